Source: an optimization exercise on an open RTL-to-GDS flow (aim: small area, a short achievable clock period and few clock cycles per item). Production flows keep margins and buffers that such runs may drop. In this exercise RTL edits were held to simulation tests only and were not proved equivalent to the original. Order is by start time. A run may have started before the one above it ended, and the first run may already hold edits. Not every run is shown, and edits may drop behaviour that the tests do not exercise.

`design/flow/design.v`:
```
package mna_pkg;
  localparam int unsigned WHOLE_W = 33;
  localparam int unsigned NUM_W   = 32;
  localparam int unsigned DEN_W   = 32;
  typedef enum logic [3:0] {
    ST_IDLE,
    ST_MUL0,
    ST_MUL1,
    ST_MUL2,
    ST_PREP,
    ST_RUN,
    ST_INIT2,
    ST_DIV2,
    ST_FIN
  } mna_state_e;
  typedef enum logic [1:0] {
    MUL_AD,   
    MUL_BC,   
    MUL_DD    
  } mna_mul_e;
  typedef struct packed {
    logic     load;        
    mna_mul_e mul_sel;
    logic     mul_en;
    logic     num_first;   
    logic     num_add;     
    logic     prep;        
    logic     run;         
    logic     div2_init;   
    logic     out_load;    
  } mna_cmd_t;
  typedef struct packed {
    logic zero_den;
    logic gcd_done;
    logic div_done;
  } mna_sts_t;
endpackage
module mna_ctrl (
  input  logic              clk_i,
  input  logic              rst_ni,
  input  logic              in_valid_i,
  output logic              in_ready_o,
  output logic              out_valid_o,
  input  logic              out_ready_i,
  input  mna_pkg::mna_sts_t sts_i,
  output mna_pkg::mna_cmd_t cmd_o
);
  mna_pkg::mna_state_e state_q, state_d;
  logic                out_valid_q, out_valid_d;
  logic                out_room;
  assign out_room = !out_valid_q || out_ready_i;
  always_comb begin
    state_d = state_q;
    case (state_q)
      mna_pkg::ST_IDLE: begin
        if (in_valid_i) begin
          state_d = sts_i.zero_den ? mna_pkg::ST_FIN : mna_pkg::ST_MUL0;
        end
      end
      mna_pkg::ST_MUL0:  state_d = mna_pkg::ST_MUL1;
      mna_pkg::ST_MUL1:  state_d = mna_pkg::ST_MUL2;
      mna_pkg::ST_MUL2:  state_d = mna_pkg::ST_PREP;
      mna_pkg::ST_PREP:  state_d = mna_pkg::ST_RUN;
      mna_pkg::ST_RUN: begin
        if (sts_i.gcd_done && sts_i.div_done) begin
          state_d = mna_pkg::ST_INIT2;
        end
      end
      mna_pkg::ST_INIT2: state_d = mna_pkg::ST_DIV2;
      mna_pkg::ST_DIV2: begin
        if (sts_i.div_done) begin
          state_d = mna_pkg::ST_FIN;
        end
      end
      mna_pkg::ST_FIN: begin
        if (out_room) begin
          state_d = mna_pkg::ST_IDLE;
        end
      end
      default: state_d = mna_pkg::ST_IDLE;
    endcase
  end
  always_comb begin
    cmd_o      = '0;
    cmd_o.mul_sel = mna_pkg::MUL_AD;
    in_ready_o = 1'b0;
    case (state_q)
      mna_pkg::ST_IDLE: begin
        in_ready_o = 1'b1;
        cmd_o.load = in_valid_i;
      end
      mna_pkg::ST_MUL0: begin
        cmd_o.mul_en  = 1'b1;
        cmd_o.mul_sel = mna_pkg::MUL_AD;
      end
      mna_pkg::ST_MUL1: begin
        cmd_o.mul_en    = 1'b1;
        cmd_o.mul_sel   = mna_pkg::MUL_BC;
        cmd_o.num_first = 1'b1;
      end
      mna_pkg::ST_MUL2: begin
        cmd_o.mul_en  = 1'b1;
        cmd_o.mul_sel = mna_pkg::MUL_DD;
        cmd_o.num_add = 1'b1;
      end
      mna_pkg::ST_PREP:  cmd_o.prep = 1'b1;
      mna_pkg::ST_RUN:   cmd_o.run = 1'b1;
      mna_pkg::ST_INIT2: cmd_o.div2_init = 1'b1;
      mna_pkg::ST_DIV2:  cmd_o.run = 1'b1;
      mna_pkg::ST_FIN:   cmd_o.out_load = out_room;
      default: begin
        cmd_o = '0;
      end
    endcase
  end
  always_comb begin
    out_valid_d = out_valid_q;
    if (cmd_o.out_load) begin
      out_valid_d = 1'b1;
    end else if (out_ready_i) begin
      out_valid_d = 1'b0;
    end
  end
  always_ff @(posedge clk_i or negedge rst_ni) begin
    if (!rst_ni) begin
      state_q     <= mna_pkg::ST_IDLE;
      out_valid_q <= 1'b0;
    end else begin
      state_q     <= state_d;
      out_valid_q <= out_valid_d;
    end
  end
  assign out_valid_o = out_valid_q;
endmodule
module mna_dp #(
  parameter int unsigned FIELD_WIDTH = 16
) (
  input  logic                                 clk_i,
  input  logic                                 rst_ni,
  input  mna_pkg::mna_cmd_t                    cmd_i,
  output mna_pkg::mna_sts_t                    sts_o,
  input  logic signed [FIELD_WIDTH-1:0]        whole_a_i,
  input  logic signed [FIELD_WIDTH-1:0]        num_a_i,
  input  logic signed [FIELD_WIDTH-1:0]        den_a_i,
  input  logic signed [FIELD_WIDTH-1:0]        whole_b_i,
  input  logic signed [FIELD_WIDTH-1:0]        num_b_i,
  input  logic signed [FIELD_WIDTH-1:0]        den_b_i,
  output logic signed [mna_pkg::WHOLE_W-1:0]   whole_sum_o,
  output logic signed [mna_pkg::NUM_W-1:0]     num_sum_o,
  output logic signed [mna_pkg::DEN_W-1:0]     den_sum_o,
  output logic                                 div_error_o
);
  localparam int unsigned FW = FIELD_WIDTH;
  localparam int unsigned PW = 2 * FIELD_WIDTH;
  localparam int unsigned NW = (2 * FIELD_WIDTH + 1 > 64) ? 64 : 2 * FIELD_WIDTH + 1;
  localparam int unsigned EW = (NW > mna_pkg::WHOLE_W) ? NW : mna_pkg::WHOLE_W;
  localparam int unsigned KW = $clog2(NW);
  localparam int unsigned CW = $clog2(NW + 1);
  logic signed [FW-1:0] wa_q, na_q, da_q, wb_q, nb_q, db_q;
  logic                 err_q;
  logic signed [FW-1:0] ma, mb;
  logic signed [PW-1:0] prod;
  logic signed [PW-1:0] p_q;
  logic signed [NW-1:0] p_ext;
  logic signed [NW-1:0] num_q;
  logic [NW-1:0] mag_num, mag_den;
  logic          sn_q, sd_q;
  logic [NW-1:0] md_q;
  logic [NW-1:0] ga_q, gb_q;
  logic [KW-1:0] k_q;
  logic [NW-1:0] gcd_val;
  logic [NW-1:0] dq0_q, dq1_q, rm0_q, rm1_q, dsor_q;
  logic [CW-1:0] cnt_q;
  logic [NW:0]   sh0, sh1, df0, df1;
  logic [NW-1:0] q_q;
  logic [EW-1:0] wa_e, wb_e, q_e, r_e, d_e, whole_e, num_e, den_e;
  logic [mna_pkg::WHOLE_W-1:0] whole_sum_q;
  logic [mna_pkg::NUM_W-1:0]   num_sum_q;
  logic [mna_pkg::DEN_W-1:0]   den_sum_q;
  logic                        div_error_q;
  assign sts_o.zero_den = (den_a_i == '0) || (den_b_i == '0);
  assign sts_o.gcd_done = (ga_q == '0);
  assign sts_o.div_done = (cnt_q == '0);
  always_ff @(posedge clk_i) begin
    if (cmd_i.load) begin
      wa_q  <= whole_a_i;
      na_q  <= num_a_i;
      da_q  <= den_a_i;
      wb_q  <= whole_b_i;
      nb_q  <= num_b_i;
      db_q  <= den_b_i;
      err_q <= sts_o.zero_den;
    end
  end
  always_comb begin
    case (cmd_i.mul_sel)
      mna_pkg::MUL_AD: begin
        ma = na_q;
        mb = db_q;
      end
      mna_pkg::MUL_BC: begin
        ma = nb_q;
        mb = da_q;
      end
      mna_pkg::MUL_DD: begin
        ma = da_q;
        mb = db_q;
      end
      default: begin
        ma = da_q;
        mb = db_q;
      end
    endcase
  end
  assign prod  = PW'(ma) * PW'(mb);
  assign p_ext = NW'(p_q);
  always_ff @(posedge clk_i) begin
    if (cmd_i.mul_en) begin
      p_q <= prod;
    end
    if (cmd_i.num_first) begin
      num_q <= p_ext;
    end else if (cmd_i.num_add) begin
      num_q <= num_q + p_ext;
    end
  end
  assign mag_num = num_q[NW-1] ? NW'(-num_q) : NW'(num_q);
  assign mag_den = p_ext[NW-1] ? NW'(-p_ext) : NW'(p_ext);
  assign gcd_val = gb_q << k_q;
  always_ff @(posedge clk_i) begin
    if (cmd_i.prep) begin
      sn_q <= num_q[NW-1];
      sd_q <= p_ext[NW-1];
      md_q <= mag_den;
      ga_q <= mag_num;
      gb_q <= mag_den;
      k_q  <= '0;
    end else if (cmd_i.run && (ga_q != '0)) begin
      if (!ga_q[0] && !gb_q[0]) begin
        ga_q <= ga_q >> 1;
        gb_q <= gb_q >> 1;
        k_q  <= k_q + KW'(1);
      end else if (!ga_q[0]) begin
        ga_q <= ga_q >> 1;
      end else if (!gb_q[0]) begin
        gb_q <= gb_q >> 1;
      end else if (ga_q >= gb_q) begin
        ga_q <= (ga_q - gb_q) >> 1;
      end else begin
        gb_q <= (gb_q - ga_q) >> 1;
      end
    end
  end
  assign sh0 = {rm0_q, dq0_q[NW-1]};
  assign sh1 = {rm1_q, dq1_q[NW-1]};
  assign df0 = sh0 - {1'b0, dsor_q};
  assign df1 = sh1 - {1'b0, dsor_q};
  always_ff @(posedge clk_i or negedge rst_ni) begin
    if (!rst_ni) begin
      cnt_q <= '0;
    end else if (cmd_i.prep || cmd_i.div2_init) begin
      cnt_q <= CW'(NW);
    end else if (cmd_i.run && (cnt_q != '0)) begin
      cnt_q <= cnt_q - CW'(1);
    end
  end
  always_ff @(posedge clk_i) begin
    if (cmd_i.prep) begin
      dq0_q  <= mag_num;
      dq1_q  <= '0;
      rm0_q  <= '0;
      rm1_q  <= '0;
      dsor_q <= mag_den;
    end else if (cmd_i.div2_init) begin
      q_q    <= dq0_q;
      dq0_q  <= md_q;
      dq1_q  <= rm0_q;
      rm0_q  <= '0;
      rm1_q  <= '0;
      dsor_q <= gcd_val;
    end else if (cmd_i.run && (cnt_q != '0)) begin
      if (!df0[NW]) begin
        rm0_q <= df0[NW-1:0];
        dq0_q <= {dq0_q[NW-2:0], 1'b1};
      end else begin
        rm0_q <= sh0[NW-1:0];
        dq0_q <= {dq0_q[NW-2:0], 1'b0};
      end
      if (!df1[NW]) begin
        rm1_q <= df1[NW-1:0];
        dq1_q <= {dq1_q[NW-2:0], 1'b1};
      end else begin
        rm1_q <= sh1[NW-1:0];
        dq1_q <= {dq1_q[NW-2:0], 1'b0};
      end
    end
  end
  assign wa_e    = EW'(wa_q);
  assign wb_e    = EW'(wb_q);
  assign q_e     = EW'(q_q);
  assign r_e     = EW'(dq1_q);
  assign d_e     = EW'(dq0_q);
  assign whole_e = wa_e + wb_e + ((sn_q ^ sd_q) ? (EW'(0) - q_e) : q_e);
  assign num_e   = sn_q ? (EW'(0) - r_e) : r_e;
  assign den_e   = sd_q ? (EW'(0) - d_e) : d_e;
  always_ff @(posedge clk_i) begin
    if (cmd_i.out_load) begin
      div_error_q <= err_q;
      if (err_q) begin
        whole_sum_q <= '0;
        num_sum_q   <= '0;
        den_sum_q   <= '0;
      end else begin
        whole_sum_q <= whole_e[mna_pkg::WHOLE_W-1:0];
        num_sum_q   <= num_e[mna_pkg::NUM_W-1:0];
        den_sum_q   <= den_e[mna_pkg::DEN_W-1:0];
      end
    end
  end
  assign whole_sum_o = whole_sum_q;
  assign num_sum_o   = num_sum_q;
  assign den_sum_o   = den_sum_q;
  assign div_error_o = div_error_q;
endmodule
module mixed_number_adder #(
  parameter int unsigned FIELD_WIDTH = 16
) (
  input  logic                               clk_i,
  input  logic                               rst_ni,
  input  logic                               in_valid_i,
  output logic                               in_ready_o,
  input  logic signed [FIELD_WIDTH-1:0]      whole_a_i,
  input  logic signed [FIELD_WIDTH-1:0]      num_a_i,
  input  logic signed [FIELD_WIDTH-1:0]      den_a_i,
  input  logic signed [FIELD_WIDTH-1:0]      whole_b_i,
  input  logic signed [FIELD_WIDTH-1:0]      num_b_i,
  input  logic signed [FIELD_WIDTH-1:0]      den_b_i,
  output logic                               out_valid_o,
  input  logic                               out_ready_i,
  output logic signed [mna_pkg::WHOLE_W-1:0] whole_sum_o,
  output logic signed [mna_pkg::NUM_W-1:0]   num_sum_o,
  output logic signed [mna_pkg::DEN_W-1:0]   den_sum_o,
  output logic                               div_error_o
);
  mna_pkg::mna_cmd_t cmd;
  mna_pkg::mna_sts_t sts;
  mna_ctrl u_ctrl (
    .clk_i       (clk_i),
    .rst_ni      (rst_ni),
    .in_valid_i  (in_valid_i),
    .in_ready_o  (in_ready_o),
    .out_valid_o (out_valid_o),
    .out_ready_i (out_ready_i),
    .sts_i       (sts),
    .cmd_o       (cmd)
  );
  mna_dp #(
    .FIELD_WIDTH (FIELD_WIDTH)
  ) u_dp (
    .clk_i       (clk_i),
    .rst_ni      (rst_ni),
    .cmd_i       (cmd),
    .sts_o       (sts),
    .whole_a_i   (whole_a_i),
    .num_a_i     (num_a_i),
    .den_a_i     (den_a_i),
    .whole_b_i   (whole_b_i),
    .num_b_i     (num_b_i),
    .den_b_i     (den_b_i),
    .whole_sum_o (whole_sum_o),
    .num_sum_o   (num_sum_o),
    .den_sum_o   (den_sum_o),
    .div_error_o (div_error_o)
  );
endmodule
```
`design/flow/constraint.sdc`:
```
create_clock -name core_clock -period 10.0 [get_ports {clk_i}]
set_input_delay 2.0000 -clock core_clock [delete_from_list [all_inputs] [get_ports {clk_i}]]
set_output_delay 2.0000 -clock core_clock [all_outputs]
set_load 0.01 [all_outputs]
```
`design/flow/run.sh`:
```
#!/bin/bash
# synth_recipe.tcl (not shown) runs the flow's synth.tcl, then flattens the netlist and writes it again
# the make line also repeats each setting of config.mk as NAME=value (left out here)
make -C /OpenROAD-flow-scripts/flow DESIGN_CONFIG=/design/flow/config.mk WORK_HOME=/design/flow/orfs CLKGATE_MAP_FILE= SYNTH_SCRIPT=/design/flow/synth_recipe.tcl finish
```
`design/flow/config.mk`:
```
export PLATFORM = sky130hd
export DESIGN_NAME = mixed_number_adder
export DESIGN_NICKNAME = mixed_number_adder
export VERILOG_FILES = /design/flow/design.v
export SDC_FILE = /design/flow/constraint.sdc
export NUM_CORES = 4
export LEC_CHECK = 0
export CAP_MARGIN = 20
export CORE_MARGIN = 2
export CORE_UTILIZATION = 40
export SLEW_MARGIN = 20
```
==> reports/results.tsv, run 1 <==
stage	metric	value	unit
synthesis	synth_warnings	2	
grt	grt_remaining_overflow	0	
synthesis	syn_area	47200	um2
grt	grt_pass1_vias	36900	
cts	cts_setup_buffers	0	
cts	cts_made_buffers	70	
cts	cts_max_path_buffers	3	
routing	met3_length	8.66	mm
worst_hold_path	hp-class	reg2reg	
critical_path	cp_max_fo	25	
cts	clkLatencyLatePin	0.66	ns
routing	highest_layer	met5	
routing	drt_iter0_markers	3144	
placed_design	placed_cell_area	50800	um2
placed_design	hpwlAfterDp	113	mm
synthesis	ys_async_sr_fraction	1.91	%
routing	post_drt_wl_per_cell	21.4	um
placed_design	placed_cells	6613	
synthesis	ys_ff_latch	576	
grt	grt_start_max_net_pins	87	
cts	cts_hold_buf	0	
synthesis	synth-edff-count	460	
sta	max_freq	116	MHz
flow_run	drv_cap	0	
cells_and_area	final_common_cell	nand2_1	
routing	viasPerCell	5.58	
sta	relSlewSlack	24.2	%
synthesis	post_synth_inst_count	5033	
cts	cts.sinks	576	
routing	met2WireLength	65.9	mm
routing	vias	37600	
sta	finalSetupViolations	0	
floorplanning	dieHeight	348	um
cells_and_area	nets	5822	
outcome	status	finished clean	
sta	min_period	8.64	ns
floorplanning	core.rowCount	126	
synthesis	synth.avg_cell_area	9.38	um2
sta	finalCritPeriodShare	86.4	%
critical_path	crit_path_end_kind	flop	
floorplanning	fp.dieW	348	um
sta	worst_pin_slew	1.13	ns
sta	setup_tns	0	ns
routing	wl	144	mm
sta	drv_slew	0	
floorplanning	die_area	121000	um2
synthesis	synth_flop_cell	edfxtp_1	
cts	htree_levels	3	
cts	clockRootBuffer	clkbuf_16	
synthesis	seq_area_frac_synth	34.3	%
routing	ant_nets	0	
grt	grtUsageTotal	23.7	%
cells_and_area	finish.instance_area	53100	um2
cts	path_clk_slew	0.06	ns
routing	first_pass_iters	6	
sta	finalHoldViolations	0	
routing	drc	0	
cts	tritoncts	done	
synthesis	ys_types	90	
placed_design	io_buffer_count	199	
floorplanning	ios	200	
cells_and_area	drive_gt1_share	4.94	%
critical_path	startpoint_type	flop	
cells_and_area	layout.cells.non_filler	6741	
critical_path	crit_arrival	9.03	ns
critical_path	crit_type	reg2reg	
cts	post_cts_resize_count	0	
sta	fin_skew	0.0330	ns
cells_and_area	area_growth	12.6	%
cells_and_area	mostFrequentLayoutCells	nand2_1 (536), inv_1 (496), edfxtp_1 (460)	
critical_path	crit_required	10.39	ns
grt	antenna_found_initial	8	
routing	drt-met1-wl	65.3	mm
floorplanning	core_area	118000	um2
sta	rsz0062_at_grt	false	
placed_design	gp_congestion	0.952	
floorplanning	initial_core_util	40.1	%
grt	grt_pass1_wl	222	mm
[cells in the mapped netlist, drive strengths merged, types with 32 or more instances]
master / count / area, um2
nor2b: 32 / 200
a22oi: 47 / 353
a21o: 140 / 1050
nor4: 40 / 265
or3: 33 / 216
inv: 501 / 1880
nand2b: 39 / 244
xnor2: 199 / 1740
nor3: 53 / 265
o21a: 36 / 270
o211ai: 33 / 248
xor2: 165 / 1450
dfxtp: 105 / 2100
clkbuf: 194 / 728
a211oi: 40 / 300
a31oi: 47 / 294
mux2i: 115 / 1150
fa: 269 / 5390
nor2: 453 / 1710
o21ai: 297 / 1490
nand3: 107 / 546
a21oi: 309 / 1550
o31ai: 61 / 472
edfxtp: 460 / 13800
nand2: 536 / 2010
ha: 303 / 3790
[layout make-up]
type                       instances  area (um2)
timing repair buffer             262        2480
tap                             1536        1920
multi-input combinational       3737       28400
sequential                       576       16200
antenna                            1        2.50
fill                           11300       64500
inverter                         503        1890
clock inverter                    43         395
clock buffer                      83        1870
[per-layer routing]
layer  up-vias  track usage, %
li1      18000               -
met1     18300            32.6
met2      1176            38.6
met3       193            3.21
met4         2            7.38
met5         -               0
[cell families after synthesis]
family,count (synthesis),synth area share (%)
flops,576,34.3
buf+inv,721,5.75
compound gates,1221,16.6
simple gates,1440,13.8
mux,138,3.37
other cells,1,0.00794
fa+ha+maj,572,19.4
xor+xnor,364,6.75
[final timing paths]
check | cells past startpoint | start | to | slack [ns]
max reg2reg | 25 | u_ctrl.state_q[2]$_DFFE_PN0P_ | u_dp.p_q[31]$_DFFE_PP_ | 1.36
min | 2 | u_dp.dq1_q[32]$_SDFFE_PP0P_ | u_dp.dq1_q[32]$_SDFFE_PP0P_ | 0.47
min reg2reg | 2 | u_dp.dq1_q[32]$_SDFFE_PP0P_ | u_dp.dq1_q[32]$_SDFFE_PP0P_ | 0.47
min in group asynchronous | 1 | rst_ni | u_ctrl.state_q[0]$_DFFE_PN0P_ | 1.34
max | 25 | u_ctrl.state_q[2]$_DFFE_PN0P_ | u_dp.p_q[31]$_DFFE_PP_ | 1.36
max in group asynchronous | 1 | rst_ni | u_dp.cnt_q[0]$_DFFE_PN0P_ | 8.28
[worst max-delay path, stage by stage (launching register included)]
cell and delay, ns:
dfrtp_1 0.46, nor2_1 0.22, and2_4 0.40, nor2b_4 0.34
mux2i_1 0.91, nor2_1 0.15, fa_1 0.58, inv_1 0.05
fa_1 0.46, fa_1 0.53, inv_1 0.05, ha_1 0.28
fa_1 0.49, inv_1 0.05, fa_1 0.47, inv_1 0.04
ha_1 0.32, and3_1 0.22, a211o_1 0.32, a2111oi_0 0.58
o31ai_1 0.29, a21bo_2 0.28, a211oi_1 0.43, o21ai_0 0.16
a21oi_1 0.19, xnor2_1 0.09
[state kept, by name, indices dropped and copies added (netlist names), 6 cells and up]
signal            count
u_dp.cnt_q            6
u_dp.da_q            16
u_dp.db_q            16
u_dp.den_sum_q       32
u_dp.dq0_q           33
u_dp.dq1_q           33
u_dp.dsor_q          33
u_dp.ga_q            33
u_dp.gb_q            33
u_dp.k_q              6
u_dp.md_q            33
u_dp.na_q            16
u_dp.nb_q            16
u_dp.num_q           33
u_dp.num_sum_q       32
u_dp.p_q             32
u_dp.q_q             33
u_dp.rm0_q           33
u_dp.rm1_q           33
u_dp.wa_q            16
u_dp.wb_q            16
u_dp.whole_sum_q     33
[through the flow]
step	worst slack (ns)	hold WS (ns)	utilization, %
6_report	1.36	0.468	45.2
5_1_grt	0.786	0.492	45.2
4_1_cts	1.38	0.472	45.2
3_5_place_dp	1.41	0.461	43.2
3_3_place_gp	1.48	0.448	43.2
2_1_floorplan	1.60	0.424	-
Testbench counts, summed over its fixed seeds: cycles 234,523, items 3,200.
Power of run 1 is not shown: default switching activity piles up to over one toggle a cycle in this logic, so the estimate is an artifact.
==> run 2: changes to the inputs <==
==> design/flow/design.v (replaced) <==
package mna_pkg;
  localparam int unsigned WHOLE_W = 33;
  localparam int unsigned NUM_W   = 32;
  localparam int unsigned DEN_W   = 32;
  typedef enum logic [3:0] {
    ST_IDLE,
    ST_MUL0,
    ST_MUL1,
    ST_MUL2,
    ST_PREP,
    ST_RUN,
    ST_INIT2,
    ST_DIV2,
    ST_FIN
  } mna_state_e;
  typedef enum logic [1:0] {
    MUL_AD,   
    MUL_BC,   
    MUL_DD    
  } mna_mul_e;
  typedef struct packed {
    logic     load;        
    mna_mul_e mul_sel;
    logic     mul_en;
    logic     num_first;   
    logic     num_add;     
    logic     prep;        
    logic     run;         
    logic     div2_init;   
    logic     out_load;    
  } mna_cmd_t;
  typedef struct packed {
    logic zero_den;
    logic gcd_done;
    logic div_done;
  } mna_sts_t;
endpackage
module mixed_number_adder #(
  parameter int unsigned FIELD_WIDTH = 16
) (
  input  logic                               clk_i,
  input  logic                               rst_ni,
  input  logic                               in_valid_i,
  output logic                               in_ready_o,
  input  logic signed [FIELD_WIDTH-1:0]      whole_a_i,
  input  logic signed [FIELD_WIDTH-1:0]      num_a_i,
  input  logic signed [FIELD_WIDTH-1:0]      den_a_i,
  input  logic signed [FIELD_WIDTH-1:0]      whole_b_i,
  input  logic signed [FIELD_WIDTH-1:0]      num_b_i,
  input  logic signed [FIELD_WIDTH-1:0]      den_b_i,
  output logic                               out_valid_o,
  input  logic                               out_ready_i,
  output logic signed [mna_pkg::WHOLE_W-1:0] whole_sum_o,
  output logic signed [mna_pkg::NUM_W-1:0]   num_sum_o,
  output logic signed [mna_pkg::DEN_W-1:0]   den_sum_o,
  output logic                               div_error_o
);
  typedef enum logic [2:0] {
    S_IDLE, S_MULT, S_NCOMP, S_GCD, S_UP, S_DOWN, S_FINAL, S_OUT
  } state_e;
  typedef enum logic [1:0] {OP_NOP, OP_A2, OP_AB, OP_BA} op_e;
  state_e state_q, state_d;
  logic   in_ready_q, out_valid_q;
  logic [31:0] a_q, b_q, p_q, q_q, s_q;
  logic [32:0] r_q;
  logic [2:0]  cnt_q;
  logic        sn_q, sd_q, flip_q, errn_q, erro_q;
  op_e         op_q;
  logic        op_b2_q;   
  logic [2:0]  dig1, dig2;
  logic        neg1, neg2, neg3;
  logic [17:0] mag1, mag2, mag3;
  assign dig1 = p_q[31:29];
  assign dig2 = p_q[15:13];
  assign neg1 = dig1[2] & ~(dig1[1] & dig1[0]);
  assign neg2 = dig2[2] & ~(dig2[1] & dig2[0]);
  assign neg3 = neg1 ^ sd_q;
  logic one1, two1, one2, two2;
  logic [17:0] na_e, da_e;
  assign one1 = dig1[1] ^ dig1[0];
  assign two1 = (dig1 == 3'b011) || (dig1 == 3'b100);
  assign one2 = dig2[1] ^ dig2[0];
  assign two2 = (dig2 == 3'b011) || (dig2 == 3'b100);
  assign na_e = {{2{q_q[31]}}, q_q[31:16]};
  assign da_e = {{2{q_q[15]}}, q_q[15:0]};
  assign mag1 = one1 ? na_e : two1 ? {na_e[16:0], 1'b0} : 18'd0;   
  assign mag2 = one2 ? da_e : two2 ? {da_e[16:0], 1'b0} : 18'd0;   
  assign mag3 = one1 ? da_e : two1 ? {da_e[16:0], 1'b0} : 18'd0;   
  logic first;
  assign first = (cnt_q == 3'd0);
  logic        in_mult, in_gcd, in_div, in_fin;
  assign in_mult = (state_q == S_MULT);
  assign in_gcd  = (state_q == S_GCD);
  assign in_div  = (state_q == S_UP) || (state_q == S_DOWN);
  assign in_fin  = (state_q == S_FINAL);
  logic        ext;
  logic [32:0] sub_ab, sub_ba;
  assign ext = (state_q == S_NCOMP);
  assign sub_ab = {ext & a_q[31], a_q} - {ext & b_q[31], b_q};
  logic [32:0] ba_x, ba_y;
  logic        ba_c;
  always_comb begin
    if (in_mult) begin
      ba_x = first ? 33'd0 : {b_q[30:0], 2'b00};
      ba_y = {{15{~(mag2[17] ^ neg2)}}, ~(mag2 ^ {18{neg2}})};
      ba_c = ~neg2;
    end else begin
      ba_x = {ext & b_q[31], b_q};
      ba_y = ~{ext & a_q[31], a_q};
      ba_c = 1'b1;
    end
  end
  assign sub_ba = ba_x + ba_y + {32'd0, ba_c};
  logic [33:0] pq_x, pq_y, add_pq;
  logic        pq_c;
  always_comb begin
    pq_x = {2'b00, p_q};
    pq_y = {2'b00, q_q};
    pq_c = 1'b0;
    if (in_mult) begin
      pq_x = first ? 34'd0 : {a_q, 2'b00};
      pq_y = {{16{mag1[17] ^ neg1}}, mag1 ^ {18{neg1}}};
      pq_c = neg1;
    end else if (in_div) begin
      pq_x = {2'b00, a_q};
      pq_y = ~{1'b0, b_q, 1'b0};
      pq_c = 1'b1;
    end else if (in_fin) begin
      pq_x = '0;
      pq_y = errn_q ? 34'd0 : {2'b00, a_q ^ {32{sn_q}}};
      pq_c = sn_q & ~errn_q;
    end
  end
  assign add_pq = pq_x + pq_y + {33'd0, pq_c};
  logic [32:0] rs_x, rs_y, add_rs;
  logic        rs_c;
  always_comb begin
    rs_x = r_q;
    rs_y = {1'b0, s_q};
    rs_c = 1'b0;
    if (in_mult) begin
      rs_x = first ? 33'd0 : {r_q[30:0], 2'b00};
      rs_y = {{15{mag3[17] ^ neg3}}, mag3 ^ {18{neg3}}};
      rs_c = neg3;
    end else if (in_div) begin
      rs_x = r_q;
      rs_y = {1'b0, p_q} ^ {33{flip_q}};
      rs_c = flip_q;
    end else if (in_fin) begin
      rs_x = '0;
      rs_y = errn_q ? 33'd0 : {1'b0, s_q ^ {32{sd_q}}};
      rs_c = sd_q & ~errn_q;
    end
  end
  assign add_rs = rs_x + rs_y + {32'd0, rs_c};
  logic a_zero, a_ge_b, a_ge_2b;
  assign a_zero  = (a_q == 32'd0);
  assign a_ge_b  = ~sub_ab[32];
  assign a_ge_2b = ~add_pq[33];
  logic in_take;      
  logic zero_den;
  assign zero_den = (den_a_i == '0) || (den_b_i == '0);
  always_comb begin
    state_d = state_q;
    in_take = 1'b0;
    case (state_q)
      S_IDLE: begin
        in_take = in_valid_i;
        if (in_valid_i) state_d = zero_den ? S_FINAL : S_MULT;
      end
      S_MULT:  if (cnt_q == 3'd7) state_d = S_NCOMP;
      S_NCOMP: state_d = S_GCD;
      S_GCD:   if (a_zero) state_d = S_UP;
      S_UP: begin
        if (!a_ge_2b) state_d = p_q[0] ? S_FINAL : S_DOWN;
      end
      S_DOWN:  if (p_q[0]) state_d = S_FINAL;
      S_FINAL: state_d = S_OUT;
      S_OUT: begin
        in_take = in_valid_i;
        if (out_ready_i) begin
          if (in_valid_i) state_d = zero_den ? S_FINAL : S_MULT;
          else state_d = S_IDLE;
        end
      end
      default: state_d = S_IDLE;
    endcase
  end
  always_ff @(posedge clk_i or negedge rst_ni) begin
    if (!rst_ni) begin
      state_q     <= S_IDLE;
      in_ready_q  <= 1'b0;
      out_valid_q <= 1'b0;
    end else begin
      state_q     <= state_d;
      in_ready_q  <= (state_d == S_FINAL);
      if (in_fin) out_valid_q <= 1'b1;
      else if (out_ready_i) out_valid_q <= 1'b0;
    end
  end
  assign in_ready_o  = in_ready_q;
  assign out_valid_o = out_valid_q;
  always_ff @(posedge clk_i) begin
    if (in_take) begin
      p_q    <= {den_b_i, num_b_i};
      q_q    <= {num_a_i, den_a_i};
      sd_q   <= den_a_i[15] ^ den_b_i[15];
      errn_q <= zero_den;
      cnt_q  <= 3'd0;
    end
    case (state_q)
      S_MULT: begin
        a_q   <= add_pq[31:0];
        b_q   <= sub_ba[31:0];
        r_q   <= add_rs;
        p_q   <= {p_q[29:16], 2'b00, p_q[13:0], 2'b00};
        cnt_q <= cnt_q + 3'd1;
      end
      S_NCOMP: begin
        sn_q   <= sub_ab[32];
        flip_q <= sub_ab[32] ^ sd_q;
        a_q    <= sub_ab[32] ? sub_ba[31:0] : sub_ab[31:0];
        b_q    <= r_q[31:0];
        p_q    <= {31'd0, (sub_ab != 33'd0)};
        q_q    <= '0;
        r_q    <= '0;
        s_q    <= 32'd1;
        op_q   <= OP_NOP;
        op_b2_q <= 1'b0;
      end
      S_GCD: begin
        if (op_b2_q) begin
          q_q <= q_q << 1;
          s_q <= s_q << 1;
        end else begin
          case (op_q)
            OP_A2: begin
              p_q <= p_q << 1;
              r_q <= r_q << 1;
            end
            OP_AB: begin
              q_q <= add_pq[31:0];
              s_q <= add_rs[31:0];
              p_q <= p_q << 1;
              r_q <= r_q << 1;
            end
            OP_BA: begin
              p_q <= add_pq[31:0];
              r_q <= add_rs;
              q_q <= q_q << 1;
              s_q <= s_q << 1;
            end
            default: ;
          endcase
        end
        op_b2_q <= 1'b0;
        op_q    <= OP_NOP;
        if (a_zero) begin
          a_q <= add_pq[31:0];
          b_q <= add_rs[31:0];
          s_q <= add_rs[31:0];
          r_q <= {{17{whole_a_i[15]}}, whole_a_i} + {{17{whole_b_i[15]}}, whole_b_i};
          p_q <= 32'd1;
        end else if (!a_q[0] && !b_q[0]) begin
          a_q <= a_q >> 1;
          b_q <= b_q >> 1;
        end else if (!a_q[0]) begin
          a_q  <= a_q >> 1;
          op_q <= OP_A2;
        end else if (!b_q[0]) begin
          b_q     <= b_q >> 1;
          op_b2_q <= 1'b1;
        end else if (a_ge_b) begin
          a_q  <= sub_ab[32:1];
          op_q <= OP_AB;
        end else begin
          b_q  <= sub_ba[32:1];
          op_q <= OP_BA;
        end
      end
      S_UP, S_DOWN: begin
        if ((state_q == S_UP) && a_ge_2b) begin
          b_q <= b_q << 1;
          p_q <= p_q << 1;
        end else begin
          if (a_ge_b) begin
            a_q <= sub_ab[31:0];
            r_q <= add_rs;
          end
          if (!p_q[0]) begin
            b_q <= b_q >> 1;
            p_q <= p_q >> 1;
          end
        end
      end
      S_FINAL: begin
        a_q    <= add_pq[31:0];
        s_q    <= add_rs[31:0];
        if (errn_q) r_q <= '0;
        erro_q <= errn_q;
      end
      default: ;
    endcase
  end
  assign whole_sum_o = r_q;
  assign num_sum_o   = a_q;
  assign den_sum_o   = s_q;
  assign div_error_o = erro_q;
endmodule
==> reports/results.tsv, run 2 <==
stage	metric	value	unit	change
outcome	status	finished clean		
sta	finalHoldViolations	0		unchanged
worst_hold_path	hp-class	reg2reg		
critical_path	crit_type	reg2reg		
grt	grt_start_max_net_pins	82		-5.7%
synthesis	ys_ff_latch	209		-64%
placed_design	placed_cells	4345		-34%
cts	cts_setup_buffers	0		unchanged
critical_path	crit_path_end_kind	flop		
routing	post_drt_wl_per_cell	32.5	um	+52%
cells_and_area	largest-register	r_q		
floorplanning	ios	200		unchanged
worst_hold_path	whs_endpoint	out_valid_q$_DFFE_PN0P_		
synthesis	synth.most_common_cell	a21oi_1		
flow_run	drv_cap	0		unchanged
cells_and_area	final_common_cell	a21oi_1		
floorplanning	die_area	68100	um2	-44%
routing	ant_nets	0		unchanged
sta	rsz0062_at_grt	false		
placed_design	placed_cell_area	29100	um2	-43%
synthesis	synth_common_cells	a21oi_1 (393), o21ai_0 (316), nand2_1 (276)		
sta	setup_tns	0	ns	unchanged
critical_path	critPathMaxStageDelay	0.76	ns	-0.15 ns
cells_and_area	layout.cells.non_filler	4403		-35%
critical_path	regToRegEndpoint	b_q[5]$_DFFE_PP_		
cts	post_cts_resize_count	0		unchanged
synthesis	seq_area_frac_synth	21.2	%	-13 points
synthesis	ys_types	92		+2.2%
placed_design	hpwlAfterDp	107	mm	-6.1%
sta	timing.hold.ws	0.530	ns	+0.0622 ns
critical_path	startpoint_type	flop		
routing	drc	0		unchanged
cells_and_area	largest_reg_flops	33		
sta	drv_slew	0		unchanged
routing	viasPerCell	6.99		+25%
cts	clkLatencyLatePin	0.60	ns	-0.06 ns
cells_and_area	drive_gt1_share	5.49	%	+0.55 points
synthesis	syn_area	26400	um2	-44%
cells_and_area	nets	3776		-35%
critical_path	r2r_slack	2.77	ns	+1.41 ns
floorplanning	dieHeight	261	um	-25%
critical_path	rr_startpoint	state_q[0]$_DFF_PN0_		
critical_path	cp_top_family	compound AO/OA/AOI/OAI gates		
worst_hold_path	whs_path_depth	2		unchanged
synthesis	synth_warnings	1		-1
critical_path	cp_num_buf_inv	4		unchanged
sta	fin_skew	0.0189	ns	-0.0141 ns
synthesis	ys_async_sr_fraction	2.39	%	+0.48 points
floorplanning	core.rowCount	94		-25%
critical_path	crit_required	10.24	ns	-0.15 ns
synthesis	netlist_top_cells_area	edfxtp_1 (16%), a21oi_1 (7.4%), ha_1 (7.4%)		
cells_and_area	area_growth	13.9	%	
grt	antenna_found_initial	8		unchanged
cts	clockRootBuffer	clkbuf_16		
sta	worst_pin_slew	1.29	ns	+0.161 ns
sta	min_period	7.23	ns	-1.41 ns
synthesis	post_synth_inst_count	3492		-31%
floorplanning	core_area	65500	um2	-44%
routing	first_pass_iters	10		+4
sta	finalSetupViolations	0		unchanged
grt	grt_remaining_overflow	0		unchanged
placed_design	gp_congestion	1.05		+11%
cts	htree_levels	1		-2
placed_design	io_buffer_count	199		unchanged
synthesis	synth.avg_cell_area	7.56	um2	-19%
critical_path	cp_slowest_cell	a21oi_4		
synthesis	synth_flop_cell	edfxtp_1		
grt	grt_pass1_wl	201	mm	-9.5%
critical_path	cp_max_fo	67		+170%
cts	tritoncts	done		
routing	vias	30800		-18%
grt	grtUsageTotal	40.3	%	+17 points
routing	wl	143	mm	-0.68%
synthesis	synth_top_cell_by_area	edfxtp_1		
critical_path	crit_arrival	7.46	ns	-1.57 ns
cts	cts_hold_buf	0		unchanged
sta	relSlewSlack	13.4	%	-11 points
cells_and_area	finish.instance_area	30100	um2	-43%
synthesis	yosys.area.top_type_share	15.9	%	-13 points
cts	cts.sinks	209		-64%
floorplanning	initial_core_util	40.3	%	+0.17 points
cts	cts_max_path_buffers	3		unchanged
grt	grt_pass1_vias	28000		-24%
critical_path	crit_chain	buf_4 > nor2b_1 > nand2_2 > a21oi_4 > buf_4 > a222oi_1 > inv_1 > ha_1 > and3_1 > and3_1 > a21oi_1 > a21oi_1 > o311a_1 > o211a_4 > nor2_1 > a21oi_1 > o31a_1 > buf_4		
sta	max_freq	138	MHz	+20%
cts	path_clk_slew	0.06	ns	about the same
cts	cts_made_buffers	27		-61%
synthesis	synth-edff-count	140		-70%
cells_and_area	mostFrequentLayoutCells	a21oi_1 (391), o21ai_0 (314), nand2_1 (274)		
critical_path	reg2reg_depth	18		-28%
worst_hold_path	hp-start	out_valid_q$_DFFE_PN0P_		
floorplanning	fp.dieW	261	um	-25%
routing	drt_iter0_markers	4844		+54%
sta	finalCritPeriodShare	72.3	%	-14 points
run 2: changes by cell type after synthesis, sizes merged, moves of 87 or more:
cell / change
inv: -371
edfxtp: -320
fa: -261
nand2: -260
nor2: -190
ha: -147
xnor2: -92
a21oi: +87
run 2: kinds of logic after synthesis:
kind of cell             Yosys count  share of synthesized area, %
buffers and inverters            430                          6.25
multiplexers                     121                          4.59
flip-flops                       209                          21.2
AND/OR/NAND/NOR                  839                          14.4
AO/OA/AOI/OAI                   1495                          37.7
XOR/XNOR                         234                          7.76
adder cells (fa/ha/maj)          164                          8.00
run 2: layout make-up:
class                           count  area (um2)
Fill cell                        6682       35400
Tap cell                          864        1080
Multi-Input combinational cell   2853       19300
Clock buffer                       34         743
Sequential cell                   209        5610
Clock inverter                     15         151
Antenna cell                        7        17.5
Inverter                          131         494
Timing Repair Buffer              290        2690
run 2: worst reg2reg max path, stage by stage, from the launching register on:
cell	delay (ns)
dfrtp_1	0.32
buf_4	0.35
nor2b_1	0.70
nand2_2	0.31
a21oi_4	0.76
buf_4	0.65
a222oi_1	0.23
inv_1	0.10
ha_1	0.32
and3_1	0.25
and3_1	0.19
a21oi_1	0.07
a21oi_1	0.45
o311a_1	0.37
o211a_4	0.72
nor2_1	0.15
a21oi_1	0.33
o31a_1	0.19
buf_4	0.39
run 2: worst max path at each step:
stage | start | slack (ns) | endpoint | cells after the start
2_1_floorplan | p_q[29]$_DFF_P_ | 4.07 | r_q[0]$_DFFE_PP_ | 22
3_3_place_gp | state_q[0]$_DFF_PN0_ | 3.20 | b_q[25]$_DFFE_PP_ | 18
3_5_place_dp | state_q[0]$_DFF_PN0_ | 3.10 | b_q[31]$_DFFE_PP_ | 18
6_report | state_q[0]$_DFF_PN0_ | 2.77 | b_q[5]$_DFFE_PP_ | 18
4_1_cts | state_q[0]$_DFF_PN0_ | 3.04 | b_q[5]$_DFFE_PP_ | 18
5_1_grt | state_q[0]$_DFF_PN0_ | 2.48 | r_q[19]$_DFFE_PP_ | 19
run 2: through the flow:
step / setup WS [ns] / utilization (%)
final: 2.77 / 45.9
after global routing: 2.48 / 45.9
after CTS: 3.04 / 45.8
after detailed placement: 3.10 / 44.4
after global placement: 3.20 / 44.4
after floorplan: 4.07 / -
run 2: routing by layer:
metal | wire length [um] | up-vias | global-route usage (%)
li1 | - | 13400 | -
met1 | 54700 | 14800 | 51.6
met2 | 59800 | 2202 | 59.5
met3 | 19300 | 488 | 13.6
met4 | 9510 | 4 | 22.4
met5 | 22 | - | 0
Testbench counts for the RTL of run 2, summed over its fixed seeds: cycles 105,846, items 3,200.
Power of run 2 is left out for the same reason.
==> run 3: changes to the inputs <==
--- a/design/flow/design.v
+++ b/design/flow/design.v
@@ -59,5 +59,5 @@
     S_IDLE, S_MULT, S_NCOMP, S_GCD, S_UP, S_DOWN, S_FINAL, S_OUT
   } state_e;
-  typedef enum logic [1:0] {OP_NOP, OP_A2, OP_AB, OP_BA} op_e;
+  typedef enum logic [2:0] {OP_NOP, OP_A2, OP_B2, OP_AB, OP_BA} op_e;
   state_e state_q, state_d;
   logic   in_ready_q, out_valid_q;
@@ -67,26 +67,42 @@
   logic        sn_q, sd_q, flip_q, errn_q, erro_q;
   op_e         op_q;
-  logic        op_b2_q;   
-  logic [2:0]  dig1, dig2;
-  logic        neg1, neg2, neg3;
+  logic        k2_q;      
+  logic one1_q, two1_q, neg1_q, one2_q, two2_q, neg2_q, neg3_q;
+  logic [2:0]  dig1_n, dig2_n;
   logic [17:0] mag1, mag2, mag3;
-  assign dig1 = p_q[31:29];
-  assign dig2 = p_q[15:13];
-  assign neg1 = dig1[2] & ~(dig1[1] & dig1[0]);
-  assign neg2 = dig2[2] & ~(dig2[1] & dig2[0]);
-  assign neg3 = neg1 ^ sd_q;
-  logic one1, two1, one2, two2;
   logic [17:0] na_e, da_e;
-  assign one1 = dig1[1] ^ dig1[0];
-  assign two1 = (dig1 == 3'b011) || (dig1 == 3'b100);
-  assign one2 = dig2[1] ^ dig2[0];
-  assign two2 = (dig2 == 3'b011) || (dig2 == 3'b100);
   assign na_e = {{2{q_q[31]}}, q_q[31:16]};
   assign da_e = {{2{q_q[15]}}, q_q[15:0]};
-  assign mag1 = one1 ? na_e : two1 ? {na_e[16:0], 1'b0} : 18'd0;   
-  assign mag2 = one2 ? da_e : two2 ? {da_e[16:0], 1'b0} : 18'd0;   
-  assign mag3 = one1 ? da_e : two1 ? {da_e[16:0], 1'b0} : 18'd0;   
+  assign mag1 = one1_q ? na_e : two1_q ? {na_e[16:0], 1'b0} : 18'd0;   
+  assign mag2 = one2_q ? da_e : two2_q ? {da_e[16:0], 1'b0} : 18'd0;   
+  assign mag3 = one1_q ? da_e : two1_q ? {da_e[16:0], 1'b0} : 18'd0;   
+  logic neg1, neg2, neg3;
+  assign neg1 = neg1_q;
+  assign neg2 = neg2_q;
+  assign neg3 = neg3_q;
   logic first;
   assign first = (cnt_q == 3'd0);
+  logic [2:0] d1_src, d2_src;
+  logic       sd_src;
+  always_comb begin
+    if (in_take) begin
+      d1_src = den_b_i[15:13];
+      d2_src = num_b_i[15:13];
+      sd_src = den_a_i[15] ^ den_b_i[15];
+    end else begin
+      d1_src = p_q[29:27];
+      d2_src = p_q[13:11];
+      sd_src = sd_q;
+    end
+  end
+  always_ff @(posedge clk_i) begin
+    one1_q <= d1_src[1] ^ d1_src[0];
+    two1_q <= (d1_src == 3'b011) || (d1_src == 3'b100);
+    neg1_q <= d1_src[2] & ~(d1_src[1] & d1_src[0]);
+    one2_q <= d2_src[1] ^ d2_src[0];
+    two2_q <= (d2_src == 3'b011) || (d2_src == 3'b100);
+    neg2_q <= d2_src[2] & ~(d2_src[1] & d2_src[0]);
+    neg3_q <= (d1_src[2] & ~(d1_src[1] & d1_src[0])) ^ sd_src;
+  end
   logic        in_mult, in_gcd, in_div, in_fin;
   assign in_mult = (state_q == S_MULT);
@@ -115,5 +131,5 @@
   logic        pq_c;
   always_comb begin
-    pq_x = {2'b00, p_q};
+    pq_x = {2'b00, p_q & {32{op_q != OP_NOP}}};
     pq_y = {2'b00, q_q};
     pq_c = 1'b0;
@@ -222,38 +238,37 @@
         a_q    <= sub_ab[32] ? sub_ba[31:0] : sub_ab[31:0];
         b_q    <= r_q[31:0];
-        p_q    <= {31'd0, (sub_ab != 33'd0)};
+        p_q    <= 32'd1;
         q_q    <= '0;
         r_q    <= '0;
         s_q    <= 32'd1;
         op_q   <= OP_NOP;
-        op_b2_q <= 1'b0;
+        k2_q   <= 1'b0;
       end
       S_GCD: begin
-        if (op_b2_q) begin
-          q_q <= q_q << 1;
-          s_q <= s_q << 1;
-        end else begin
-          case (op_q)
-            OP_A2: begin
-              p_q <= p_q << 1;
-              r_q <= r_q << 1;
-            end
-            OP_AB: begin
-              q_q <= add_pq[31:0];
-              s_q <= add_rs[31:0];
-              p_q <= p_q << 1;
-              r_q <= r_q << 1;
-            end
-            OP_BA: begin
-              p_q <= add_pq[31:0];
-              r_q <= add_rs;
-              q_q <= q_q << 1;
-              s_q <= s_q << 1;
-            end
-            default: ;
-          endcase
-        end
-        op_b2_q <= 1'b0;
-        op_q    <= OP_NOP;
+        case (op_q)
+          OP_A2: begin
+            p_q <= k2_q ? p_q << 2 : p_q << 1;
+            r_q <= k2_q ? r_q << 2 : r_q << 1;
+          end
+          OP_B2: begin
+            q_q <= k2_q ? q_q << 2 : q_q << 1;
+            s_q <= k2_q ? s_q << 2 : s_q << 1;
+          end
+          OP_AB: begin
+            q_q <= add_pq[31:0];
+            s_q <= add_rs[31:0];
+            p_q <= k2_q ? p_q << 2 : p_q << 1;
+            r_q <= k2_q ? r_q << 2 : r_q << 1;
+          end
+          OP_BA: begin
+            p_q <= add_pq[31:0];
+            r_q <= add_rs;
+            q_q <= k2_q ? q_q << 2 : q_q << 1;
+            s_q <= k2_q ? s_q << 2 : s_q << 1;
+          end
+          default: ;
+        endcase
+        op_q <= OP_NOP;
+        k2_q <= 1'b0;
         if (a_zero) begin
           a_q <= add_pq[31:0];
@@ -263,18 +278,27 @@
           p_q <= 32'd1;
         end else if (!a_q[0] && !b_q[0]) begin
-          a_q <= a_q >> 1;
-          b_q <= b_q >> 1;
+          if (!a_q[1] && !b_q[1]) begin
+            a_q <= a_q >> 2;
+            b_q <= b_q >> 2;
+          end else begin
+            a_q <= a_q >> 1;
+            b_q <= b_q >> 1;
+          end
         end else if (!a_q[0]) begin
-          a_q  <= a_q >> 1;
+          a_q  <= a_q[1] ? a_q >> 1 : a_q >> 2;
           op_q <= OP_A2;
+          k2_q <= !a_q[1];
         end else if (!b_q[0]) begin
-          b_q     <= b_q >> 1;
-          op_b2_q <= 1'b1;
+          b_q  <= b_q[1] ? b_q >> 1 : b_q >> 2;
+          op_q <= OP_B2;
+          k2_q <= !b_q[1];
         end else if (a_ge_b) begin
-          a_q  <= sub_ab[32:1];
+          a_q  <= (a_q[1] ^ b_q[1]) ? sub_ab[32:1] : {1'b0, sub_ab[32:2]};
           op_q <= OP_AB;
+          k2_q <= !(a_q[1] ^ b_q[1]);
         end else begin
-          b_q  <= sub_ba[32:1];
+          b_q  <= (a_q[1] ^ b_q[1]) ? sub_ba[32:1] : {1'b0, sub_ba[32:2]};
           op_q <= OP_BA;
+          k2_q <= !(a_q[1] ^ b_q[1]);
         end
       end
==> reports/results.tsv, run 3 <==
stage	metric	value	unit	change
outcome	status	finished clean		
critical_path	crit_type	reg2reg		
worst_hold_path	whs_path_depth	1		-1
floorplanning	core.rowCount	100		+6.4%
critical_path	rr_startpoint	state_q[2]$_DFF_PN0_		
cts	post_cts_resize_count	0		unchanged
critical_path	r2r_slack	2.87	ns	+0.10 ns
routing	viasPerCell	6.90		-1.3%
cts	cts_made_buffers	30		+11%
cts	tritoncts	done		
routing	first_pass_iters	9		-1
cts	path_clk_slew	0.07	ns	about the same
cells_and_area	largest_reg_flops	33		unchanged
routing	ant_nets	0		unchanged
floorplanning	die_area	77100	um2	+13%
cells_and_area	layout.cells.non_filler	5007		+14%
synthesis	ys_types	94		+2.2%
synthesis	synth.most_common_cell	nand2_1		
sta	rsz0062_at_grt	false		
sta	relSlewSlack	12.0	%	-1.4 points
synthesis	syn_area	30000	um2	+13%
cts	clockRootBuffer	clkbuf_16		
floorplanning	ios	200		unchanged
sta	drv_slew	0		unchanged
grt	grtUsageTotal	39.3	%	-1.1 points
synthesis	ys_async_sr_fraction	2.30	%	-0.088 points
cells_and_area	finish.instance_area	33500	um2	+12%
cells_and_area	nets	4272		+13%
cells_and_area	drive_gt1_share	6.49	%	+1.0 points
grt	antenna_found_initial	6		-2
cts	cts_setup_buffers	0		unchanged
floorplanning	dieHeight	278	um	+6.4%
sta	min_period	7.13	ns	-0.102 ns
worst_hold_path	hp-class	reg2reg		
routing	drc	0		unchanged
critical_path	regToRegEndpoint	a_q[20]$_DFFE_PP_		
cts	clkLatencyLatePin	0.65	ns	+0.05 ns
cts	cts.sinks	217		+3.8%
synthesis	post_synth_inst_count	4080		+17%
sta	finalSetupViolations	0		unchanged
cts	cts_hold_buf	0		unchanged
synthesis	synth_warnings	1		unchanged
cts	htree_levels	1		unchanged
flow_run	drv_cap	0		unchanged
synthesis	synth_top_cell_by_area	edfxtp_1		
sta	setup_tns	0	ns	unchanged
critical_path	cp_max_fo	20		-70%
placed_design	io_buffer_count	199		unchanged
placed_design	gp_congestion	1.06		+0.80%
cells_and_area	largest-register	r_q		
worst_hold_path	hp-start	sd_q$_DFF_P_		
cells_and_area	final_common_cell	nand2_1		
floorplanning	fp.dieW	278	um	+6.4%
synthesis	yosys.area.top_type_share	14.0	%	-1.9 points
critical_path	startpoint_type	flop		
routing	vias	34600		+12%
placed_design	placed_cell_area	32500	um2	+12%
placed_design	placed_cells	4948		+14%
synthesis	ys_ff_latch	217		+3.8%
sta	finalHoldViolations	0		unchanged
critical_path	crit_arrival	7.51	ns	+0.05 ns
synthesis	synth-edff-count	140		unchanged
sta	finalCritPeriodShare	71.3	%	-1.0 points
synthesis	synth_flop_cell	edfxtp_1		
routing	post_drt_wl_per_cell	31.7	um	-2.5%
sta	max_freq	140	MHz	+1.4%
cells_and_area	num-fill-cells	7698		+15%
cells_and_area	area_growth	12.0	%	
critical_path	startpoint	state_q[2]$_DFF_PN0_		
cts	cts_max_path_buffers	3		unchanged
synthesis	synth_common_cells	nand2_1 (504), a21oi_1 (398), clkbuf_1 (328)		
sta	worst_pin_slew	1.31	ns	+0.0162 ns
critical_path	crit_path_end_kind	flop		
critical_path	crit_required	10.39	ns	+0.15 ns
synthesis	seq_area_frac_synth	19.3	%	-2.0 points
routing	drt_iter0_markers	5700		+18%
grt	grt_pass1_vias	31300		+12%
grt	grt_pass1_wl	226	mm	+12%
placed_design	hpwlAfterDp	116	mm	+9.1%
worst_hold_path	whs_endpoint	flip_q$_DFFE_PN_		
synthesis	synth.avg_cell_area	7.34	um2	-2.9%
grt	grt_remaining_overflow	0		unchanged
synthesis	netlist_top_cells_area	edfxtp_1 (14%), mux2i_1 (8.9%), a21oi_1 (6.6%)		
routing	wl	159	mm	+11%
grt	grt_start_max_net_pins	116		+41%
floorplanning	initial_core_util	40.3	%	about the same
sta	fin_skew	0.0315	ns	+0.0126 ns
floorplanning	core_area	74300	um2	+13%
critical_path	reg2reg_depth	18		unchanged
cells_and_area	mostFrequentLayoutCells	nand2_1 (500), a21oi_1 (397), o21ai_0 (311)		
[run 3: changes by cell type after synthesis, moves of 24 or more]
cell / delta
mux2_2: +29
o22ai_1: +55
a22o_1: -39
nor2_1: +45
inv_1: -32
mux2i_1: +147
nand2_1: +228
o211ai_1: +73
a221o_1: -24
clkbuf_1: +73
[run 3: stage by stage]
step	utilization [%]	hold WS [ns]	setup WS, ns
global placement	43.8	0.581	3.11
floorplan	-	0.424	3.40
global route	45.1	0.606	2.64
detailed placement	43.8	0.602	3.06
CTS	45.1	0.597	3.02
finish	45.1	0.597	2.87
[run 3: area by class of cell]
type                    count  area [um2]  area share [%]
well taps                 969        1210            3.61
flip-flops and latches    217        5770            17.2
clock buffers              35         800            2.38
multi-input cells        3354       22400            66.6
clock inverters            21         190           0.567
diodes                      2        5.00          0.0149
inverters                 102         383            1.14
repair buffers            307        2840            8.45
[run 3: logic make-up (layout without fill, tap and decap cells)]
group | Yosys count | count (layout) | share of synthesized area [%]
AND/OR/NAND/NOR | 1108 | 1108 | 16.2
multiplexers | 297 | 297 | 10.0
AO/OA/AOI/OAI | 1538 | 1538 | 33.6
adder cells (fa/ha/maj) | 160 | 160 | 6.88
buffers and inverters | 509 | 465 | 6.60
XOR/XNOR | 251 | 251 | 7.34
other | 0 | 2 | 0
flip-flops | 217 | 217 | 19.3
[run 3: how the worst max path moves through the flow]
stage	depth (start not counted)	slack, ns	to
after CTS	18	3.02	a_q[20]$_DFFE_PP_
after global routing	18	2.64	a_q[20]$_DFFE_PP_
after global placement	18	3.11	a_q[20]$_DFFE_PP_
after floorplan	20	3.40	r_q[0]$_DFFE_PP_
final	18	2.87	a_q[20]$_DFFE_PP_
after detailed placement	18	3.06	a_q[20]$_DFFE_PP_
[run 3: critical path, cell delays in order, from the launching register on]
cell	delay, ns
dfrtp_1	0.83
inv_1	0.41
nor2_1	0.45
nand2_2	0.18
nor2_2	0.74
buf_4	0.40
a221oi_1	0.12
a221oi_1	0.25
ha_1	0.32
nor2b_4	0.14
o31a_1	0.31
o311a_4	0.40
a21bo_2	0.25
a31o_2	0.27
a221o_2	0.40
a21oi_1	0.18
xor2_1	0.70
o221ai_1	0.23
a211o_1	0.26
[run 3: per-layer routing]
metal	vias to the layer above	wire [um]	GRT usage [%]
met1	16300	61100	51.0
met4	6	12900	26.7
li1	15100	-	-
met5	-	42	0
met2	2588	64500	56.5
met3	588	20400	10.7
Testbench counts for the RTL of run 3, summed over its fixed seeds: cycles 87,461, items 3,200.
Power of run 3 is left out for the same reason.
==> run 4: changes to the inputs <==
==> design/flow/design.v (replaced) <==
package mna_pkg;
  localparam int unsigned WHOLE_W = 33;
  localparam int unsigned NUM_W   = 32;
  localparam int unsigned DEN_W   = 32;
  typedef enum logic [3:0] {
    ST_IDLE,
    ST_MUL0,
    ST_MUL1,
    ST_MUL2,
    ST_PREP,
    ST_RUN,
    ST_INIT2,
    ST_DIV2,
    ST_FIN
  } mna_state_e;
  typedef enum logic [1:0] {
    MUL_AD,   
    MUL_BC,   
    MUL_DD    
  } mna_mul_e;
  typedef struct packed {
    logic     load;        
    mna_mul_e mul_sel;
    logic     mul_en;
    logic     num_first;   
    logic     num_add;     
    logic     prep;        
    logic     run;         
    logic     div2_init;   
    logic     out_load;    
  } mna_cmd_t;
  typedef struct packed {
    logic zero_den;
    logic gcd_done;
    logic div_done;
  } mna_sts_t;
endpackage
module pfx_add #(
  parameter int W = 33,
  parameter int KIND = 0
) (
  input  logic [W-1:0] x,
  input  logic [W-1:0] y,
  input  logic         ci,
  output logic [W-1:0] s,      
  output logic [W-1:0] s1,     
  output logic         co,     
  output logic         co1     
);
  localparam int L = $clog2(W);
  logic [W-1:0] p, g;
  assign p = x ^ y;
  assign g = x & y;
  logic [2*L+1:0][W-1:0] gg;
  logic [2*L+1:0][W-1:0] pp;
  assign gg[0] = g;
  assign pp[0] = p;
  genvar lv, i;
  generate
    if (KIND == 2) begin : g_ks
      for (lv = 0; lv < L; lv++) begin : g_lv
        for (i = 0; i < W; i++) begin : g_b
          if (i >= (1 << lv)) begin : g_c
            assign gg[lv+1][i] = gg[lv][i] | (pp[lv][i] & gg[lv][i-(1<<lv)]);
            assign pp[lv+1][i] = pp[lv][i] & pp[lv][i-(1<<lv)];
          end else begin : g_p
            assign gg[lv+1][i] = gg[lv][i];
            assign pp[lv+1][i] = pp[lv][i];
          end
        end
      end
      for (lv = L; lv < 2*L+1; lv++) begin : g_pass
        assign gg[lv+1] = gg[lv];
        assign pp[lv+1] = pp[lv];
      end
    end else if (KIND == 1) begin : g_sk
      for (lv = 0; lv < L; lv++) begin : g_lv
        for (i = 0; i < W; i++) begin : g_b
          if ((i >> lv) & 1) begin : g_c
            localparam int J = ((i >> lv) << lv) - 1;
            assign gg[lv+1][i] = gg[lv][i] | (pp[lv][i] & gg[lv][J]);
            assign pp[lv+1][i] = pp[lv][i] & pp[lv][J];
          end else begin : g_p
            assign gg[lv+1][i] = gg[lv][i];
            assign pp[lv+1][i] = pp[lv][i];
          end
        end
      end
      for (lv = L; lv < 2*L+1; lv++) begin : g_pass
        assign gg[lv+1] = gg[lv];
        assign pp[lv+1] = pp[lv];
      end
    end else begin : g_bk
      for (lv = 0; lv < L; lv++) begin : g_up
        for (i = 0; i < W; i++) begin : g_b
          if (((i + 1) % (2 << lv)) == 0) begin : g_c
            assign gg[lv+1][i] = gg[lv][i] | (pp[lv][i] & gg[lv][i-(1<<lv)]);
            assign pp[lv+1][i] = pp[lv][i] & pp[lv][i-(1<<lv)];
          end else begin : g_p
            assign gg[lv+1][i] = gg[lv][i];
            assign pp[lv+1][i] = pp[lv][i];
          end
        end
      end
      for (lv = L - 1; lv >= 0; lv--) begin : g_dn
        for (i = 0; i < W; i++) begin : g_b
          if ((((i + 1) % (2 << lv)) == (1 << lv)) && (i >= (2 << lv) - 1 + (1 << lv) - (1 << lv)) && (i > (1 << lv))) begin : g_c
            assign gg[2*L-lv][i] = gg[2*L-lv-1][i] | (pp[2*L-lv-1][i] & gg[2*L-lv-1][i-(1<<lv)]);
            assign pp[2*L-lv][i] = pp[2*L-lv-1][i] & pp[2*L-lv-1][i-(1<<lv)];
          end else begin : g_p
            assign gg[2*L-lv][i] = gg[2*L-lv-1][i];
            assign pp[2*L-lv][i] = pp[2*L-lv-1][i];
          end
        end
      end
      assign gg[2*L+1] = gg[2*L];
      assign pp[2*L+1] = pp[2*L];
    end
  endgenerate
  logic [W-1:0] gf, pf;
  assign gf = gg[2*L+1];
  assign pf = pp[2*L+1];
  logic [W:0] c, c1;
  assign c[0]  = ci;
  assign c1[0] = 1'b1;
  generate
    for (i = 0; i < W; i++) begin : g_c
      assign c[i+1]  = gf[i] | (pf[i] & ci);
      assign c1[i+1] = gf[i] | pf[i];
    end
  endgenerate
  assign s  = p ^ c[W-1:0];
  assign s1 = p ^ c1[W-1:0];
  assign co  = c[W];
  assign co1 = c1[W];
endmodule
module mixed_number_adder #(
  parameter int unsigned FIELD_WIDTH = 16
) (
  input  logic                               clk_i,
  input  logic                               rst_ni,
  input  logic                               in_valid_i,
  output logic                               in_ready_o,
  input  logic signed [FIELD_WIDTH-1:0]      whole_a_i,
  input  logic signed [FIELD_WIDTH-1:0]      num_a_i,
  input  logic signed [FIELD_WIDTH-1:0]      den_a_i,
  input  logic signed [FIELD_WIDTH-1:0]      whole_b_i,
  input  logic signed [FIELD_WIDTH-1:0]      num_b_i,
  input  logic signed [FIELD_WIDTH-1:0]      den_b_i,
  output logic                               out_valid_o,
  input  logic                               out_ready_i,
  output logic signed [mna_pkg::WHOLE_W-1:0] whole_sum_o,
  output logic signed [mna_pkg::NUM_W-1:0]   num_sum_o,
  output logic signed [mna_pkg::DEN_W-1:0]   den_sum_o,
  output logic                               div_error_o
);
  logic st_idle_q, st_mult_q, st_ncomp_q, st_gcd_q, st_up_q, st_down_q, st_fin_q, st_out_q;
  logic st_div_q;   
  logic m_def_q;    
  logic in_ready_q, out_valid_q;
  logic fin_ok_q, mult_acc_q, m_cs_q;
  logic [32:0] a_q, r_q;
  logic [31:0] b_q, p_q, q_q, s_q;
  logic [2:0]  cnt_q;
  logic        first_q;
  logic        sn_q, sd_q, flip_q, errn_q, erro_q;
  logic        op_a2_q, op_b2_q, op_ab_q, op_ba_q, k2_q;
  logic zero_den, take, go;
  assign zero_den = (den_a_i == '0) || (den_b_i == '0);
  assign take     = in_valid_i && (st_idle_q || st_out_q);
  assign go       = in_valid_i && (st_idle_q || (st_out_q && out_ready_i));
  logic one1_q, two1_q, neg1_q, one2_q, two2_q, neg2_q, neg3_q;
  logic [2:0] d1_src, d2_src;
  logic       sd_src;
  always_comb begin
    if (take) begin
      d1_src = den_b_i[15:13];
      d2_src = num_b_i[15:13];
      sd_src = den_a_i[15] ^ den_b_i[15];
    end else begin
      d1_src = p_q[29:27];
      d2_src = p_q[13:11];
      sd_src = sd_q;
    end
  end
  always_ff @(posedge clk_i) begin
    if (take || st_mult_q) begin
      one1_q <= d1_src[1] ^ d1_src[0];
      two1_q <= (d1_src == 3'b011) || (d1_src == 3'b100);
      neg1_q <= d1_src[2] & ~(d1_src[1] & d1_src[0]);
      one2_q <= d2_src[1] ^ d2_src[0];
      two2_q <= (d2_src == 3'b011) || (d2_src == 3'b100);
      neg2_q <= d2_src[2] & ~(d2_src[1] & d2_src[0]);
      neg3_q <= (d1_src[2] & ~(d1_src[1] & d1_src[0])) ^ sd_src;
    end
  end
  logic [17:0] na_e, da_e, mag1, mag2, mag3;
  assign na_e = {{2{q_q[31]}}, q_q[31:16]};
  assign da_e = {{2{q_q[15]}}, q_q[15:0]};
  assign mag1 = one1_q ? na_e : two1_q ? {na_e[16:0], 1'b0} : 18'd0;
  assign mag2 = one2_q ? da_e : two2_q ? {da_e[16:0], 1'b0} : 18'd0;
  assign mag3 = one1_q ? da_e : two1_q ? {da_e[16:0], 1'b0} : 18'd0;
  logic in_div, m_def, fin_ok, mult_acc;
  assign in_div   = st_div_q;
  assign m_def    = m_def_q;
  assign fin_ok   = fin_ok_q;     
  assign mult_acc = mult_acc_q;   
  logic [32:0] c_s, c_s1, sub_ab, sub_ba;
  logic        c_co, c_ge;
  pfx_add #(.W(33), .KIND(1)) u_ab (
    .x (a_q), .y (~{1'b0, b_q}), .ci (1'b0), .s (c_s), .s1 (c_s1), .co (c_co), .co1 (c_ge)
  );
  assign sub_ab = c_s1;
  assign sub_ba = ~c_s;
  logic [33:0] cs_u, cs_v, cs_w, cs_s, cs_c;
  logic        cs_ci0, cs_ci1;
  assign cs_u = ({34{mult_acc}} & {a_q[31:0], 2'b00}) |
                ({34{fin_ok}} & {r_q[32], r_q});
  assign cs_v = ({34{st_mult_q}} & {{16{mag1[17] ^ neg1_q}}, mag1 ^ {18{neg1_q}}}) |
                ({34{fin_ok}} & {{18{q_q[31]}}, q_q[31:16]});
  assign cs_w = ({34{st_mult_q}} & {{16{mag2[17] ^ neg2_q}}, mag2 ^ {18{neg2_q}}}) |
                ({34{fin_ok}} & {{18{q_q[15]}}, q_q[15:0]});
  assign cs_ci0 = st_mult_q & neg1_q;
  assign cs_ci1 = st_mult_q & neg2_q;
  assign cs_s = cs_u ^ cs_v ^ cs_w;
  assign cs_c = (cs_u & cs_v) | (cs_u & cs_w) | (cs_v & cs_w);
  logic [32:0] g2_s, g2_s1;
  logic        g2_co, g2_ge;
  pfx_add #(.W(33), .KIND(1)) u_ge2 (
    .x (a_q), .y (~{b_q, 1'b0}), .ci (1'b1), .s (g2_s), .s1 (g2_s1), .co (g2_ge), .co1 (g2_co)
  );
  logic [33:0] pq_x, pq_y, add_pq, pq_s1;
  logic        pq_c, pq_co, pq_co1;
  logic        m_cs;
  assign m_cs = m_cs_q;   
  assign pq_x = ({34{m_cs}} & cs_s) |
                ({34{~m_cs}} & {2'b00, p_q & {32{op_ab_q | op_ba_q}}});
  assign pq_y = ({34{m_cs}} & {cs_c[32:0], cs_ci0}) |
                ({34{~m_cs}} & {2'b00, q_q});
  assign pq_c = cs_ci1;
  pfx_add #(.W(34), .KIND(1)) u_pq (
    .x (pq_x), .y (pq_y), .ci (pq_c), .s (add_pq), .s1 (pq_s1), .co (pq_co), .co1 (pq_co1)
  );
  logic [32:0] rs_x, rs_y, add_rs, rs_s1;
  logic        rs_c, rs_co, rs_co1;
  assign rs_x = ({33{mult_acc}} & {r_q[30:0], 2'b00}) |
                ({33{in_div | m_def}} & r_q);
  assign rs_y = ({33{st_mult_q}} & {{15{mag3[17] ^ neg3_q}}, mag3 ^ {18{neg3_q}}}) |
                ({33{in_div}} & ({1'b0, p_q} ^ {33{flip_q}})) |
                ({33{fin_ok}} & {1'b0, s_q ^ {32{sd_q}}}) |
                ({33{m_def}} & {1'b0, s_q});
  assign rs_c = (st_mult_q & neg3_q) | (in_div & flip_q) | (fin_ok & sd_q);
  pfx_add #(.W(33), .KIND(1)) u_rs (
    .x (rs_x), .y (rs_y), .ci (rs_c), .s (add_rs), .s1 (rs_s1), .co (rs_co), .co1 (rs_co1)
  );
  logic a_zero, a_ge_b, a_ge_2b, div_step, div_last, odd_x;
  assign a_zero   = (a_q[31:0] == 32'd0);
  assign a_ge_b   = c_ge;
  assign a_ge_2b  = g2_ge;
  assign div_step = st_down_q || (st_up_q && !a_ge_2b);   
  assign div_last = div_step && p_q[0];
  assign odd_x    = a_q[1] ^ b_q[1];                      
  logic st_fin_d;
  assign st_fin_d = (go && zero_den) || div_last;
  always_ff @(posedge clk_i or negedge rst_ni) begin
    if (!rst_ni) begin
      st_idle_q   <= 1'b1;
      st_mult_q   <= 1'b0;
      st_ncomp_q  <= 1'b0;
      st_gcd_q    <= 1'b0;
      st_up_q     <= 1'b0;
      st_down_q   <= 1'b0;
      st_div_q    <= 1'b0;
      m_def_q     <= 1'b1;
      st_fin_q    <= 1'b0;
      st_out_q    <= 1'b0;
      in_ready_q  <= 1'b0;
      out_valid_q <= 1'b0;
      fin_ok_q    <= 1'b0;
      mult_acc_q  <= 1'b0;
      m_cs_q      <= 1'b0;
    end else begin
      fin_ok_q    <= div_last;
      mult_acc_q  <= st_mult_q && (cnt_q != 3'd7);
      m_cs_q      <= (go && !zero_den) || (st_mult_q && (cnt_q != 3'd7)) || st_fin_d;
      st_idle_q   <= (st_idle_q && !in_valid_i) || (st_out_q && out_ready_i && !in_valid_i);
      st_mult_q   <= (go && !zero_den) || (st_mult_q && (cnt_q != 3'd7));
      st_ncomp_q  <= st_mult_q && (cnt_q == 3'd7);
      st_gcd_q    <= st_ncomp_q || (st_gcd_q && !a_zero);
      st_up_q     <= (st_gcd_q && a_zero) || (st_up_q && a_ge_2b);
      st_down_q   <= div_step && !p_q[0];
      st_div_q    <= (st_gcd_q && a_zero) || (st_up_q && a_ge_2b) || (div_step && !p_q[0]);
      m_def_q     <= !((go && !zero_den) || (st_mult_q && (cnt_q != 3'd7)) ||
                       (st_gcd_q && a_zero) || (st_up_q && a_ge_2b) || (div_step && !p_q[0]) ||
                       st_fin_d);
      st_fin_q    <= st_fin_d;
      st_out_q    <= st_fin_q || (st_out_q && !out_ready_i);
      in_ready_q  <= st_fin_d;
      out_valid_q <= st_fin_q || (out_valid_q && !out_ready_i);
    end
  end
  assign in_ready_o  = in_ready_q;
  assign out_valid_o = out_valid_q;
  always_ff @(posedge clk_i) begin
    if (go) begin
      cnt_q   <= 3'd0;
      first_q <= 1'b1;
    end else if (st_mult_q) begin
      cnt_q   <= cnt_q + 3'd1;
      first_q <= 1'b0;
    end
    if (take) begin
      sd_q   <= den_a_i[15] ^ den_b_i[15];
      errn_q <= zero_den;
    end
    if (st_ncomp_q) begin
      sn_q   <= a_q[32];
      flip_q <= a_q[32] ^ sd_q;
    end
    if (st_fin_q) erro_q <= errn_q;
  end
  always_ff @(posedge clk_i) begin
    if (st_ncomp_q || st_gcd_q) begin
      op_a2_q <= 1'b0;
      op_b2_q <= 1'b0;
      op_ab_q <= 1'b0;
      op_ba_q <= 1'b0;
      k2_q    <= 1'b0;
      if (st_gcd_q && !a_zero) begin
        if (!a_q[0] && !b_q[0]) begin
        end else if (!a_q[0]) begin
          op_a2_q <= 1'b1;
          k2_q    <= !a_q[1];
        end else if (!b_q[0]) begin
          op_b2_q <= 1'b1;
          k2_q    <= !b_q[1];
        end else begin
          op_ab_q <= a_ge_b;
          op_ba_q <= !a_ge_b;
          k2_q    <= !odd_x;
        end
      end
    end
  end
  logic [31:0] p_sh, q_sh, s_sh;
  logic [32:0] r_sh;
  assign p_sh = k2_q ? {p_q[29:0], 2'b00} : {p_q[30:0], 1'b0};
  assign q_sh = k2_q ? {q_q[29:0], 2'b00} : {q_q[30:0], 1'b0};
  assign r_sh = k2_q ? {r_q[30:0], 2'b00} : {r_q[31:0], 1'b0};
  assign s_sh = k2_q ? {s_q[29:0], 2'b00} : {s_q[30:0], 1'b0};
  always_ff @(posedge clk_i) begin
    if (st_mult_q) begin
      a_q <= add_pq[32:0];
    end else if (st_ncomp_q) begin
      if (a_q[32]) a_q <= sub_ba;
    end else if (st_gcd_q) begin
      if (a_zero) begin
        a_q <= {1'b0, add_pq[31:0]};
      end else if (!a_q[0]) begin
        a_q <= a_q[1] && b_q[0] ? {2'b00, a_q[31:1]} :
               !a_q[1] && (b_q[0] || !b_q[1]) ? {3'b000, a_q[31:2]} : {2'b00, a_q[31:1]};
      end else if (b_q[0] && a_ge_b) begin
        a_q <= odd_x ? {1'b0, sub_ab[32:1]} : {2'b00, sub_ab[32:2]};
      end
    end else if (div_step && a_ge_b) begin
      a_q <= sub_ab;
    end else if (st_fin_q) begin
      if (errn_q) a_q <= '0;
      else if (sn_q) a_q <= sub_ba;
    end
  end
  always_ff @(posedge clk_i) begin
    if (st_mult_q) begin
      b_q <= '0;
    end else if (st_ncomp_q) begin
      b_q <= r_q[31:0];
    end else if (st_gcd_q) begin
      if (a_zero) begin
        b_q <= add_rs[31:0];
      end else if (!b_q[0]) begin
        b_q <= b_q[1] && a_q[0] ? {1'b0, b_q[31:1]} :
               !b_q[1] && (a_q[0] || !a_q[1]) ? {2'b00, b_q[31:2]} : {1'b0, b_q[31:1]};
      end else if (a_q[0] && !a_ge_b) begin
        b_q <= odd_x ? sub_ba[32:1] : {1'b0, sub_ba[32:2]};
      end
    end else if (st_up_q && a_ge_2b) begin
      b_q <= {b_q[30:0], 1'b0};
    end else if (div_last) begin
      b_q <= '0;
    end else if (div_step) begin
      b_q <= {1'b0, b_q[31:1]};
    end
  end
  always_ff @(posedge clk_i) begin
    if (take) begin
      p_q <= {den_b_i, num_b_i};
    end else if (st_mult_q) begin
      p_q <= {p_q[29:16], 2'b00, p_q[13:0], 2'b00};
    end else if (st_ncomp_q) begin
      p_q <= 32'd1;
    end else if (st_gcd_q) begin
      if (a_zero) p_q <= 32'd1;
      else if (op_ba_q) p_q <= add_pq[31:0];
      else if (op_a2_q || op_ab_q) p_q <= p_sh;
    end else if (st_up_q && a_ge_2b) begin
      p_q <= {p_q[30:0], 1'b0};
    end else if (div_step && !p_q[0]) begin
      p_q <= {1'b0, p_q[31:1]};
    end
  end
  always_ff @(posedge clk_i) begin
    if (take) begin
      q_q <= {num_a_i, den_a_i};
    end else if (st_ncomp_q) begin
      q_q <= '0;
    end else if (st_gcd_q) begin
      if (a_zero) q_q <= {whole_a_i, whole_b_i};
      else if (op_ab_q) q_q <= add_pq[31:0];
      else if (op_b2_q || op_ba_q) q_q <= q_sh;
    end
  end
  always_ff @(posedge clk_i) begin
    if (st_mult_q) begin
      r_q <= add_rs;
    end else if (st_ncomp_q) begin
      r_q <= '0;
    end else if (st_gcd_q) begin
      if (a_zero) r_q <= '0;
      else if (op_ba_q) r_q <= add_rs;
      else if (op_a2_q || op_ab_q) r_q <= r_sh;
    end else if (div_step && a_ge_b) begin
      r_q <= add_rs;
    end else if (st_fin_q) begin
      r_q <= add_pq[32:0];
    end
  end
  always_ff @(posedge clk_i) begin
    if (st_ncomp_q) begin
      s_q <= 32'd1;
    end else if (st_gcd_q) begin
      if (a_zero || op_ab_q) s_q <= add_rs[31:0];
      else if (op_b2_q || op_ba_q) s_q <= s_sh;
    end else if (st_fin_q) begin
      s_q <= add_rs[31:0];
    end
  end
  assign whole_sum_o = r_q;
  assign num_sum_o   = a_q[31:0];
  assign den_sum_o   = s_q;
  assign div_error_o = erro_q;
endmodule
--- a/design/flow/config.mk
+++ b/design/flow/config.mk
@@ -9,3 +9,4 @@
 export CORE_MARGIN = 2
 export CORE_UTILIZATION = 40
+export SETUP_SLACK_MARGIN = 5
 export SLEW_MARGIN = 20
==> reports/results.tsv, run 4 <==
stage	metric	value	unit	change
synthesis	post_synth_inst_count	3419		-16%
synthesis	synth_flop_cell	edfxtp_1		
cts	cts_max_path_buffers	3		unchanged
critical_path	crit_required	10.36	ns	-0.03 ns
floorplanning	core_area	66800	um2	-10%
sta	worst_pin_slew	1.27	ns	-0.0447 ns
placed_design	io_buffer_count	199		unchanged
routing	drt_iter0_markers	5108		-10%
cells_and_area	nets	3790		-11%
sta	max_freq	202	MHz	+44%
grt	grt_pass1_vias	27900		-11%
routing	post_drt_wl_per_cell	32.3	um	+1.8%
grt	grtUsageTotal	39.1	%	-0.18 points
floorplanning	core.rowCount	95		-5.0%
synthesis	seq_area_frac_synth	22.7	%	+3.4 points
cells_and_area	mostFrequentLayoutCells	nand2_1 (345), a21oi_1 (322), nor2_1 (246)		
synthesis	synth-edff-count	146		+4.3%
synthesis	synth_warnings	1		unchanged
sta	fin_skew	0.0247	ns	-0.00680 ns
flow_run	drv_cap	0		unchanged
synthesis	synth_top_cell_by_area	edfxtp_1		
sta	finalSetupViolations	0		unchanged
grt	grt_remaining_overflow	0		unchanged
cells_and_area	area_growth	18.8	%	
sta	setup_tns	0	ns	unchanged
floorplanning	dieHeight	263	um	-5.2%
routing	first_pass_iters	7		-2
critical_path	cp_max_fo	18		-10%
synthesis	synth_common_cells	nand2_1 (353), a21oi_1 (338), nor2_1 (257)		
synthesis	yosys.area.top_type_share	16.3	%	+2.3 points
cells_and_area	top_regs	a_q: 33 flops, r_q: 33 flops		
floorplanning	ios	200		unchanged
critical_path	crit_path_end_kind	flop		
synthesis	ys_ff_latch	228		+5.1%
synthesis	syn_area	26900	um2	-10%
grt	antenna_found_initial	7		+1
synthesis	ys_types	103		+9.6%
critical_path	crit_type	reg2reg		
sta	drv_slew	0		unchanged
routing	viasPerCell	6.90		about the same
cells_and_area	num-fill-cells	6604		-14%
sta	finalCritPeriodShare	49.5	%	-22 points
critical_path	startpoint_type	flop		
cts	cts_made_buffers	30		unchanged
cts	tritoncts	done		
sta	relSlewSlack	15.0	%	+3.0 points
synthesis	synth.avg_cell_area	7.86	um2	+7.1%
grt	grt_start_max_net_pins	163		+41%
routing	vias	30400		-12%
placed_design	hpwlAfterDp	104	mm	-11%
sta	rsz0062_at_grt	true		
cts	path_clk_slew	0.07	ns	about the same
cts	clkLatencyLatePin	0.62	ns	-0.03 ns
synthesis	netlist_top_cells_area	edfxtp_1 (16%), ha_1 (6.5%), a21oi_1 (6.3%)		
routing	wl	142	mm	-10%
synthesis	synth.most_common_cell	nand2_1		
outcome	status	finished clean		
routing	ant_nets	0		unchanged
cts	htree_levels	1		unchanged
sta	min_period	4.95	ns	-2.17 ns
synthesis	ys_async_sr_fraction	6.14	%	+3.8 points
cells_and_area	final_common_cell	nand2_1		
floorplanning	die_area	69300	um2	-10%
grt	grt_pass1_wl	201	mm	-11%
floorplanning	fp.dieW	263	um	-5.2%
sta	finalHoldViolations	0		unchanged
cells_and_area	regArea	6120	um2	+6.0%
cts	cts.sinks	228		+5.1%
cts	clockRootBuffer	clkbuf_16		
cells_and_area	drive_gt1_share	12.7	%	+6.2 points
worst_hold_path	hp-class	reg2reg		
routing	drc	0		unchanged
cells_and_area	multi_input_area	19900	um2	-11%
placed_design	gp_congestion	1.05		-1.5%
floorplanning	initial_core_util	40.2	%	-0.071 points
critical_path	crit_arrival	5.31	ns	-2.20 ns
run 4: cells by family after synthesis:
logic type | count (synthesis) | synth area share (%)
flops | 228 | 22.7
fa+ha+maj | 178 | 9.37
compound gates | 1315 | 32.7
mux | 180 | 6.88
buf+inv | 405 | 6.34
xor+xnor | 192 | 6.31
simple gates | 921 | 15.7
run 4: per-stage QoR:
| stage | utilization [%] | hold WS (ns) | instances | instance area (um2) | worst slack (ns) |
|---|---|---|---|---|---|
| 5_1_grt | 47.8 | 0.518 | 4409 | 31900 | 4.93 |
| 3_3_place_gp | 44.0 | 0.472 | 4268 | 29400 | 3.47 |
| 6_report | 47.8 | 0.485 | 4412 | 31900 | 5.05 |
| 3_5_place_dp | 44.0 | 0.474 | 4268 | 29400 | 3.45 |
| 2_1_floorplan | - | 0.465 | 3419 | 26900 | 5.10 |
| 4_1_cts | 46.5 | 0.491 | 4361 | 31100 | 4.93 |
run 4: worst paths after layout:
| path | start | end | slack (ns) | cells after the start |
|---|---|---|---|---|
| max in group asynchronous | rst_ni | st_ncomp_q$_DFF_PN0_ | 7.63 | 1 |
| min in group asynchronous | rst_ni | fin_ok_q$_DFF_PN0_ | 1.82 | 1 |
| min | out_valid_q$_DFF_PN0_ | out_valid_q$_DFF_PN0_ | 0.48 | 1 |
| max | one1_q$_DFFE_PP_ | r_q[31]$_DFFE_PP_ | 5.05 | 20 |
| max reg2reg | one1_q$_DFFE_PP_ | r_q[31]$_DFFE_PP_ | 5.05 | 20 |
| min reg2reg | out_valid_q$_DFF_PN0_ | out_valid_q$_DFF_PN0_ | 0.48 | 1 |
run 4: layout make-up:
class,instances,area share (%)
diodes,3,0.0235
repair buffers,369,10.8
clock inverters,15,0.478
repair inverters,1,0.0274
well taps,873,3.42
inverters,95,1.20
multi-input cells,2787,62.3
clock buffers,41,2.54
flip-flops and latches,228,19.2
run 4: worst max-delay path, stage by stage, from the launching register on:
cell,delay [ns]
edfxtp_1,0.44
buf_12,0.19
nor2b_4,0.21
buf_6,0.15
buf_4,0.14
a22oi_1,0.08
xor2_1,0.15
o21ai_1,0.11
fa_1,0.39
mux2_2,0.30
ha_1,0.25
a21oi_2,0.16
o21ai_2,0.09
a221o_1,0.39
and2_4,0.21
and4bb_4,0.40
nor3_1,0.08
or3_1,0.35
xnor2_2,0.23
nor2_1,0.08
a211o_1,0.28
run 4: per-layer routing:
metal | share of wire [%] | vias to the layer above | global-route usage (%)
li1 | - | 13000 | -
met3 | 14 | 539 | 11.8
met2 | 40 | 2360 | 55.2
met5 | 0.038 | - | 0
met1 | 39 | 14500 | 52.8
met4 | 7.1 | 8 | 22.2
run 4: what timing repair did:
action	4_1_cts	5_1_grt
pin swaps	12	31
endpoints found under the setup margin	225	200
setup buffers	36	44
resized for setup	81	95
cloned	1	3
hold buffers	0	0
Testbench counts for the RTL of run 4, summed over its fixed seeds: cycles 87,461, items 3,200.
Power of run 4 is not shown: the default activity estimate is doubtful for this run.
==> run 5: changes to the inputs <==
--- a/design/flow/design.v
+++ b/design/flow/design.v
@@ -159,9 +159,8 @@
   logic m_def_q;    
   logic in_ready_q, out_valid_q;
-  logic fin_ok_q, mult_acc_q, m_cs_q;
+  logic fin_ok_q, mult_acc_q;
   logic [32:0] a_q, r_q;
   logic [31:0] b_q, p_q, q_q, s_q;
   logic [2:0]  cnt_q;
-  logic        first_q;
   logic        sn_q, sd_q, flip_q, errn_q, erro_q;
   logic        op_a2_q, op_b2_q, op_ab_q, op_ba_q, k2_q;
@@ -216,7 +215,9 @@
   logic        cs_ci0, cs_ci1;
   assign cs_u = ({34{mult_acc}} & {a_q[31:0], 2'b00}) |
-                ({34{fin_ok}} & {r_q[32], r_q});
+                ({34{fin_ok}} & {r_q[32], r_q}) |
+                ({34{m_def}} & {2'b00, p_q & {32{op_ab_q | op_ba_q}}});
   assign cs_v = ({34{st_mult_q}} & {{16{mag1[17] ^ neg1_q}}, mag1 ^ {18{neg1_q}}}) |
-                ({34{fin_ok}} & {{18{q_q[31]}}, q_q[31:16]});
+                ({34{fin_ok}} & {{18{q_q[31]}}, q_q[31:16]}) |
+                ({34{m_def}} & {2'b00, q_q});
   assign cs_w = ({34{st_mult_q}} & {{16{mag2[17] ^ neg2_q}}, mag2 ^ {18{neg2_q}}}) |
                 ({34{fin_ok}} & {{18{q_q[15]}}, q_q[15:0]});
@@ -230,15 +231,9 @@
     .x (a_q), .y (~{b_q, 1'b0}), .ci (1'b1), .s (g2_s), .s1 (g2_s1), .co (g2_ge), .co1 (g2_co)
   );
-  logic [33:0] pq_x, pq_y, add_pq, pq_s1;
-  logic        pq_c, pq_co, pq_co1;
-  logic        m_cs;
-  assign m_cs = m_cs_q;   
-  assign pq_x = ({34{m_cs}} & cs_s) |
-                ({34{~m_cs}} & {2'b00, p_q & {32{op_ab_q | op_ba_q}}});
-  assign pq_y = ({34{m_cs}} & {cs_c[32:0], cs_ci0}) |
-                ({34{~m_cs}} & {2'b00, q_q});
-  assign pq_c = cs_ci1;
+  logic [33:0] add_pq, pq_s1;
+  logic        pq_co, pq_co1;
   pfx_add #(.W(34), .KIND(1)) u_pq (
-    .x (pq_x), .y (pq_y), .ci (pq_c), .s (add_pq), .s1 (pq_s1), .co (pq_co), .co1 (pq_co1)
+    .x (cs_s), .y ({cs_c[32:0], cs_ci0}), .ci (cs_ci1), .s (add_pq), .s1 (pq_s1), .co (pq_co),
+    .co1 (pq_co1)
   );
   logic [32:0] rs_x, rs_y, add_rs, rs_s1;
@@ -279,9 +274,7 @@
       fin_ok_q    <= 1'b0;
       mult_acc_q  <= 1'b0;
-      m_cs_q      <= 1'b0;
     end else begin
       fin_ok_q    <= div_last;
       mult_acc_q  <= st_mult_q && (cnt_q != 3'd7);
-      m_cs_q      <= (go && !zero_den) || (st_mult_q && (cnt_q != 3'd7)) || st_fin_d;
       st_idle_q   <= (st_idle_q && !in_valid_i) || (st_out_q && out_ready_i && !in_valid_i);
       st_mult_q   <= (go && !zero_den) || (st_mult_q && (cnt_q != 3'd7));
@@ -303,11 +296,6 @@
   assign out_valid_o = out_valid_q;
   always_ff @(posedge clk_i) begin
-    if (go) begin
-      cnt_q   <= 3'd0;
-      first_q <= 1'b1;
-    end else if (st_mult_q) begin
-      cnt_q   <= cnt_q + 3'd1;
-      first_q <= 1'b0;
-    end
+    if (go) cnt_q <= 3'd0;
+    else if (st_mult_q) cnt_q <= cnt_q + 3'd1;
     if (take) begin
       sd_q   <= den_a_i[15] ^ den_b_i[15];
==> design/flow/flow/run.sh (new file) <==
#!/bin/bash
set -euo pipefail
bash standard.sh SETUP_SLACK_MARGIN=6.5 finish > standard_flow.log 2>&1
==> design/flow/standard.sh (new file) <==
#!/bin/bash
# synth_recipe.tcl (not shown) runs the flow's synth.tcl, then flattens the netlist and writes it again
# the make line also repeats each setting of config.mk as NAME=value (left out here)
make -C /OpenROAD-flow-scripts/flow DESIGN_CONFIG=/design/flow/config.mk WORK_HOME=/design/flow/orfs CLKGATE_MAP_FILE= SYNTH_SCRIPT=/design/flow/synth_recipe.tcl "${@:-finish}"
--- a/design/flow/config.mk
+++ b/design/flow/config.mk
@@ -9,4 +9,4 @@
 export CORE_MARGIN = 2
 export CORE_UTILIZATION = 40
-export SETUP_SLACK_MARGIN = 5
 export SLEW_MARGIN = 20
+export TNS_END_PERCENT = 0
removed: design/flow/run.sh
==> reports/results.tsv, run 5 <==
stage	metric	value	unit	change
sta	finalSetupViolations	0		unchanged
grt	grtUsageTotal	39.0	%	-0.12 points
routing	ant_nets	0		unchanged
placed_design	io_buffer_count	199		unchanged
routing	drt_iter0_markers	5272		+3.2%
routing	vias	30700		+0.78%
cells_and_area	mostFrequentLayoutCells	a21oi_1 (305), nand2_1 (303), nor2_1 (231)		
cts	path_clk_slew	0.06	ns	about the same
floorplanning	ios	200		unchanged
critical_path	endpoint	r_q[29]$_DFFE_PP_		
cells_and_area	fin_util	49.4	%	+1.6 points
flow_run	drv_cap	0		unchanged
synthesis	post_synth_inst_count	3368		-1.5%
sta	min_period	4.99	ns	+0.0349 ns
outcome	status	finished clean		
critical_path	r2r_slack	5.01	ns	-0.03 ns
sta	setup_tns	0	ns	unchanged
grt	grt_pass1_vias	27800		-0.075%
cts	clkLatencyLatePin	0.65	ns	+0.03 ns
critical_path	reg2reg_depth	17		-15%
synthesis	yosys.area.top_type_share	16.4	%	+0.11 points
sta	finalCritPeriodShare	49.9	%	+0.35 points
floorplanning	fp.dieW	262	um	-0.34%
synthesis	synth.avg_cell_area	7.93	um2	+0.81%
cells_and_area	nets	3761		-0.77%
sta	worst_pin_slew	1.27	ns	+0.00218 ns
critical_path	crit_required	10.48	ns	+0.12 ns
cts	cts_max_path_buffers	3		unchanged
critical_path	startpoint_type	flop		
routing	wl	143	mm	+0.25%
synthesis	seq_area_frac_synth	22.7	%	+0.065 points
synthesis	ys_types	101		-1.9%
placed_design	gp_congestion	1.02		-2.7%
routing	drc	0		unchanged
sta	fin_skew	0.0338	ns	+0.00912 ns
synthesis	ys_async_sr_fraction	5.73	%	-0.41 points
sta	finalHoldViolations	0		unchanged
floorplanning	core_area	65900	um2	-1.4%
synthesis	synth-edff-count	146		unchanged
sta	relSlewSlack	14.9	%	-0.15 points
floorplanning	dieHeight	262	um	-0.34%
sta	drv_slew	0		unchanged
cells_and_area	top_regs	a_q: 33 flops, r_q: 33 flops		
cts	cts.sinks	227		-0.44%
cts	clockRootBuffer	clkbuf_16		
grt	grt_start_max_net_pins	167		+2.5%
synthesis	synth_warnings	1		unchanged
critical_path	startpoint	op_ab_q$_SDFFCE_PP0P_		
grt	grt_pass1_wl	200	mm	-0.31%
cells_and_area	area_growth	21.8	%	
synthesis	synth_top_cell_by_area	edfxtp_1		
critical_path	crit_path_end_kind	flop		
critical_path	regToRegEndpoint	r_q[29]$_DFFE_PP_		
cts	htree_levels	1		unchanged
placed_design	hpwlAfterDp	102	mm	-1.7%
critical_path	rr_startpoint	op_ab_q$_SDFFCE_PP0P_		
synthesis	synth_common_cells	a21oi_1 (319), nand2_1 (313), nor2_1 (247)		
synthesis	synth.most_common_cell	a21oi_1		
critical_path	crit_type	reg2reg		
synthesis	syn_area	26700	um2	-0.69%
critical_path	crit_arrival	5.47	ns	+0.16 ns
grt	grt_remaining_overflow	0		unchanged
cts	cts_made_buffers	31		+3.3%
worst_hold_path	hp-class	reg2reg		
sta	max_freq	200	MHz	-0.70%
floorplanning	initial_core_util	40.5	%	+0.29 points
floorplanning	die_area	68800	um2	-0.68%
cts	tritoncts	done		
critical_path	cp_max_fo	5		-13
cells_and_area	drive_gt1_share	13.7	%	+1.0 points
synthesis	ys_ff_latch	227		-0.44%
routing	post_drt_wl_per_cell	32.6	um	+1.0%
cells_and_area	final_common_cell	a21oi_1		
routing	viasPerCell	7.01		+1.5%
sta	rsz0062_at_grt	true		
synthesis	netlist_top_cells_area	edfxtp_1 (16%), ha_1 (6.5%), a21oi_1 (6.0%)		
floorplanning	core.rowCount	94		-1.1%
synthesis	synth_flop_cell	edfxtp_1		
routing	first_pass_iters	11		+4
grt	antenna_found_initial	9		+2
## run 5: cell count changes in the layout (fill, tap and decap cells not counted), sizes merged, moves of 16 or more
| cell | change |
|---|---|
| a211oi | +23 |
| a21oi | -16 |
| a222oi | +46 |
| a22o | -35 |
| a22oi | -17 |
| buf | +19 |
| inv | +54 |
| nand2 | -44 |
| o21ai | -61 |
## run 5: through the flow
stage	worst slack (ns)	instances	hold WS, ns	instance area, um2
6_report	5.01	4379	0.478	32500
5_1_grt	4.99	4373	0.487	32500
3_3_place_gp	3.91	4211	0.472	29400
4_1_cts	4.98	4307	0.480	31300
3_5_place_dp	3.92	4211	0.470	29400
2_1_floorplan	5.86	3368	0.465	27000
## run 5: routing by layer
| layer | wire, um | vias to the layer above | part of all wire, % | GRT usage [%] |
|---|---|---|---|---|
| met1 | 52500 | 14600 | 37 | 49.1 |
| li1 | - | 13000 | - | - |
| met2 | 58000 | 2406 | 41 | 56.2 |
| met3 | 20800 | 679 | 15 | 14.9 |
| met5 | 38 | - | 0.027 | 1.46 |
| met4 | 11500 | 6 | 8.0 | 23.2 |
## run 5: cell families after synthesis
kind of cell | after synthesis | share of synthesized area, %
compound gates | 1276 | 33.3
xor+xnor | 187 | 6.16
fa+ha+maj | 178 | 9.44
buf+inv | 461 | 7.16
flops | 227 | 22.7
mux | 155 | 5.93
simple gates | 884 | 15.3
## run 5: worst max-delay path, cell delays in order, from the launching register on
cell,delay (ns)
edfxtp_1,0.44
buf_12,0.16
o21a_4,0.23
buf_12,0.13
buf_4,0.15
a222oi_1,0.71
inv_1,0.20
fa_1,0.54
ha_2,0.43
a21boi_0,0.27
a211oi_2,0.07
buf_4,0.18
o22ai_2,0.24
nor3_4,0.06
o21bai_2,0.24
xor2_4,0.40
a22oi_1,0.17
o221ai_1,0.21
## run 5: timing repair
item / CTS / global route
setup endpoints to repair: 440 / 443
pin swaps: 14 / 60
cloned: 8 / 0
hold buffers: 0 / 0
setup buffers: 30 / 64
gates resized for setup: 59 / 128
## run 5: worst min path at each step
stage / startpoint / endpoint / slack (ns) / cells past startpoint
floorplan: cnt_q[1]$_SDFFE_PP0P_ / cnt_q[1]$_SDFFE_PP0P_ / 0.46 / 2
CTS: out_valid_q$_DFF_PN0_ / out_valid_q$_DFF_PN0_ / 0.48 / 1
detailed placement: out_valid_q$_DFF_PN0_ / out_valid_q$_DFF_PN0_ / 0.47 / 1
global placement: out_valid_q$_DFF_PN0_ / out_valid_q$_DFF_PN0_ / 0.47 / 1
finish: out_valid_q$_DFF_PN0_ / out_valid_q$_DFF_PN0_ / 0.48 / 1
global route: out_valid_q$_DFF_PN0_ / out_valid_q$_DFF_PN0_ / 0.49 / 1
## run 5: area by class of cell
type | instances | area (um2)
well taps | 864 | 1080
flip-flops and latches | 227 | 6090
fillers | 6410 | 33300
diodes | 7 | 17.5
clock inverters | 8 | 87.6
repair buffers | 390 | 3770
multi-input cells | 2684 | 19900
clock buffers | 50 | 1000
inverters | 149 | 572
Testbench counts for the RTL of run 5, summed over its fixed seeds: cycles 87,461, items 3,200.
Power of run 5 is left out: the tool's default activity adds up to more than one toggle a clock period on the data nets, which glitch-free logic cannot reach.
==> run 6: changes to the inputs <==
--- a/design/flow/design.v
+++ b/design/flow/design.v
@@ -216,5 +216,5 @@
   assign cs_u = ({34{mult_acc}} & {a_q[31:0], 2'b00}) |
                 ({34{fin_ok}} & {r_q[32], r_q}) |
-                ({34{m_def}} & {2'b00, p_q & {32{op_ab_q | op_ba_q}}});
+                ({34{m_def}} & {2'b00, p_q});
   assign cs_v = ({34{st_mult_q}} & {{16{mag1[17] ^ neg1_q}}, mag1 ^ {18{neg1_q}}}) |
                 ({34{fin_ok}} & {{18{q_q[31]}}, q_q[31:16]}) |
@@ -386,5 +386,5 @@
       p_q <= {p_q[29:16], 2'b00, p_q[13:0], 2'b00};
     end else if (st_ncomp_q) begin
-      p_q <= 32'd1;
+      p_q <= {31'd0, (a_q != 33'd0)};
     end else if (st_gcd_q) begin
       if (a_zero) p_q <= 32'd1;
==> design/flow/flow/run.sh (replaced) <==
#!/bin/bash
set -euo pipefail
bash standard.sh "BUFFER_PORTS_ARGS=-buffer_cell sky130_fd_sc_hd__buf_1" finish > standard_flow.log 2>&1
--- a/design/flow/config.mk
+++ b/design/flow/config.mk
@@ -9,4 +9,4 @@
 export CORE_MARGIN = 2
 export CORE_UTILIZATION = 40
+export SETUP_SLACK_MARGIN = 5
 export SLEW_MARGIN = 20
-export TNS_END_PERCENT = 0
==> reports/results.tsv, run 6 <==
stage	metric	value	unit	change
outcome	status	finished clean		
cells_and_area	multi_input_area	19100	um2	-4.0%
synthesis	ys_types	89		-12%
synthesis	synth_warnings	1		unchanged
synthesis	synth_fa_ha_area_share	9.59	%	+0.15 points
critical_path	cp_num_buf_inv	3		-2
flow_run	drv_cap	0		unchanged
cells_and_area	top_regs	a_q: 33 flops, r_q: 33 flops		
synthesis	yosys.area.top_type_share	16.7	%	+0.26 points
routing	first_pass_iters	10		-1
critical_path	regToRegEndpoint	a_q[17]$_DFFE_PP_		
critical_path	crit_arrival	5.31	ns	-0.16 ns
sta	rsz0062_at_grt	true		
critical_path	rr_startpoint	b_q[1]$_SDFFE_PP0P_		
synthesis	synth.most_common_cell	a21oi_1		
critical_path	critPathMaxStageDelay	0.65	ns	-0.06 ns
worst_hold_path	hp-start	out_valid_q$_DFF_PN0_		
synthesis	synth_xor_area_share	6.47	%	+0.30 points
critical_path	cp_top_family	simple AND/OR/NAND/NOR gates		
floorplanning	dieHeight	260	um	-0.78%
sta	fin_skew	0.0179	ns	-0.0159 ns
grt	grt_pass1_vias	26200		-5.7%
sta	finalHoldViolations	0		unchanged
grt	grt_pass1_wl	189	mm	-5.4%
synthesis	ys_async_sr_fraction	5.73	%	unchanged
floorplanning	fp.dieW	260	um	-0.78%
routing	ant_nets	0		unchanged
critical_path	cp_slowest_cell	or4_1		
grt	grtUsageTotal	37.9	%	-1.1 points
cts	clkLatencyLatePin	0.62	ns	-0.03 ns
synthesis	netlist_top_cells_area	edfxtp_1 (17%), ha_1 (6.6%), a21oi_1 (5.8%)		
cts	cts_made_buffers	30		-3.2%
cts	cts_max_path_buffers	3		unchanged
floorplanning	ios	200		unchanged
critical_path	crit_chain	inv_1 > ha_2 > buf_6 > and4b_1 > nand2_1 > or4_1 > o31ai_4 > and2_4 > buf_12 > nor2_1 > a22oi_1 > a21oi_1 > or3_1		
sta	finalSetupViolations	0		unchanged
synthesis	synthMuxAreaShare	5.73	%	-0.20 points
cts	clockRootBuffer	clkbuf_16		
sta	worst_pin_slew	1.22	ns	-0.0522 ns
synthesis	synth_common_cells	a21oi_1 (306), nand2_1 (280), nor2_1 (234)		
grt	grt_start_max_net_pins	71		-57%
cells_and_area	area_growth	14.1	%	
critical_path	reg2reg_depth	13		-4
cells_and_area	regArea	6090	um2	about the same
floorplanning	initial_core_util	40.6	%	+0.079 points
synthesis	synth_top_cell_by_area	edfxtp_1		
critical_path	crit_path_end_kind	flop		
critical_path	r2r_slack	5.05	ns	+0.04 ns
floorplanning	die_area	67800	um2	-1.6%
routing	drc	0		unchanged
sta	relSlewSlack	18.4	%	+3.5 points
cts	cts.sinks	227		unchanged
cells_and_area	nets	3653		-2.9%
floorplanning	core_area	64700	um2	-1.8%
cells_and_area	num-fill-cells	6478		+1.1%
cells_and_area	drive_gt1_share	11.4	%	-2.4 points
cells_and_area	final_common_cell	a21oi_1		
cells_and_area	mostFrequentLayoutCells	a21oi_1 (296), nand2_1 (273), nor2_1 (222)		
placed_design	hpwlAfterDp	95.5	mm	-6.3%
placed_design	gp_congestion	1.03		+1.2%
sta	setup_tns	0	ns	unchanged
synthesis	syn_area	26300	um2	-1.6%
critical_path	crit_required	10.37	ns	-0.11 ns
synthesis	synth_compound_area_share	33.2	%	-0.081 points
cts	htree_levels	1		unchanged
critical_path	startpoint_type	flop		
sta	drv_slew	0		unchanged
sta	finalCritPeriodShare	49.5	%	-0.43 points
routing	drt_iter0_markers	4778		-9.4%
sta	timing.hold.ws	0.480	ns	+0.00200 ns
sta	max_freq	202	MHz	+0.87%
worst_hold_path	hp-class	reg2reg		
critical_path	crit_type	reg2reg		
worst_hold_path	whs_path_depth	1		unchanged
cts	tritoncts	done		
routing	wl	134	mm	-6.2%
floorplanning	core.rowCount	93		-1.1%
cts	path_clk_slew	0.06	ns	about the same
synthesis	synth_flop_cell	edfxtp_1		
synthesis	synthSimpleGateAreaFrac	14.8	%	-0.53 points
synthesis	ys_ff_latch	227		unchanged
grt	grt_remaining_overflow	0		unchanged
synthesis	post_synth_inst_count	3296		-2.1%
synthesis	synth-edff-count	146		unchanged
routing	viasPerCell	6.96		-0.67%
synthesis	synth.avg_cell_area	7.97	um2	+0.57%
routing	vias	29700		-3.4%
worst_hold_path	whs_endpoint	out_valid_q$_DFF_PN0_		
placed_design	io_buffer_count	199		unchanged
critical_path	cp_max_fo	65		+60
synthesis	seq_area_frac_synth	23.1	%	+0.37 points
grt	antenna_found_initial	4		-5
sta	min_period	4.95	ns	-0.0429 ns
synthesis	synth_comb_area_leader	compound AO/OA/AOI/OAI gates		
cts	cts_hold_buf	0		unchanged
routing	post_drt_wl_per_cell	31.4	um	-3.6%
## run 6: worst max path at each step
stage                         to  cells past startpoint  slack, ns           startpoint
6_report       a_q[17]$_DFFE_PP_                     13       5.05  b_q[1]$_SDFFE_PP0P_
2_1_floorplan  p_q[31]$_DFFE_PP_                     17       5.11     neg2_q$_DFFE_PP_
4_1_cts        p_q[24]$_DFFE_PP_                     15       4.98   fin_ok_q$_DFF_PN0_
5_1_grt        p_q[26]$_DFFE_PP_                     20       4.90  st_mult_q$_DFF_PN0_
3_3_place_gp   p_q[24]$_DFFE_PP_                     16       3.81     one2_q$_DFFE_PP_
3_5_place_dp   p_q[24]$_DFFE_PP_                     16       3.75     one2_q$_DFFE_PP_
## run 6: routing by layer
metal,track usage (%),up-vias,routed length (um)
li1,-,12700,-
met1,51.2,14000,50600
met2,51.9,2436,52400
met3,11.4,540,19800
met4,24.5,2,11200
met5,0,-,13
## run 6: final cells by class
| class | count | area share [%] |
|---|---|---|
| antenna | 6 | 0.0501 |
| clock buffer | 35 | 2.70 |
| clock inverter | 21 | 0.567 |
| inverter | 146 | 1.88 |
| multi-input combinational | 2613 | 63.7 |
| sequential | 227 | 20.3 |
| tap | 855 | 3.57 |
| timing repair buffer | 357 | 7.23 |
## run 6: stage by stage
stage | cell area [um2] | worst slack, ns | cells | utilization, %
floorplan | 26300 | 5.11 | 3296 | -
global placement | 27600 | 3.81 | 4125 | 42.6
detailed placement | 27600 | 3.75 | 4126 | 42.6
CTS | 29100 | 4.98 | 4200 | 45.0
global route | 30000 | 4.90 | 4254 | 46.3
finish | 30000 | 5.05 | 4260 | 46.4
## run 6: timing repair
action | 4_1_cts | 5_1_grt
pin swaps | 3 | 22
gates cloned | 1 | 0
setup endpoints to repair | 207 | 153
setup buffers | 17 | 54
resized for setup | 72 | 78
## run 6: cells by family after synthesis
kind of cell,after synthesis
muxes,147
xor gates and xnor gates,194
DFF,227
buffers and inverters,456
and+or+nand+nor,833
adders and majority gates,178
AOI/OAI and AO/OA,1261
Testbench counts for the RTL of run 6, summed over its fixed seeds: cycles 87,461, items 3,200.
Power of run 6 is left out for the same reason.
==> run 7: changes to the inputs <==
==> design/flow/run.sh (new file) <==
#!/bin/bash
# synth_recipe.tcl (not shown) runs the flow's synth.tcl, then flattens the netlist and writes it again
# the make line also repeats each setting of config.mk as NAME=value (left out here)
make -C /OpenROAD-flow-scripts/flow DESIGN_CONFIG=/design/flow/config.mk WORK_HOME=/design/flow/orfs CLKGATE_MAP_FILE= SYNTH_SCRIPT=/design/flow/synth_recipe.tcl finish
removed: design/flow/flow/run.sh
removed: design/flow/standard.sh
==> reports/results.tsv, run 7 <==
stage	metric	value	unit	change
grt	grt.met1_usage	55.1	%	+3.9 points
placed_design	placed_cells	4155		+0.70%
cells_and_area	nets	3690		+1.0%
cells_and_area	area_growth	20.2	%	
cells_and_area	final_common_cell	a21oi_1		
placed_design	placed_cell_area	29100	um2	+5.5%
synthesis	netlist_top_cells_area	edfxtp_1 (17%), ha_1 (6.6%), a21oi_1 (5.8%)		
sta	fin_skew	0.0273	ns	+0.00939 ns
floorplanning	fp.dieW	260	um	unchanged
cells_and_area	mostFrequentLayoutCells	a21oi_1 (290), nand2_1 (273), nor2_1 (224)		
routing	wl	153	mm	+14%
sta	min_period	5.12	ns	+0.170 ns
cts	htree_levels	1		unchanged
cts	cts_max_path_buffers	3		unchanged
synthesis	seq_area_frac_synth	23.1	%	unchanged
synthesis	yosys.area.top_type_share	16.7	%	unchanged
critical_path	startpoint_type	flop		
sta	finalSetupViolations	0		unchanged
outcome	status	finished clean		
sta	worst_pin_slew	1.33	ns	+0.112 ns
synthesis	ys_ff_latch	227		unchanged
sta	finalHoldViolations	0		unchanged
synthesis	synth_top_cell_by_area	edfxtp_1		
cts	cts_made_buffers	31		+3.3%
floorplanning	initial_core_util	40.6	%	unchanged
sta	setup_tns	0	ns	unchanged
grt	grt_start_max_net_pins	175		+150%
cts	cts_hold_buf	0		unchanged
cells_and_area	multi_input_area	19200	um2	+0.52%
sta	drv_slew	0		unchanged
floorplanning	core.rowCount	93		unchanged
sta	max_freq	195	MHz	-3.3%
routing	viasPerCell	7.16		+2.9%
synthesis	synth-edff-count	146		unchanged
cts	clkLatencyLatePin	0.66	ns	+0.04 ns
critical_path	crit_arrival	5.64	ns	+0.33 ns
routing	first_pass_iters	12		+2
cells_and_area	drive_gt1_share	12.5	%	+1.1 points
placed_design	io_buffer_count	199		unchanged
critical_path	crit_required	10.53	ns	+0.16 ns
cells_and_area	layout.cells.non_filler	4296		+0.85%
grt	grt_util_met3	16.5	%	+5.1 points
critical_path	crit_path_end_kind	flop		
grt	grt_remaining_overflow	0		unchanged
routing	drt_iter0_markers	5311		+11%
synthesis	ys_async_sr_fraction	5.73	%	unchanged
cts	tritoncts	done		
synthesis	post_synth_inst_count	3296		unchanged
synthesis	ys_types	89		unchanged
routing	drc	0		unchanged
cts	path_clk_slew	0.06	ns	about the same
synthesis	syn_area	26300	um2	unchanged
sta	relSlewSlack	11.2	%	-7.2 points
grt	grt_pass1_wl	211	mm	+11%
synthesis	synth.avg_cell_area	7.97	um2	unchanged
synthesis	synth.most_common_cell	a21oi_1		
sta	rsz0062_at_grt	true		
floorplanning	ios	200		unchanged
routing	ant_nets	0		unchanged
grt	met2_usage	60.4	%	+8.5 points
synthesis	synth_common_cells	a21oi_1 (306), nand2_1 (280), nor2_1 (234)		
cells_and_area	top_regs	a_q: 33 flops, r_q: 33 flops		
routing	post_drt_wl_per_cell	35.6	um	+13%
sta	finalCritPeriodShare	51.2	%	+1.7 points
floorplanning	dieHeight	260	um	unchanged
synthesis	synth_flop_cell	edfxtp_1		
placed_design	gp_congestion	1.06		+2.5%
grt	grtUsageTotal	43.0	%	+5.2 points
grt	grt_pass1_vias	28100		+7.0%
worst_hold_path	hp-class	reg2reg		
floorplanning	die_area	67800	um2	unchanged
critical_path	crit_type	reg2reg		
critical_path	cp_max_fo	15		-77%
floorplanning	core_area	64700	um2	unchanged
cells_and_area	regArea	6090	um2	about the same
grt	grt.busiest_layer	met2		
placed_design	hpwlAfterDp	109	mm	+14%
cts	cts.sinks	227		unchanged
flow_run	drv_cap	0		unchanged
routing	vias	30800		+3.8%
cells_and_area	finish.instance_area	31600	um2	+5.3%
cells_and_area	num-fill-cells	6433		-0.69%
cts	clockRootBuffer	clkbuf_16		
synthesis	synth_warnings	1		unchanged
grt	antenna_found_initial	9		+5
run 7: cell count changes in the layout (fill, tap and decap cells not counted), sizes merged:
cell,delta
clkbuf,+17
diode,-1
and2,+1
bufbuf,-1
bufinv,-2
inv,+2
clkinvlp,-2
clkinv,-13
clkdlybuf4s50,+198
buf,-164
a21o,+1
run 7: routing by layer:
| layer | wire length (um) | part of all wire, % |
|---|---|---|
| met1 | 57300 | 38 |
| met2 | 60800 | 40 |
| met3 | 22200 | 15 |
| met4 | 12300 | 8.0 |
| met5 | 139 | 0.091 |
run 7: kinds of logic after synthesis:
| kind of cell | count (synthesis) | synth area share (%) |
|---|---|---|
| buf+inv | 456 | 7.14 |
| mux | 147 | 5.73 |
| compound gates | 1261 | 33.2 |
| simple gates | 833 | 14.8 |
| fa+ha+maj | 178 | 9.59 |
| xor+xnor | 194 | 6.47 |
| flops | 227 | 23.1 |
run 7: through the flow:
stage	hold WS [ns]	worst slack, ns	utilization, %
3_5_place_dp	0.479	3.49	45.0
4_1_cts	0.497	5.00	47.7
3_3_place_gp	0.470	3.59	44.8
6_report	0.492	4.88	48.8
5_1_grt	0.522	4.78	48.8
2_1_floorplan	0.424	5.11	-
run 7: path summary, 6_finish.rpt:
path,to,depth (start not counted),startpoint,slack (ns)
max,b_q[17]$_SDFFE_PP0P_,16,one1_q$_DFFE_PP_,4.88
min,out_valid_q$_DFF_PN0_,1,out_valid_q$_DFF_PN0_,0.49
max reg2reg,b_q[17]$_SDFFE_PP0P_,16,one1_q$_DFFE_PP_,4.88
min reg2reg,out_valid_q$_DFF_PN0_,1,out_valid_q$_DFF_PN0_,0.49
max in group asynchronous,st_mult_q$_DFF_PN0_,1,rst_ni,8.18
min in group asynchronous,st_down_q$_DFF_PN0_,1,rst_ni,1.35
run 7: layout make-up:
class,count,area share [%]
multi-input combinational,2615,60.8
tap,855,3.39
timing repair inverter,1,0.0277
inverter,146,1.79
timing repair buffer,390,11.7
antenna,5,0.0396
clock inverter,5,0.143
sequential,227,19.3
clock buffer,52,2.86
run 7: critical path, stage by stage, from the launching register on:
cell	delay [ns]
edfxtp_1	0.45
buf_12	0.17
buf_4	0.21
a22oi_1	0.60
xor2_1	0.24
o221ai_1	0.16
ha_1	0.43
a21oi_1	0.18
o21ai_0	0.16
a21oi_1	0.25
nand3_4	0.25
a21oi_2	0.31
xor2_4	0.44
o21ai_0	0.15
a221o_1	0.44
a21oi_2	0.37
o21ai_0	0.15
run 7: timing repair:
| item | 4_1_cts | 5_1_grt |
|---|---|---|
| resized for setup | 96 | 75 |
| setup buffers | 32 | 40 |
| cloned | 2 | 3 |
| setup endpoints to repair | 201 | 198 |
| pin swaps | 13 | 25 |
Power of run 7 is left out for the same reason.
==> run 8: changes to the inputs <==
==> design/flow/flow/run.sh (new file) <==
#!/bin/bash
set -euo pipefail
bash standard.sh "BUFFER_PORTS_ARGS=-buffer_cell sky130_fd_sc_hd__buf_1" finish > standard_flow.log 2>&1
==> design/flow/standard.sh (new file) <==
#!/bin/bash
# synth_recipe.tcl (not shown) runs the flow's synth.tcl, then flattens the netlist and writes it again
# the make line also repeats each setting of config.mk as NAME=value (left out here)
make -C /OpenROAD-flow-scripts/flow DESIGN_CONFIG=/design/flow/config.mk WORK_HOME=/design/flow/orfs CLKGATE_MAP_FILE= SYNTH_SCRIPT=/design/flow/synth_recipe.tcl "${@:-finish}"
--- a/design/flow/config.mk
+++ b/design/flow/config.mk
@@ -9,4 +9,6 @@
 export CORE_MARGIN = 2
 export CORE_UTILIZATION = 40
+export CTS_CLUSTER_DIAMETER = 90
+export CTS_CLUSTER_SIZE = 20
 export SETUP_SLACK_MARGIN = 5
 export SLEW_MARGIN = 20
removed: design/flow/run.sh
==> reports/results.tsv, run 8 <==
stage	metric	value	unit	change
outcome	status	finished clean		
sta	fin_skew	0.0289	ns	+0.00161 ns
cells_and_area	nets	3647		-1.2%
sta	max_freq	201	MHz	+2.7%
sta	drv_slew	0		unchanged
synthesis	synth_common_cells	a21oi_1 (306), nand2_1 (280), nor2_1 (234)		
cts	cts_hold_buf	0		unchanged
critical_path	startpoint	b_q[25]$_SDFFE_PP0P_		
synthesis	yosys.area.top_type_share	16.7	%	unchanged
cells_and_area	final_common_cell	a21oi_1		
synthesis	synth_fa_ha_area_share	9.59	%	unchanged
synthesis	synthSimpleGateAreaFrac	14.8	%	unchanged
grt	grt_pass1_vias	26200		-6.8%
routing	viasPerCell	6.96		-2.8%
synthesis	seq_area_frac_synth	23.1	%	unchanged
synthesis	ys_async_sr_fraction	5.73	%	unchanged
synthesis	synth.avg_cell_area	7.97	um2	unchanged
routing	post_drt_wl_per_cell	31.6	um	-11%
sta	finalSetupViolations	0		unchanged
floorplanning	core_area	64700	um2	unchanged
grt	grt_util_met3	12.5	%	-4.0 points
critical_path	crit_required	10.52	ns	about the same
placed_design	hpwlAfterDp	95.5	mm	-13%
floorplanning	core.rowCount	93		unchanged
grt	grt.busiest_layer	met2		
synthesis	syn_area	26300	um2	unchanged
floorplanning	dieHeight	260	um	unchanged
synthesis	synth-edff-count	146		unchanged
worst_hold_path	hp-class	reg2reg		
critical_path	crit_arrival	5.50	ns	-0.14 ns
cts	clkLatencyLatePin	0.59	ns	-0.07 ns
critical_path	startpoint_type	flop		
routing	first_pass_iters	12		unchanged
routing	ant_nets	0		unchanged
synthesis	synth_comb_area_leader	compound AO/OA/AOI/OAI gates		
synthesis	synth_compound_area_share	33.2	%	unchanged
critical_path	crit_path_end_kind	flop		
worst_hold_path	hp-start	out_valid_q$_DFF_PN0_		
placed_design	io_buffer_count	199		unchanged
floorplanning	ios	200		unchanged
synthesis	synth.most_common_cell	a21oi_1		
sta	min_period	4.98	ns	-0.135 ns
cells_and_area	drive_gt1_share	11.0	%	-1.6 points
cts	cts_max_path_buffers	3		unchanged
sta	finalCritPeriodShare	49.8	%	-1.3 points
cts	tritoncts	done		
sta	relSlewSlack	21.4	%	+10 points
synthesis	synth_xor_area_share	6.47	%	unchanged
cells_and_area	mostFrequentLayoutCells	a21oi_1 (295), nand2_1 (274), nor2_1 (223)		
critical_path	crit_type	reg2reg		
synthesis	synth_flop_cell	edfxtp_1		
cts	cts_made_buffers	25		-19%
sta	finalHoldViolations	0		unchanged
grt	grt_pass1_wl	189	mm	-10%
grt	met2_usage	52.2	%	-8.1 points
routing	drt_iter0_markers	4542		-14%
sta	rsz0062_at_grt	true		
synthesis	post_synth_inst_count	3296		unchanged
synthesis	ys_types	89		unchanged
synthesis	synth_warnings	1		unchanged
sta	setup_tns	0	ns	unchanged
synthesis	netlist_top_cells_area	edfxtp_1 (17%), ha_1 (6.6%), a21oi_1 (5.8%)		
placed_design	gp_congestion	1.03		-2.5%
synthesis	synthMuxAreaShare	5.73	%	unchanged
grt	antenna_found_initial	3		-6
critical_path	rr_startpoint	b_q[25]$_SDFFE_PP0P_		
cts	htree_levels	1		unchanged
floorplanning	die_area	67800	um2	unchanged
floorplanning	initial_core_util	40.6	%	unchanged
sta	worst_pin_slew	1.17	ns	-0.157 ns
flow_run	drv_cap	0		unchanged
floorplanning	fp.dieW	260	um	unchanged
synthesis	ys_ff_latch	227		unchanged
routing	drc	0		unchanged
grt	grt.met1_usage	50.7	%	-4.4 points
routing	vias	29600		-3.9%
cells_and_area	area_growth	13.3	%	
grt	grt_remaining_overflow	0		unchanged
cts	clockRootBuffer	clkbuf_16		
cts	path_clk_slew	0.09	ns	+0.03 ns
grt	grtUsageTotal	37.9	%	-5.1 points
critical_path	cp_max_fo	12		-3
synthesis	synth_top_cell_by_area	edfxtp_1		
routing	wl	134	mm	-12%
grt	grt_start_max_net_pins	71		-59%
cts	cts.sinks	227		unchanged
cells_and_area	top_regs	a_q: 33 flops, r_q: 33 flops		
## run 8: cell types whose count changed in the layout (fill, tap and decap cells not counted), sizes merged, moves of 2 or more
cell           change
clkinvlp           -2
clkbuf            -23
clkinv             +4
inv                +9
clkdlybuf4s50    -198
buf              +161
## run 8: routing by layer
| layer | vias to the layer above | wire length, um |
|---|---|---|
| met3 | 490 | 20500 |
| li1 | 12600 | - |
| met4 | 0 | 11100 |
| met5 | - | 0 |
| met1 | 14000 | 50400 |
| met2 | 2417 | 52400 |
## run 8: critical path, cell delays in order (launching register included)
cell,delay [ns]
dfxtp_1,0.53
inv_1,0.15
ha_1,0.41
a21o_1,0.21
a21o_1,0.22
a2111o_1,0.46
a31oi_2,0.29
o221ai_4,0.18
a21oi_1,0.23
ha_1,0.23
o31ai_4,0.13
buf_4,0.17
nor3_2,0.47
nand2_4,0.26
a211oi_1,0.63
nor3_1,0.14
o21ai_0,0.18
## run 8: through the flow
| stage | hold WS, ns | instances | util (%) | area, um2 | setup WS (ns) |
|---|---|---|---|---|---|
| 2_1_floorplan | 0.424 | 3296 | - | 26300 | 5.11 |
| 3_3_place_gp | 0.466 | 4125 | 42.6 | 27600 | 3.81 |
| 3_5_place_dp | 0.472 | 4126 | 42.6 | 27600 | 3.75 |
| 4_1_cts | 0.487 | 4194 | 44.9 | 29000 | 4.97 |
| 5_1_grt | 0.511 | 4242 | 46.0 | 29800 | 4.92 |
| 6_report | 0.478 | 4248 | 46.0 | 29800 | 5.02 |
## run 8: layout make-up
type | count | area [um2]
Timing Repair inverter | 1 | 8.76
Clock inverter | 17 | 209
Clock buffer | 28 | 647
Inverter | 146 | 564
Timing Repair Buffer | 355 | 2150
Sequential cell | 227 | 6090
Antenna cell | 6 | 15.0
Fill cell | 6502 | 34900
Tap cell | 855 | 1070
Multi-Input combinational cell | 2613 | 19000
## run 8: kinds of logic after synthesis
kind of cell,after synthesis
compound gates,1261
simple gates,833
buf+inv,456
flops,227
xor+xnor,194
fa+ha+maj,178
mux,147
## run 8: final timing paths
path                                               to  slack (ns)  cells past startpoint
worst max register to register   b_q[18]$_SDFFE_PP0P_        5.02                     16
max in group asynchronous        st_ncomp_q$_DFF_PN0_        8.17                      1
worst min-delay path            out_valid_q$_DFF_PN0_        0.48                      1
worst max-delay path             b_q[18]$_SDFFE_PP0P_        5.02                     16
min in group asynchronous         st_mult_q$_DFF_PN0_        1.40                      1
worst min register to register  out_valid_q$_DFF_PN0_        0.48                      1
## run 8: repair_timing
| action | CTS | global route |
|---|---|---|
| endpoints found under the hold margin | 0 | 0 |
| setup buffers | 22 | 46 |
| pin swaps | 7 | 15 |
| setup endpoints to repair | 206 | 138 |
| gates resized for setup | 72 | 63 |
| cloned | 1 | 2 |
Power of run 8 is left out for the same reason.
==> run 9: changes to the inputs <==
--- a/design/flow/config.mk
+++ b/design/flow/config.mk
@@ -9,6 +9,6 @@
 export CORE_MARGIN = 2
 export CORE_UTILIZATION = 40
-export CTS_CLUSTER_DIAMETER = 90
-export CTS_CLUSTER_SIZE = 20
+export CTS_CLUSTER_DIAMETER = 70
+export CTS_CLUSTER_SIZE = 14
 export SETUP_SLACK_MARGIN = 5
 export SLEW_MARGIN = 20
==> reports/results.tsv, run 9 <==
stage	metric	value	unit	change
grt	antenna_found_initial	6		+3
routing	viasPerCell	6.95		-0.20%
sta	min_period	4.96	ns	-0.0234 ns
floorplanning	initial_core_util	40.6	%	unchanged
sta	finalHoldViolations	0		unchanged
synthesis	ys_async_sr_fraction	5.73	%	unchanged
routing	ant_nets	0		unchanged
critical_path	r2r_slack	5.04	ns	+0.02 ns
sta	finalSetupViolations	0		unchanged
cts	cts_max_path_buffers	3		unchanged
sta	drv_slew	0		unchanged
cts	clockRootBuffer	clkbuf_16		
synthesis	synth.avg_cell_area	7.97	um2	unchanged
sta	max_freq	202	MHz	+0.47%
synthesis	synth.most_common_cell	a21oi_1		
synthesis	yosys.area.top_type_share	16.7	%	unchanged
synthesis	ys_types	89		unchanged
cts	cts_hold_buf	0		unchanged
critical_path	crit_chain	inv_1 > ha_2 > buf_6 > and4b_1 > nand2_1 > or4_1 > o31ai_4 > and2_4 > buf_12 > nor2_1 > a22oi_1 > a21oi_1 > or3_1		
floorplanning	dieHeight	260	um	unchanged
worst_hold_path	hp-start	out_valid_q$_DFF_PN0_		
cts	tritoncts	done		
placed_design	io_buffer_count	199		unchanged
synthesis	synth_top_cell_by_area	edfxtp_1		
sta	fin_skew	0.0484	ns	+0.0195 ns
worst_hold_path	whs_endpoint	out_valid_q$_DFF_PN0_		
synthesis	syn_area	26300	um2	unchanged
routing	first_pass_iters	14		+2
cts	path_clk_slew	0.07	ns	-0.02 ns
synthesis	synth_warnings	1		unchanged
critical_path	critPathMaxStageDelay	0.64	ns	about the same
synthesis	post_synth_inst_count	3296		unchanged
cells_and_area	num-fill-cells	6514		+0.18%
worst_hold_path	whs_path_depth	1		unchanged
floorplanning	ios	200		unchanged
synthesis	synth_common_cells	a21oi_1 (306), nand2_1 (280), nor2_1 (234)		
cells_and_area	area_growth	13.2	%	about the same
sta	worst_pin_slew	1.38	ns	+0.206 ns
grt	grtUsageTotal	37.8	%	-0.15 points
sta	finalCritPeriodShare	49.6	%	-0.23 points
cells_and_area	nets	3640		-0.19%
cells_and_area	final_common_cell	a21oi_1		
critical_path	cp_num_buf_inv	3		+1
floorplanning	die_area	67800	um2	unchanged
synthesis	seq_area_frac_synth	23.1	%	unchanged
floorplanning	fp.dieW	260	um	unchanged
cts	htree_levels	1		unchanged
cells_and_area	mostFrequentLayoutCells	a21oi_1 (296), nand2_1 (274), nor2_1 (223)		
routing	wl	134	mm	-0.50%
floorplanning	core_area	64700	um2	unchanged
sta	rsz0062_at_grt	true		
synthesis	ys_ff_latch	227		unchanged
floorplanning	core.rowCount	93		unchanged
critical_path	crit_path_end_kind	flop		
flow_run	drv_cap	0		unchanged
worst_hold_path	hp-class	reg2reg		
cts	cts.sinks	227		unchanged
sta	relSlewSlack	7.55	%	-14 points
critical_path	crit_required	10.33	ns	-0.19 ns
grt	grt_pass1_vias	26300		+0.29%
critical_path	cp_top_family	simple AND/OR/NAND/NOR gates		
critical_path	startpoint_type	flop		
synthesis	netlist_top_cells_area	edfxtp_1 (17%), ha_1 (6.6%), a21oi_1 (5.8%)		
placed_design	gp_congestion	1.03		unchanged
critical_path	rr_startpoint	b_q[1]$_SDFFE_PP0P_		
critical_path	crit_type	reg2reg		
routing	drt_iter0_markers	4986		+9.8%
critical_path	crit_arrival	5.29	ns	-0.21 ns
critical_path	cp_max_fo	65		+53
synthesis	synth-edff-count	146		unchanged
cells_and_area	drive_gt1_share	10.7	%	-0.26 points
critical_path	reg2reg_depth	13		-3
grt	grt_pass1_wl	189	mm	-0.19%
sta	setup_tns	0	ns	unchanged
grt	grt_remaining_overflow	0		unchanged
cells_and_area	top_regs	a_q: 33 flops, r_q: 33 flops		
critical_path	regToRegEndpoint	a_q[17]$_DFFE_PP_		
synthesis	synth_flop_cell	edfxtp_1		
routing	drc	0		unchanged
cts	clkLatencyLatePin	0.63	ns	+0.04 ns
placed_design	hpwlAfterDp	95.5	mm	unchanged
critical_path	cp_slowest_cell	or4_1		
cts	cts_made_buffers	29		+16%
routing	vias	29500		-0.20%
outcome	status	finished clean		
routing	post_drt_wl_per_cell	31.5	um	-0.50%
grt	grt_start_max_net_pins	71		unchanged
-- run 9: cell types whose count changed in the layout (fill, tap and decap cells not counted), moves of 3 or more --
| cell | before | now |
|---|---|---|
| buf_4 | 130 | 123 |
| inv_8 | 8 | 3 |
| clkbuf_1 | 2 | 6 |
| clkbuf_16 | 26 | 30 |
| inv_6 | 1 | 5 |
| buf_6 | 11 | 8 |
| clkinvlp_4 | 1 | 4 |
| inv_12 | 3 | 0 |
| nor3_2 | 7 | 4 |
| xnor2_2 | 6 | 9 |
-- run 9: worst max path at each step --
| stage | from | end | depth (start not counted) |
|---|---|---|---|
| after floorplan | neg2_q$_DFFE_PP_ | p_q[31]$_DFFE_PP_ | 17 |
| after global placement | one2_q$_DFFE_PP_ | p_q[24]$_DFFE_PP_ | 16 |
| after detailed placement | one2_q$_DFFE_PP_ | p_q[24]$_DFFE_PP_ | 16 |
| after CTS | two1_q$_DFFE_PP_ | p_q[24]$_DFFE_PP_ | 18 |
| after global routing | one2_q$_DFFE_PP_ | q_q[28]$_DFFE_PP_ | 19 |
| final | b_q[1]$_SDFFE_PP0P_ | a_q[17]$_DFFE_PP_ | 13 |
-- run 9: final cells by class --
| class | count | area [um2] | share of cell area [%] |
|---|---|---|---|
| Clock inverter | 18 | 169 | 0.568 |
| Antenna cell | 8 | 20.0 | 0.0673 |
| Tap cell | 855 | 1070 | 3.60 |
| Timing Repair Buffer | 345 | 2060 | 6.93 |
| Inverter | 146 | 564 | 1.90 |
| Clock buffer | 36 | 773 | 2.60 |
| Multi-Input combinational cell | 2613 | 19000 | 63.9 |
| Sequential cell | 227 | 6090 | 20.5 |
-- run 9: routing by layer --
layer  vias up  global-route usage (%)  routed length, um
li1      12600                       -                  -
met1     14000                    50.0              50600
met2      2351                    51.6              52600
met3       504                    12.8              19600
met4         2                    25.4              10900
met5         -                       0                 17
-- run 9: logic make-up after synthesis --
| kind of cell | Yosys count | share of synthesized area [%] |
|---|---|---|
| xor+xnor | 194 | 6.47 |
| mux | 147 | 5.73 |
| fa+ha+maj | 178 | 9.59 |
| buf+inv | 456 | 7.14 |
| flops | 227 | 23.1 |
| simple gates | 833 | 14.8 |
| compound gates | 1261 | 33.2 |
-- run 9: worst register-to-register path: stages (launching register included) --
cell     delay [ns]
dfxtp_2        0.48
inv_1          0.13
ha_2           0.35
buf_6          0.42
and4b_1        0.40
nand2_1        0.20
or4_1          0.64
o31ai_4        0.57
and2_4         0.31
buf_12         0.23
nor2_1         0.27
a22oi_1        0.21
a21oi_1        0.08
or3_1          0.39
-- run 9: timing repair --
action | CTS | global route
cloned | 1 | 0
endpoints found under the setup margin | 209 | 158
pin swaps | 5 | 15
gates resized for setup | 73 | 61
setup buffers | 22 | 36
-- run 9: per-stage QoR --
stage | hold WS, ns | setup WS, ns | area, um2 | instances | utilization (%)
after global placement | 0.466 | 3.81 | 27600 | 4125 | 42.6
after detailed placement | 0.472 | 3.75 | 27600 | 4126 | 42.6
after CTS | 0.485 | 4.99 | 29100 | 4203 | 45.0
after floorplan | 0.424 | 5.11 | 26300 | 3296 | -
final | 0.476 | 5.04 | 29700 | 4248 | 46.0
after global routing | 0.509 | 4.93 | 29700 | 4240 | 45.9
Power of run 9 is left out for the same reason.

## port drivers added, routing unchanged
In the flow no input, the clock included, has a driving cell. The finished layouts below were timed again as built, in two steps. Step 1 sets driving cells, clkbuf_16 on the clock port and buf_2 on the other inputs (assumed; they add their load-dependent delay and slew). Step 2 adds t to the input delays and takes it off the output delays; t is the mean of the earliest and latest rising clock arrival at the registers after step 1. Input paths then give back, and output paths get back, about the clock's delay inside the block. Three values: ideal ports, drivers, drivers and shift; two values: the first two.
run | t, ns | setup WS [ns] | worst setup path at the end | worst data-port slew with drivers (ns)
run 1 | 0.718 | 1.362 / 1.362 / 1.362 | register to register | 0.06
run 2 | 0.657 | 2.772 / 2.772 / 2.772 | register to register | 0.05
run 3 | 0.699 | 2.874 / 2.874 / 2.874 | register to register | 0.06
run 4 | 0.663 | 5.045 / 5.045 / 4.876 | input to register | 0.09
run 5 | 0.700 | 5.010 / 5.010 / 4.751 | input to register | 0.06
run 6 | 0.682 | 5.053 / 5.053 / 5.053 | register to register | 0.08
run 7 | 0.715 | 4.883 / 4.883 / 4.682 | input to register | 0.08
run 8 | 0.645 | 5.018 / 5.018 / 5.018 | register to register | 0.08
run 9 | 0.667 | 5.041 / 5.041 / 5.041 | register to register | 0.08
After both steps every run listed still meets setup and hold. For run 5, which loses most, drivers alone change the setup slack by 0.000 ns; drivers and shift together by -0.259 ns.
